What follows belongs to an exercise in optimizing a design on an open flow for small area and a short achievable clock period; a production flow would make more cautious choices.
At most, simulation tests tie the RTL to the original design; equivalence was not proved.
Runs are listed by start time; runs that overlapped did not see each other's results, and the first one shown may already differ from the original design.
The series may have gaps, and a smaller design here may also do less where the tests do not look.
The RTL of runs 2 and 3 was laid out without a check of its function.
Power and IR drop assume default switching activity.

File: flow/config.mk
export PLATFORM = sky130hd
export DESIGN_NAME = home_inventory_wb
export DESIGN_NICKNAME = home_inventory_wb
export VERILOG_FILES = /design/flow/design.v
export SDC_FILE = /design/flow/constraint.sdc
export NUM_CORES = 4
export LEC_CHECK = 0
export CAP_MARGIN = 20
export CORE_MARGIN = 2
export CORE_UTILIZATION = 30
export PLACE_DENSITY = 0.45
export SLEW_MARGIN = 20
File: flow/constraint.sdc
create_clock -name core_clock -period 8.5 [get_ports {wb_clk_i}]
set_input_delay 1.7000 -clock core_clock [delete_from_list [all_inputs] [get_ports {wb_clk_i}]]
set_output_delay 1.7000 -clock core_clock [all_outputs]
set_load 0.01 [all_outputs]
File: flow/design.v
`timescale 1ns/100ps
`default_nettype none
package hic_event_pkg;
    localparam int N_CH_DEFAULT = 8;
    localparam int DATA_W       = 32;
    typedef logic signed [DATA_W-1:0] sample_t;
    typedef logic signed [DATA_W-1:0] delta_t;
    typedef logic [DATA_W-1:0] count_t;
    typedef logic [DATA_W-1:0] ts_t;
    localparam sample_t SAMPLE_BASE = 32'sh0000_1000;
endpackage
`default_nettype wire
`timescale 1ns/100ps
`default_nettype none
package hic_regmap_pkg;
    localparam logic [31:0] ADR_ID                 = 32'h0000_0000;
    localparam logic [31:0] ADR_VERSION            = 32'h0000_0004;
    localparam logic [31:0] ADR_CTRL               = 32'h0000_0008;
    localparam logic [31:0] ADR_TIME_NOW           = 32'h0000_0010;
    localparam logic [31:0] ADR_ADC_CMD            = 32'h0000_0020;
    localparam logic [31:0] ADR_ADC_SNAPSHOT_COUNT = 32'h0000_0024;
    localparam logic [31:0] ADR_EVT_CFG            = 32'h0000_0080;
    localparam logic [31:0] ADR_ADC_RAW_BASE        = 32'h0000_0040;
    localparam logic [31:0] ADR_EVT_THRESH_BASE     = 32'h0000_00A0;
    localparam logic [31:0] ADR_EVT_COUNT_BASE      = 32'h0000_00C0;
    localparam logic [31:0] ADR_EVT_LAST_DELTA_BASE = 32'h0000_00E0;
    localparam logic [31:0] ADR_EVT_LAST_TS_BASE    = 32'h0000_0100;
    localparam logic [31:0] CHIP_ID      = 32'h4849_4348;
    localparam logic [31:0] CHIP_VERSION = 32'h0000_0001;
    localparam int CTRL_ENABLE_BIT    = 0;
    localparam int CTRL_START_BIT     = 1;
    localparam int SNAPSHOT_BIT       = 0;
    localparam int EVT_CLR_COUNTS_BIT = 8;
    localparam int EVT_CLR_HIST_BIT   = 9;
endpackage
`default_nettype wire
`timescale 1ns/100ps
`default_nettype none
module hic_snapshot_gen #(
    parameter int N_CH = hic_event_pkg::N_CH_DEFAULT
) (
    input  logic        wb_clk_i,
    input  logic        wb_rst_i,
    input  logic        snapshot_fire_i,
    output logic        sample_valid_o,
    output logic [31:0] ts_now_o,
    output logic [31:0] snapshot_count_o
);
    logic [31:0] time_q;
    logic [31:0] snap_cnt_q;
    logic        valid_q;
    always_ff @(posedge wb_clk_i) begin
        if (wb_rst_i) begin
            time_q <= '0;
        end else begin
            time_q <= time_q + 1'b1;
        end
    end
    always_ff @(posedge wb_clk_i) begin
        if (wb_rst_i) begin
            snap_cnt_q <= '0;
            valid_q    <= 1'b0;
        end else begin
            valid_q <= snapshot_fire_i;
            if (snapshot_fire_i) begin
                snap_cnt_q <= snap_cnt_q + 1'b1;
            end
        end
    end
    assign sample_valid_o   = valid_q;
    assign ts_now_o         = time_q;
    assign snapshot_count_o = snap_cnt_q;
endmodule
`default_nettype wire
`timescale 1ns/100ps
`default_nettype none
module hic_evt_channel #(
    parameter int N_CH = hic_event_pkg::N_CH_DEFAULT,
    parameter int CH   = 0
) (
    input  logic        wb_clk_i,
    input  logic        wb_rst_i,
    input  logic        sample_valid_i,
    input  logic [31:0] sample_i,
    input  logic [31:0] ts_now_i,
    input  logic        enabled_i,
    input  logic [31:0] thresh_i,
    input  logic        clear_counts_i,
    input  logic        clear_history_i,
    output logic [31:0] count_o,
    output logic [31:0] last_delta_o,
    output logic [31:0] last_ts_o
);
    localparam int DATA_W = hic_event_pkg::DATA_W;
    logic signed [DATA_W-1:0] prev_q;
    logic                     have_prev_q;
    logic [DATA_W-1:0]        count_q;
    logic signed [DATA_W-1:0] last_delta_q;
    logic [DATA_W-1:0]        last_ts_q;
    logic signed [DATA_W-1:0] delta;
    logic [DATA_W-1:0]        abs_delta;
    logic                     hit;
    assign delta     = sample_i - prev_q;
    assign abs_delta = delta[DATA_W-1] ? DATA_W'(-delta) : DATA_W'(delta);
    assign hit       = have_prev_q && (abs_delta >= thresh_i);
    always_ff @(posedge wb_clk_i) begin
        if (wb_rst_i) begin
            prev_q       <= '0;
            have_prev_q  <= 1'b0;
            count_q      <= '0;
            last_delta_q <= '0;
            last_ts_q    <= '0;
        end else if (clear_counts_i || clear_history_i) begin
            if (clear_counts_i) begin
                count_q <= '0;
            end
            if (clear_history_i) begin
                prev_q       <= '0;
                have_prev_q  <= 1'b0;
                last_delta_q <= '0;
                last_ts_q    <= '0;
            end
        end else if (sample_valid_i && enabled_i) begin
            if (hit) begin
                count_q      <= count_q + 1'b1;
                last_delta_q <= delta;
                last_ts_q    <= ts_now_i;
            end
            prev_q      <= sample_i;
            have_prev_q <= 1'b1;
        end
    end
    assign count_o      = count_q;
    assign last_delta_o = last_delta_q;
    assign last_ts_o    = last_ts_q;
endmodule
`default_nettype wire
`timescale 1ns/100ps
`default_nettype none
module hic_wb_regs #(
    parameter int N_CH = hic_event_pkg::N_CH_DEFAULT
) (
    input  logic               wb_clk_i,
    input  logic               wb_rst_i,
    input  logic               wbs_cyc_i,
    input  logic               wbs_stb_i,
    input  logic               wbs_we_i,
    input  logic [3:0]         wbs_sel_i,
    input  logic [31:0]        wbs_adr_i,
    input  logic [31:0]        wbs_dat_i,
    output logic               wbs_ack_o,
    output logic [31:0]        wbs_dat_o,
    output logic               ctrl_enable_o,
    output logic               ctrl_start_o,
    output logic               snapshot_fire_o,
    input  logic [31:0]        ts_now_i,
    input  logic [31:0]        snapshot_count_i,
    input  logic [N_CH*32-1:0] sample_i,
    input  logic [N_CH*32-1:0] count_i,
    input  logic [N_CH*32-1:0] last_delta_i,
    input  logic [N_CH*32-1:0] last_ts_i,
    output logic [N_CH-1:0]    evt_en_o,
    output logic [N_CH*32-1:0] thresh_o,
    output logic               clear_counts_o,
    output logic               clear_history_o
);
    localparam int DATA_W = hic_event_pkg::DATA_W;
    localparam logic [31:0] ADR_ID                  = hic_regmap_pkg::ADR_ID;
    localparam logic [31:0] ADR_VERSION             = hic_regmap_pkg::ADR_VERSION;
    localparam logic [31:0] ADR_CTRL                = hic_regmap_pkg::ADR_CTRL;
    localparam logic [31:0] ADR_TIME_NOW            = hic_regmap_pkg::ADR_TIME_NOW;
    localparam logic [31:0] ADR_ADC_CMD             = hic_regmap_pkg::ADR_ADC_CMD;
    localparam logic [31:0] ADR_ADC_SNAPSHOT_COUNT  = hic_regmap_pkg::ADR_ADC_SNAPSHOT_COUNT;
    localparam logic [31:0] ADR_EVT_CFG             = hic_regmap_pkg::ADR_EVT_CFG;
    localparam logic [31:0] ADR_ADC_RAW_BASE        = hic_regmap_pkg::ADR_ADC_RAW_BASE;
    localparam logic [31:0] ADR_EVT_THRESH_BASE     = hic_regmap_pkg::ADR_EVT_THRESH_BASE;
    localparam logic [31:0] ADR_EVT_COUNT_BASE      = hic_regmap_pkg::ADR_EVT_COUNT_BASE;
    localparam logic [31:0] ADR_EVT_LAST_DELTA_BASE = hic_regmap_pkg::ADR_EVT_LAST_DELTA_BASE;
    localparam logic [31:0] ADR_EVT_LAST_TS_BASE    = hic_regmap_pkg::ADR_EVT_LAST_TS_BASE;
    localparam logic [31:0] CHIP_ID                 = hic_regmap_pkg::CHIP_ID;
    localparam logic [31:0] CHIP_VERSION            = hic_regmap_pkg::CHIP_VERSION;
    localparam int CTRL_ENABLE_BIT    = hic_regmap_pkg::CTRL_ENABLE_BIT;
    localparam int CTRL_START_BIT     = hic_regmap_pkg::CTRL_START_BIT;
    localparam int SNAPSHOT_BIT       = hic_regmap_pkg::SNAPSHOT_BIT;
    localparam int EVT_CLR_COUNTS_BIT = hic_regmap_pkg::EVT_CLR_COUNTS_BIT;
    localparam int EVT_CLR_HIST_BIT   = hic_regmap_pkg::EVT_CLR_HIST_BIT;
    logic              wb_valid;
    logic              wb_fire;
    logic              wr_fire;
    logic [31:0]       adr_w;
    logic [2:0]        ch_idx;
    logic              ch_ok;
    logic [31:0]       rd_data;
    logic              start_req;
    logic              clr_counts_req;
    logic              clr_hist_req;
    logic [31:0]       thresh_merged;
    logic              in_raw;
    logic              in_thresh;
    logic              in_count;
    logic              in_delta;
    logic              in_ts;
    logic              enable_q;
    logic              start_pend_q;
    logic              start_q;
    logic              clr_counts_q;
    logic              clr_hist_q;
    logic [N_CH-1:0]   evt_en_q;
    logic [N_CH*32-1:0] thresh_q;
    assign wb_valid = wbs_cyc_i & wbs_stb_i;
    assign wb_fire  = wb_valid & ~wbs_ack_o;
    assign wr_fire  = wb_fire & wbs_we_i;
    assign adr_w    = {wbs_adr_i[31:2], 2'b00};
    assign ch_idx   = wbs_adr_i[4:2];
    assign ch_ok    = {29'd0, ch_idx} < N_CH;
    assign in_raw    = adr_w[31:5] == ADR_ADC_RAW_BASE[31:5];
    assign in_thresh = adr_w[31:5] == ADR_EVT_THRESH_BASE[31:5];
    assign in_count  = adr_w[31:5] == ADR_EVT_COUNT_BASE[31:5];
    assign in_delta  = adr_w[31:5] == ADR_EVT_LAST_DELTA_BASE[31:5];
    assign in_ts     = adr_w[31:5] == ADR_EVT_LAST_TS_BASE[31:5];
    assign start_req = wr_fire && (adr_w == ADR_CTRL)
                       && wbs_sel_i[CTRL_START_BIT / 8] && wbs_dat_i[CTRL_START_BIT];
    assign snapshot_fire_o = wr_fire && (adr_w == ADR_ADC_CMD)
                             && wbs_sel_i[SNAPSHOT_BIT / 8] && wbs_dat_i[SNAPSHOT_BIT];
    assign clr_counts_req = wr_fire && (adr_w == ADR_EVT_CFG)
                            && wbs_sel_i[EVT_CLR_COUNTS_BIT / 8]
                            && wbs_dat_i[EVT_CLR_COUNTS_BIT];
    assign clr_hist_req = wr_fire && (adr_w == ADR_EVT_CFG)
                          && wbs_sel_i[EVT_CLR_HIST_BIT / 8]
                          && wbs_dat_i[EVT_CLR_HIST_BIT];
    always_comb begin
        thresh_merged = thresh_q[32*ch_idx +: 32];
        for (int b = 0; b < 4; b++) begin
            if (wbs_sel_i[b]) begin
                thresh_merged[8*b +: 8] = wbs_dat_i[8*b +: 8];
            end
        end
    end
    always_ff @(posedge wb_clk_i) begin
        if (wb_rst_i) begin
            wbs_ack_o    <= 1'b0;
            wbs_dat_o    <= '0;
            enable_q     <= 1'b0;
            start_pend_q <= 1'b0;
            start_q      <= 1'b0;
            clr_counts_q <= 1'b0;
            clr_hist_q   <= 1'b0;
            evt_en_q     <= '0;
            thresh_q     <= '0;
        end else begin
            wbs_ack_o <= wb_valid & ~wbs_ack_o;
            if (wb_fire) begin
                wbs_dat_o <= rd_data;
            end
            start_pend_q <= start_req;
            start_q      <= start_pend_q;
            clr_counts_q <= clr_counts_req;
            clr_hist_q   <= clr_hist_req;
            if (wr_fire && (adr_w == ADR_CTRL) && wbs_sel_i[CTRL_ENABLE_BIT / 8]) begin
                enable_q <= wbs_dat_i[CTRL_ENABLE_BIT];
            end
            if (wr_fire && (adr_w == ADR_EVT_CFG) && wbs_sel_i[0]) begin
                evt_en_q <= wbs_dat_i[N_CH-1:0];
            end
            if (wr_fire && ch_ok && in_thresh) begin
                thresh_q[32*ch_idx +: 32] <= thresh_merged;
            end
        end
    end
    always_comb begin
        rd_data = '0;
        if (ch_ok && in_raw) begin
            rd_data = sample_i[32*ch_idx +: 32];
        end else if (ch_ok && in_thresh) begin
            rd_data = thresh_q[32*ch_idx +: 32];
        end else if (ch_ok && in_count) begin
            rd_data = count_i[32*ch_idx +: 32];
        end else if (ch_ok && in_delta) begin
            rd_data = last_delta_i[32*ch_idx +: 32];
        end else if (ch_ok && in_ts) begin
            rd_data = last_ts_i[32*ch_idx +: 32];
        end else begin
            case (adr_w)
                ADR_ID:                 rd_data = CHIP_ID;
                ADR_VERSION:            rd_data = CHIP_VERSION;
                ADR_CTRL:               rd_data[CTRL_ENABLE_BIT] = enable_q;
                ADR_TIME_NOW:           rd_data = ts_now_i;
                ADR_ADC_SNAPSHOT_COUNT: rd_data = snapshot_count_i;
                ADR_EVT_CFG:            rd_data[N_CH-1:0] = evt_en_q;
                default:                rd_data = '0;
            endcase
        end
    end
    assign ctrl_enable_o   = enable_q;
    assign ctrl_start_o    = start_q;
    assign evt_en_o        = evt_en_q;
    assign thresh_o        = thresh_q;
    assign clear_counts_o  = clr_counts_q;
    assign clear_history_o = clr_hist_q;
endmodule
`default_nettype wire
`timescale 1ns/100ps
`default_nettype none
module home_inventory_wb #(
    parameter int N_CH = hic_event_pkg::N_CH_DEFAULT
) (
    input  logic               wb_clk_i,
    input  logic               wb_rst_i,
    input  logic               wbs_cyc_i,
    input  logic               wbs_stb_i,
    input  logic               wbs_we_i,
    input  logic [3:0]         wbs_sel_i,
    input  logic [31:0]        wbs_adr_i,
    input  logic [31:0]        wbs_dat_i,
    input  logic [N_CH*32-1:0] adc_data_i,
    output logic               wbs_ack_o,
    output logic [31:0]        wbs_dat_o,
    output logic               ctrl_enable_o,
    output logic               ctrl_start_o
);
    logic               snapshot_fire;
    logic               sample_valid;
    logic [31:0]        ts_now;
    logic [31:0]        snapshot_count;
    logic [N_CH-1:0]    evt_en;
    logic [N_CH*32-1:0] thresh;
    logic               clear_counts;
    logic               clear_history;
    logic [N_CH*32-1:0] count;
    logic [N_CH*32-1:0] last_delta;
    logic [N_CH*32-1:0] last_ts;
    hic_wb_regs #(.N_CH(N_CH)) i_hic_wb_regs (
        .wb_clk_i         (wb_clk_i),
        .wb_rst_i         (wb_rst_i),
        .wbs_cyc_i        (wbs_cyc_i),
        .wbs_stb_i        (wbs_stb_i),
        .wbs_we_i         (wbs_we_i),
        .wbs_sel_i        (wbs_sel_i),
        .wbs_adr_i        (wbs_adr_i),
        .wbs_dat_i        (wbs_dat_i),
        .wbs_ack_o        (wbs_ack_o),
        .wbs_dat_o        (wbs_dat_o),
        .ctrl_enable_o    (ctrl_enable_o),
        .ctrl_start_o     (ctrl_start_o),
        .snapshot_fire_o  (snapshot_fire),
        .ts_now_i         (ts_now),
        .snapshot_count_i (snapshot_count),
        .sample_i         (adc_data_i),
        .count_i          (count),
        .last_delta_i     (last_delta),
        .last_ts_i        (last_ts),
        .evt_en_o         (evt_en),
        .thresh_o         (thresh),
        .clear_counts_o   (clear_counts),
        .clear_history_o  (clear_history)
    );
    hic_snapshot_gen #(.N_CH(N_CH)) i_hic_snapshot_gen (
        .wb_clk_i         (wb_clk_i),
        .wb_rst_i         (wb_rst_i),
        .snapshot_fire_i  (snapshot_fire),
        .sample_valid_o   (sample_valid),
        .ts_now_o         (ts_now),
        .snapshot_count_o (snapshot_count)
    );
    for (genvar c = 0; c < N_CH; c++) begin : g_chan
        hic_evt_channel #(
            .N_CH (N_CH),
            .CH   (c)
        ) i_hic_evt_channel (
            .wb_clk_i        (wb_clk_i),
            .wb_rst_i        (wb_rst_i),
            .sample_valid_i  (sample_valid),
            .sample_i        (adc_data_i[32*c +: 32]),
            .ts_now_i        (ts_now),
            .enabled_i       (evt_en[c]),
            .thresh_i        (thresh[32*c +: 32]),
            .clear_counts_i  (clear_counts),
            .clear_history_i (clear_history),
            .count_o         (count[32*c +: 32]),
            .last_delta_o    (last_delta[32*c +: 32]),
            .last_ts_o       (last_ts[32*c +: 32])
        );
    end
endmodule
`default_nettype wire
File: flow/run.sh
#!/bin/bash
# synth_recipe.tcl (not shown) runs the flow's synth.tcl, then flattens the netlist and writes it again
# the make line also repeats each setting of config.mk as NAME=value (left out here)
make -C /OpenROAD-flow-scripts/flow DESIGN_CONFIG=/design/flow/config.mk WORK_HOME=/design/flow/orfs CLKGATE_MAP_FILE= SYNTH_SCRIPT=/design/flow/synth_recipe.tcl finish
==> flow_summary.json, run 1 <==
{
  "status": "complete, no violations",
  "finClkSkew_ns": 0.0916,
  "pin_count": 364,
  "grt_max_degree": 167,
  "p_leak_nw": 40.9,
  "wl_met1_um": 198000,
  "grt_overflow_total": 0,
  "ys.flop_type": "dfxtp_1",
  "min_path_cells": 1,
  "hold_path_end": "g_chan[5].i_hic_evt_channel.have_prev_q",
  "cts-root-buf": "clkbuf_16",
  "cts_buffers": 185,
  "synth_cell_types": 109,
  "synth_edf_count": 0,
  "rsz0062_at_grt": "false",
  "cp_common_cell": "buf_4",
  "num_vias": 87800,
  "avgSynthCellArea_um2": 8.54,
  "gp_congestion": 1.00,
  "rrSetupSlack_ns": 1.35,
  "drive_above_1_share_pct": 14.6,
  "core_area_mm2": 0.300,
  "routed_wl_um": 458000,
  "hold_viol_final": 0,
  "viasPerCell": 5.66,
  "worst_slack_ns": 0.350,
  "crit_buf_inv": 11,
  "synth_top_cell_area_share_pct": 31.1,
  "htreeDepth": 4,
  "path_max_fanout": 10,
  "route.met2.wl_um": 197000,
  "antenna_found_initial": 50,
  "grt_pass1_wl_um": 637000,
  "yosys.area.top_type": "dfxtp_1",
  "die_x_um": 552,
  "fmax_mhz": 123,
  "port_buffers": 361,
  "hp-start": "g_chan[5].i_hic_evt_channel.have_prev_q",
  "worstMarginPinSlew_ns": 1.22,
  "async_flop_share_pct": 0,
  "placed_cells": 15100,
  "synth_area_mm2": 0.0902,
  "power_density_mw_per_mm2": 170,
  "ys_seq_area_share_pct": 31.1,
  "timing.rr.end": "g_chan[2].i_hic_evt_channel.count_q[28]",
  "fin_area_mm2": 0.110,
  "wire_per_inst_um": 29.6,
  "slowest_stage": "nor4b_1",
  "utilization_pct": 36.9,
  "setup_viol": 0,
  "min_period_over_period_pct": 95.9,
  "hp-class": "flip-flop to flip-flop",
  "slowest_delay_ns": 0.57,
  "grt_usage_pct": 28.9,
  "instances_no_fill": 15500,
  "r2r-start": "g_chan[2].i_hic_evt_channel.prev_q[0]",
  "die_area_mm2": 0.305,
  "critPathCaptureType": "flip-flop",
  "synth_nets": 11400,
  "dr.pass1.iters": 8,
  "power_mw": 18.8,
  "cp-start-kind": "input pin",
  "max_cap_viol_count": 0,
  "cts_tree": "built",
  "final_cell_mix": "dfxtp_1 (1397), nor2_1 (1337), buf_4 (852)",
  "pre_cts_ws_ns": -0.693,
  "hpwl_um": 361000,
  "nNetsFinal": 12200,
  "drtIter0Drc": 9029,
  "cts.sinks": 1399,
  "layout_commonest_cell": "dfxtp_1",
  "synth_seq_cells": 1399,
  "clk_pin_slew_ns": 0.06,
  "post_cts_buffers": 0,
  "slew_headroom_pct": 18.1,
  "max-vdd-ir-drop_v": 0.000175,
  "drc": 0,
  "period_needed_ns": 8.15,
  "die_h_um": 552,
  "timing.setup.tns_ns": 0,
  "area_growth_pct": 22.5,
  "grt_pass1_vias": 83200,
  "top_layer_used": "met5",
  "cts_hold_buf": 0,
  "crit_family": "simple AND/OR/NAND/NOR gates",
  "yosysWarnings": 10,
  "ctsResizeCount": 0,
  "path_class": "input pin to flip-flop",
  "wl_met3_um": 31900,
  "yosys-top-cells-area": "dfxtp_1 (31%), mux4_2 (8.0%), ha_1 (7.3%), nor2_1 (5.6%), mux2i_1 (5.0%)",
  "cp.arrival_ns": 8.95,
  "crit_required_ns": 9.30,
  "syn_inst": 10600,
  "r2r_cells": 25,
  "drv_slew": 0,
  "clockBufferDepth": 4,
  "dpl_cell_area_mm2": 0.104,
  "clk_latency_ns": 0.91,
  "fp-row-count": 201,
  "holdWs_ns": 0.442,
  "start_util_pct": 30.1,
  "drtAntennaViolNets": 0
}
==> kinds of logic after synthesis <==
logic type                 share of synthesized area [%]
muxes                                               13.1
and+or+nand+nor                                     18.0
AOI/OAI and AO/OA                                   19.4
adders and majority gates                           7.52
DFF                                                 31.1
xor gates and xnor gates                            5.53
buffers and inverters                               5.47
==> cells in the mapped netlist, types with 22 or more instances <==
cell type / number
and2_1: 89
or4_1: 53
nor4_1: 74
dfxtp_1: 1399
o21ai_0: 382
inv_1: 652
nand2_1: 692
a31oi_1: 60
xnor2_1: 348
mux4_2: 320
nand2b_1: 46
a221oi_1: 36
and3_1: 125
o211ai_1: 58
a22oi_1: 359
o21a_1: 60
o22ai_1: 42
nor2_1: 1355
buf_1: 85
nand3_1: 255
or3_1: 158
o221ai_1: 22
o2111ai_1: 25
nor3_1: 152
and4_1: 35
nand4_1: 130
a21o_1: 209
a211oi_1: 90
nor3b_1: 54
a22o_1: 216
xor2_1: 221
o41ai_1: 22
nor4b_1: 27
o31ai_1: 65
ha_1: 529
clkbuf_1: 526
buf_2: 31
a21oi_1: 681
mux2i_1: 452
o21bai_1: 27
nor2b_1: 49
==> final cells by class <==
| type | count | area [um^2] |
|---|---|---|
| clock buffer | 266 | 5530 |
| inverter | 654 | 2460 |
| antenna | 28 | 70.1 |
| clock inverter | 69 | 820 |
| sequential | 1399 | 28000 |
| fill | 30400 | 189000 |
| timing repair buffer | 1265 | 11100 |
| multi-input combinational | 7864 | 57600 |
| tap | 3958 | 4950 |
==> state kept, by name (all words and copies together), names as in the netlist, 32 cells and up <==
| register | count |
|---|---|
| i_hic_wb_regs.wbs_dat_o | 32 |
| i_hic_snapshot_gen.snap_cnt_q | 32 |
| i_hic_wb_regs.thresh_q | 256 |
| g_chan.i_hic_evt_channel.count_q | 256 |
| i_hic_snapshot_gen.time_q | 32 |
| g_chan.i_hic_evt_channel.last_delta_q | 256 |
| g_chan.i_hic_evt_channel.last_ts_q | 256 |
| g_chan.i_hic_evt_channel.prev_q | 256 |
==> where the power goes <==
group / total (mW) / internal, mW / leakage, nW / switching (mW)
clock: 8.36 / 4.97 / 3.14 / 3.38
combinational: 3.82 / 1.51 / 26.5 / 2.31
sequential: 6.58 / 6.57 / 11.3 / 0.0187
==> per-layer routing <==
metal / vias up / GRT usage [%]
li1: 40100 / -
met1: 43500 / 38.6
met2: 3592 / 44.2
met3: 712 / 4.21
met4: 2 / 17.0
met5: - / 0
==> worst max path at each step <==
stage	startpoint	to	slack, ns	cells after the start
after floorplan	adc_data_i[64]	g_chan[2].i_hic_evt_channel.count_q[19]	0.72	28
after detailed placement	adc_data_i[64]	g_chan[2].i_hic_evt_channel.count_q[19]	-0.69	30
after global placement	adc_data_i[64]	g_chan[2].i_hic_evt_channel.count_q[17]	-0.80	30
final	adc_data_i[0]	g_chan[0].i_hic_evt_channel.count_q[30]	0.35	30
after CTS	adc_data_i[64]	g_chan[2].i_hic_evt_channel.count_q[9]	0.28	29
after global routing	adc_data_i[64]	g_chan[2].i_hic_evt_channel.count_q[19]	0.06	31
==> inputs of run 2 (changes only) <==
==> flow/design.v (replaced) <==
`timescale 1ns/100ps
`default_nettype none
package hic_event_pkg;
    localparam int N_CH_DEFAULT = 8;
    localparam int DATA_W       = 32;
    typedef logic signed [DATA_W-1:0] sample_t;
    typedef logic signed [DATA_W-1:0] delta_t;
    typedef logic [DATA_W-1:0] count_t;
    typedef logic [DATA_W-1:0] ts_t;
    localparam sample_t SAMPLE_BASE = 32'sh0000_1000;
endpackage
`default_nettype wire
`timescale 1ns/100ps
`default_nettype none
package hic_regmap_pkg;
    localparam logic [31:0] ADR_ID                 = 32'h0000_0000;
    localparam logic [31:0] ADR_VERSION            = 32'h0000_0004;
    localparam logic [31:0] ADR_CTRL               = 32'h0000_0008;
    localparam logic [31:0] ADR_TIME_NOW           = 32'h0000_0010;
    localparam logic [31:0] ADR_ADC_CMD            = 32'h0000_0020;
    localparam logic [31:0] ADR_ADC_SNAPSHOT_COUNT = 32'h0000_0024;
    localparam logic [31:0] ADR_EVT_CFG            = 32'h0000_0080;
    localparam logic [31:0] ADR_ADC_RAW_BASE        = 32'h0000_0040;
    localparam logic [31:0] ADR_EVT_THRESH_BASE     = 32'h0000_00A0;
    localparam logic [31:0] ADR_EVT_COUNT_BASE      = 32'h0000_00C0;
    localparam logic [31:0] ADR_EVT_LAST_DELTA_BASE = 32'h0000_00E0;
    localparam logic [31:0] ADR_EVT_LAST_TS_BASE    = 32'h0000_0100;
    localparam logic [31:0] CHIP_ID      = 32'h4849_4348;
    localparam logic [31:0] CHIP_VERSION = 32'h0000_0001;
    localparam int CTRL_ENABLE_BIT    = 0;
    localparam int CTRL_START_BIT     = 1;
    localparam int SNAPSHOT_BIT       = 0;
    localparam int EVT_CLR_COUNTS_BIT = 8;
    localparam int EVT_CLR_HIST_BIT   = 9;
endpackage
`default_nettype wire
`timescale 1ns/100ps
`default_nettype none
module hic_snapshot_gen (
    input  logic        wb_clk_i,
    input  logic        wb_rst_i,
    input  logic        snapshot_fire_i,
    output logic        sample_valid_o,
    output logic [31:0] ts_now_o,
    output logic [31:0] ts_prev_o,
    output logic [31:0] snapshot_count_o
);
    logic [31:0] time_q;
    logic [31:0] snap_cnt_q;
    logic        valid_q;
    always_ff @(posedge wb_clk_i) begin
        if (wb_rst_i) begin
            time_q <= '0;
        end else begin
            time_q <= time_q + 1'b1;
        end
    end
    always_ff @(posedge wb_clk_i) begin
        if (wb_rst_i) begin
            snap_cnt_q <= '0;
            valid_q    <= 1'b0;
        end else begin
            valid_q <= snapshot_fire_i;
            if (snapshot_fire_i) begin
                snap_cnt_q <= snap_cnt_q + 1'b1;
            end
        end
    end
    assign sample_valid_o   = valid_q;
    assign ts_now_o         = time_q;
    assign ts_prev_o        = time_q - 1'b1;
    assign snapshot_count_o = snap_cnt_q;
endmodule
`default_nettype wire
`timescale 1ns/100ps
`default_nettype none
module hic_evt_channel (
    input  logic        wb_clk_i,
    input  logic        wb_rst_i,
    input  logic        sample_valid_i,    
    input  logic [31:0] sample_i,
    input  logic [31:0] ts_prev_i,         
    input  logic        enabled_i,
    input  logic [31:0] thresh_i,
    input  logic        clear_counts_i,
    input  logic        clear_history_i,
    output logic [31:0] count_n_o,
    output logic [31:0] last_delta_n_o,
    output logic [31:0] last_ts_n_o,
    output logic        hist_zero_n_o
);
    logic [31:0] prev_q;
    logic        have_prev_q;
    logic [31:0] delta_q;
    logic        eval_q;
    logic [31:0] count_q;
    logic [31:0] last_delta_q;
    logic [31:0] last_ts_q;
    logic        hist_zero_q;
    logic        take;
    logic [31:0] abs_delta;
    logic        hit;
    assign take = sample_valid_i & enabled_i;
    always_ff @(posedge wb_clk_i) begin
        delta_q <= sample_i - prev_q;
        if (take) begin
            prev_q <= sample_i;
        end
    end
    always_ff @(posedge wb_clk_i) begin
        if (wb_rst_i) begin
            have_prev_q <= 1'b0;
            eval_q      <= 1'b0;
        end else begin
            eval_q <= take & have_prev_q;
            if (clear_history_i) begin
                have_prev_q <= 1'b0;
            end else if (take) begin
                have_prev_q <= 1'b1;
            end
        end
    end
    assign abs_delta = delta_q[31] ? -delta_q : delta_q;
    assign hit       = eval_q & (abs_delta >= thresh_i);
    always_ff @(posedge wb_clk_i) begin
        if (wb_rst_i || clear_counts_i) begin
            count_q <= '0;
        end else if (hit) begin
            count_q <= count_q + 1'b1;
        end
    end
    always_ff @(posedge wb_clk_i) begin
        if (hit) begin
            last_delta_q <= delta_q;
            last_ts_q    <= ts_prev_i;
        end
    end
    always_ff @(posedge wb_clk_i) begin
        if (wb_rst_i || clear_history_i) begin
            hist_zero_q <= 1'b1;
        end else if (hit) begin
            hist_zero_q <= 1'b0;
        end
    end
    assign count_n_o      = hit ? count_q + 1'b1 : count_q;
    assign last_delta_n_o = hit ? delta_q : last_delta_q;
    assign last_ts_n_o    = hit ? ts_prev_i : last_ts_q;
    assign hist_zero_n_o  = hist_zero_q & ~hit;
endmodule
`default_nettype wire
`timescale 1ns/100ps
`default_nettype none
module hic_wb_regs (
    input  logic           wb_clk_i,
    input  logic           wb_rst_i,
    input  logic           wbs_cyc_i,
    input  logic           wbs_stb_i,
    input  logic           wbs_we_i,
    input  logic [3:0]     wbs_sel_i,
    input  logic [31:0]    wbs_adr_i,
    input  logic [31:0]    wbs_dat_i,
    output logic           wbs_ack_o,
    output logic [31:0]    wbs_dat_o,
    output logic           ctrl_enable_o,
    output logic           ctrl_start_o,
    output logic           snapshot_fire_o,
    input  logic [31:0]    ts_now_i,
    input  logic [31:0]    snapshot_count_i,
    input  logic [255:0]   sample_i,
    input  logic [255:0]   count_i,
    input  logic [255:0]   last_delta_i,
    input  logic [255:0]   last_ts_i,
    input  logic [7:0]     hist_zero_i,
    output logic [7:0]     evt_en_o,
    output logic [255:0]   thresh_o,
    output logic           clear_counts_o,
    output logic           clear_history_o
);
    logic        wb_fire;
    logic        wr_fire;
    logic        hi_ok;
    logic [7:0]  ch;
    logic        b_raw, b_thr, b_cnt, b_dlt, b_ts;
    logic        a_id, a_ver, a_ctrl, a_time, a_cmd, a_snap, a_cfg;
    logic [31:0] rd_data;
    logic [31:0] wr_data;
    logic        ack_q;
    logic [31:0] dat_q;
    logic        enable_q;
    logic        start_pend_q;
    logic        start_q;
    logic        clr_counts_q;
    logic        clr_hist_q;
    logic [7:0]  evt_en_q;
    logic [255:0] thresh_q;
    assign wb_fire = wbs_cyc_i & wbs_stb_i & ~ack_q;
    assign wr_fire = wb_fire & wbs_we_i;
    assign hi_ok = wbs_adr_i[31:9] == 23'd0;
    always_comb begin
        for (int c = 0; c < 8; c++) ch[c] = wbs_adr_i[4:2] == 3'(c);
    end
    assign b_raw  = hi_ok & (wbs_adr_i[8:5] == 4'h2);
    assign b_thr  = hi_ok & (wbs_adr_i[8:5] == 4'h5);
    assign b_cnt  = hi_ok & (wbs_adr_i[8:5] == 4'h6);
    assign b_dlt  = hi_ok & (wbs_adr_i[8:5] == 4'h7);
    assign b_ts   = hi_ok & (wbs_adr_i[8:5] == 4'h8);
    assign a_id   = hi_ok & (wbs_adr_i[8:2] == 7'h00);
    assign a_ver  = hi_ok & (wbs_adr_i[8:2] == 7'h01);
    assign a_ctrl = hi_ok & (wbs_adr_i[8:2] == 7'h02);
    assign a_time = hi_ok & (wbs_adr_i[8:2] == 7'h04);
    assign a_cmd  = hi_ok & (wbs_adr_i[8:2] == 7'h08);
    assign a_snap = hi_ok & (wbs_adr_i[8:2] == 7'h09);
    assign a_cfg  = hi_ok & (wbs_adr_i[8:2] == 7'h20);
    assign snapshot_fire_o = wr_fire & a_cmd & wbs_sel_i[0] & wbs_dat_i[0];
    assign wr_data = wb_rst_i ? 32'd0 : wbs_dat_i;
    always_ff @(posedge wb_clk_i) begin
        if (wb_rst_i) begin
            ack_q        <= 1'b0;
            enable_q     <= 1'b0;
            start_pend_q <= 1'b0;
            start_q      <= 1'b0;
            clr_counts_q <= 1'b0;
            clr_hist_q   <= 1'b0;
            evt_en_q     <= '0;
        end else begin
            ack_q        <= wb_fire;
            start_pend_q <= wr_fire & a_ctrl & wbs_sel_i[0] & wbs_dat_i[1];
            start_q      <= start_pend_q;
            clr_counts_q <= wr_fire & a_cfg & wbs_sel_i[1] & wbs_dat_i[8];
            clr_hist_q   <= wr_fire & a_cfg & wbs_sel_i[1] & wbs_dat_i[9];
            if (wr_fire & a_ctrl & wbs_sel_i[0]) begin
                enable_q <= wbs_dat_i[0];
            end
            if (wr_fire & a_cfg & wbs_sel_i[0]) begin
                evt_en_q <= wbs_dat_i[7:0];
            end
        end
    end
    always_ff @(posedge wb_clk_i) begin
        for (int c = 0; c < 8; c++) begin
            for (int b = 0; b < 4; b++) begin
                if (wb_rst_i | (wr_fire & b_thr & ch[c] & wbs_sel_i[b])) begin
                    thresh_q[32*c + 8*b +: 8] <= wr_data[8*b +: 8];
                end
            end
        end
    end
    always_ff @(posedge wb_clk_i) begin
        dat_q <= rd_data;
    end
    always_comb begin
        rd_data = '0;
        for (int c = 0; c < 8; c++) begin
            rd_data = rd_data
                | ({32{b_raw & ch[c]}} & sample_i[32*c +: 32])
                | ({32{b_thr & ch[c]}} & thresh_q[32*c +: 32])
                | ({32{b_cnt & ch[c]}} & count_i[32*c +: 32])
                | ({32{b_dlt & ch[c] & ~hist_zero_i[c]}} & last_delta_i[32*c +: 32])
                | ({32{b_ts  & ch[c] & ~hist_zero_i[c]}} & last_ts_i[32*c +: 32]);
        end
        rd_data = rd_data
            | ({32{a_id}}   & hic_regmap_pkg::CHIP_ID)
            | ({32{a_ver}}  & hic_regmap_pkg::CHIP_VERSION)
            | ({32{a_ctrl}} & {31'd0, enable_q})
            | ({32{a_time}} & ts_now_i)
            | ({32{a_snap}} & snapshot_count_i)
            | ({32{a_cfg}}  & {24'd0, evt_en_q});
    end
    assign wbs_ack_o       = ack_q;
    assign wbs_dat_o       = dat_q;
    assign ctrl_enable_o   = enable_q;
    assign ctrl_start_o    = start_q;
    assign evt_en_o        = evt_en_q;
    assign thresh_o        = thresh_q;
    assign clear_counts_o  = clr_counts_q;
    assign clear_history_o = clr_hist_q;
endmodule
`default_nettype wire
`timescale 1ns/100ps
`default_nettype none
module home_inventory_wb #(
    parameter int N_CH = hic_event_pkg::N_CH_DEFAULT
) (
    input  logic               wb_clk_i,
    input  logic               wb_rst_i,
    input  logic               wbs_cyc_i,
    input  logic               wbs_stb_i,
    input  logic               wbs_we_i,
    input  logic [3:0]         wbs_sel_i,
    input  logic [31:0]        wbs_adr_i,
    input  logic [31:0]        wbs_dat_i,
    input  logic [N_CH*32-1:0] adc_data_i,
    output logic               wbs_ack_o,
    output logic [31:0]        wbs_dat_o,
    output logic               ctrl_enable_o,
    output logic               ctrl_start_o
);
    logic         snapshot_fire;
    logic         sample_valid;
    logic [31:0]  ts_now;
    logic [31:0]  ts_prev;
    logic [31:0]  snapshot_count;
    logic [7:0]   evt_en;
    logic [255:0] thresh;
    logic         clear_counts;
    logic         clear_history;
    logic [255:0] count;
    logic [255:0] last_delta;
    logic [255:0] last_ts;
    logic [7:0]   hist_zero;
    hic_wb_regs i_hic_wb_regs (
        .wb_clk_i         (wb_clk_i),
        .wb_rst_i         (wb_rst_i),
        .wbs_cyc_i        (wbs_cyc_i),
        .wbs_stb_i        (wbs_stb_i),
        .wbs_we_i         (wbs_we_i),
        .wbs_sel_i        (wbs_sel_i),
        .wbs_adr_i        (wbs_adr_i),
        .wbs_dat_i        (wbs_dat_i),
        .wbs_ack_o        (wbs_ack_o),
        .wbs_dat_o        (wbs_dat_o),
        .ctrl_enable_o    (ctrl_enable_o),
        .ctrl_start_o     (ctrl_start_o),
        .snapshot_fire_o  (snapshot_fire),
        .ts_now_i         (ts_now),
        .snapshot_count_i (snapshot_count),
        .sample_i         (adc_data_i),
        .count_i          (count),
        .last_delta_i     (last_delta),
        .last_ts_i        (last_ts),
        .hist_zero_i      (hist_zero),
        .evt_en_o         (evt_en),
        .thresh_o         (thresh),
        .clear_counts_o   (clear_counts),
        .clear_history_o  (clear_history)
    );
    hic_snapshot_gen i_hic_snapshot_gen (
        .wb_clk_i         (wb_clk_i),
        .wb_rst_i         (wb_rst_i),
        .snapshot_fire_i  (snapshot_fire),
        .sample_valid_o   (sample_valid),
        .ts_now_o         (ts_now),
        .ts_prev_o        (ts_prev),
        .snapshot_count_o (snapshot_count)
    );
    for (genvar c = 0; c < 8; c++) begin : g_chan
        hic_evt_channel i_hic_evt_channel (
            .wb_clk_i        (wb_clk_i),
            .wb_rst_i        (wb_rst_i),
            .sample_valid_i  (sample_valid),
            .sample_i        (adc_data_i[32*c +: 32]),
            .ts_prev_i       (ts_prev),
            .enabled_i       (evt_en[c]),
            .thresh_i        (thresh[32*c +: 32]),
            .clear_counts_i  (clear_counts),
            .clear_history_i (clear_history),
            .count_n_o       (count[32*c +: 32]),
            .last_delta_n_o  (last_delta[32*c +: 32]),
            .last_ts_n_o     (last_ts[32*c +: 32]),
            .hist_zero_n_o   (hist_zero[c])
        );
    end
endmodule
`default_nettype wire
==> run 2 against run 1 <==
Now fails the layout checks on negative setup slack. Count of clock-buffer cells in the layout increased by 44. Sequential power grew about 40%. Largest cell class unchanged. Routed wire length grew 24%. Clock power is 15% higher. First-iteration DRC count increased by 38%. Sequential share of layout area rose by 10 points. Critical endpoint is now i_hic_wb_regs.dat_q[10]. Non-clock buffer count decreased by 462. Clock skew decreased by 0.039 ns. Design area is 2.1% lower. Critical path depth is 8 lower. Largest power group unchanged. Combinational power down 23%. Highest routed layer unchanged.
==> flow_summary.json, run 2 <==
{
  "power_density_mw_per_mm2": 202,
  "critPathCaptureType": "flip-flop",
  "max_cap_viol_count": 0,
  "rsz0062_at_grt": "false",
  "period_needed_ns": 8.52,
  "p_comb_share_pct": 13.5,
  "dr.pass1.iters": 7,
  "p_sw_mw": 6.64,
  "post_cts_buffers": 0,
  "async_flop_share_pct": 0,
  "ys.flop_type": "dfxtp_1",
  "synth_nets": 10900,
  "die_area_mm2": 0.305,
  "fmax_mhz": 117,
  "cp.arrival_ns": 9.35,
  "fin_area_mm2": 0.108,
  "synth.most_common_cell": "nand2_1",
  "synth_common_cells": "nand2_1 (1350), dfxtp_1 (1159), nor2_1 (783)",
  "status": "complete, but fails checks",
  "drive_above_1_share_pct": 9.11,
  "clk_latency_ns": 0.96,
  "synth_cell_types": 100,
  "area_growth_pct": 20.0,
  "p_clk_share_pct": 44.0,
  "drtIter0Drc": 12500,
  "dpl_cell_area_mm2": 0.101,
  "cts-root-buf": "clkbuf_16",
  "worstMarginPinSlew_ns": 1.37,
  "violations": "negative setup slack",
  "utilization_pct": 36.1,
  "path_max_fanout": 14,
  "max-vdd-ir-drop_v": 0.000159,
  "antenna_found_initial": 70,
  "grt_usage_pct": 36.0,
  "gp_congestion": 1.08,
  "crit_required_ns": 9.32,
  "cts.sinks": 1671,
  "synth_compound_area_share_pct": 17.9,
  "core_area_mm2": 0.299,
  "layout_commonest_cell": "nand2_1",
  "synth_edf_count": 512,
  "drtAntennaViolNets": 0,
  "pwr-share-seq_pct": 42.4,
  "routed_wl_um": 569000,
  "hpwl_um": 466000,
  "synth_seq_cells": 1671,
  "yosys.area.top_type": "dfxtp_1",
  "synth_top_cell_area_share_pct": 25.7,
  "worst_slack_ns": -0.0240,
  "synth_xor_area_share_pct": 7.70,
  "path_class": "flip-flop to flip-flop",
  "finClkSkew_ns": 0.0531,
  "yosys.area_share.simple_pct": 18.1,
  "drc": 0,
  "critical_path.startpoint": "g_chan[6].i_hic_evt_channel.delta_q[4]",
  "clk_pin_slew_ns": 0.06,
  "synth_area_mm2": 0.0901,
  "fp-row-count": 201,
  "min_path_cells": 2,
  "internal_power_mw": 15.2,
  "yosysWarnings": 3,
  "avgSynthCellArea_um2": 8.97,
  "syn_inst": 10000,
  "cp-start-kind": "flip-flop",
  "r2r_cells": 22,
  "ctsResizeCount": 0,
  "ys_seq_area_share_pct": 42.8,
  "port_buffers": 361,
  "cts_tree": "built",
  "r2r-start": "g_chan[6].i_hic_evt_channel.delta_q[4]",
  "die_h_um": 552,
  "yosys-top-cells-area": "dfxtp_1 (26%), edfxtp_1 (17%), ha_1 (7.3%), nand2_1 (5.6%), xnor2_1 (5.4%)",
  "drv_slew": 0,
  "synth_fa_ha_area_share_pct": 7.44,
  "hp-start": "g_chan[7].i_hic_evt_channel.last_delta_q[7]",
  "start_util_pct": 30.1,
  "grt_overflow_total": 0,
  "setup_viol": 1,
  "hold_viol_final": 0,
  "clockBufferDepth": 4,
  "fillers": 30700,
  "nNetsFinal": 11400,
  "cts_hold_buf": 0,
  "synth_comb_area_leader": "simple AND/OR/NAND/NOR gates",
  "pin_count": 364,
  "num_vias": 86400,
  "htreeDepth": 4,
  "cts_buffers": 212,
  "die_x_um": 552,
  "slew_headroom_pct": 8.08,
  "grt_max_degree": 92,
  "final_cell_mix": "nand2_1 (1345), dfxtp_1 (1158), nor2_1 (761)",
  "min_period_over_period_pct": 100,
  "wire_per_inst_um": 38.6,
  "swShare_pct": 30.5,
  "p_leak_nw": 43.3,
  "viasPerCell": 5.85,
  "hp-class": "flip-flop to flip-flop",
  "grt_pass1_vias": 79000,
  "grt_pass1_wl_um": 736000,
  "synth.area.mux_share_pct": 1.29
}
==> run 2: routing by layer <==
layer  global-route usage (%)  routed length [um]  share of wire, %
met1                     44.6              225000                40
met2                     51.8              232000                41
met3                     9.30               53700               9.4
met4                     30.8               58200                10
met5                        0                  81             0.014
==> run 2: cell type report <==
type,instances,area [um^2],share of cell area (%)
multi-input combinational,7252,47700,44.1
sequential,1671,38600,35.7
timing repair buffer,803,7070,6.54
clock buffer,310,6400,5.92
tap,3958,4950,4.58
inverter,647,2430,2.25
clock inverter,77,860,0.795
antenna,44,110,0.102
==> run 2: final timing paths <==
kind                            slack (ns)                                           to
worst min register to register        0.43  g_chan[7].i_hic_evt_channel.last_delta_q[7]
worst max register to register       -0.02                      i_hic_wb_regs.dat_q[10]
worst max-delay path                 -0.02                      i_hic_wb_regs.dat_q[10]
worst min-delay path                  0.43  g_chan[7].i_hic_evt_channel.last_delta_q[7]
==> run 2: power by group through the flow <==
stage	Sequential [mW]	Combinational (mW)	Clock, mW
floorplan	8.80	1.54	0
global placement	9.35	2.82	0
detailed placement	9.35	2.85	0
CTS	9.18	2.87	9.68
global route	9.21	3.11	9.98
finish	9.24	2.95	9.60
==> run 2: logic make-up after synthesis <==
family	count (synthesis)
AO/OA/AOI/OAI	2348
XOR/XNOR	792
adder cells (fa/ha/maj)	531
buffers and inverters	1122
flip-flops	1671
multiplexers	112
AND/OR/NAND/NOR	3469
==> run 2: through the flow <==
stage          power [mW]  hold WS, ns  worst slack (ns)  setup TNS, ns  cells
3_3_place_gp         12.2        0.418             0.463              0  14300
6_report             21.8        0.434           -0.0240        -0.0240  14800
3_5_place_dp         12.2        0.427             0.376              0  14300
2_1_floorplan        10.3        0.408              2.86              0  10000
4_1_cts              21.7        0.437             0.323              0  14700
5_1_grt              22.3        0.453            0.0730              0  14700
==> run 2: worst max-delay path, cell delays in order, from the launching register on <==
cell and delay [ns]:
dfxtp_1 0.45, nor3_1 0.23, nand3_1 0.14, or3_1 0.42
or4_1 0.52, or3_1 0.41, or3_1 0.40, nand2b_1 0.27
nand2_1 0.14, xnor2_1 0.09, ha_1 0.35, and4_1 0.21
a221oi_1 0.64, a211oi_1 0.47, o31ai_1 0.98, a211oi_4 0.31
buf_4 0.31, a22o_1 0.24, a2111oi_1 0.79, buf_4 0.23
o2111ai_1 0.09, buf_4 0.19, or4_1 0.51
==> inputs of run 3 (changes only) <==
--- a/flow/design.v
+++ b/flow/design.v
@@ -5,8 +5,100 @@
     localparam int DATA_W       = 32;
-    typedef logic signed [DATA_W-1:0] sample_t;
-    typedef logic signed [DATA_W-1:0] delta_t;
-    typedef logic [DATA_W-1:0] count_t;
-    typedef logic [DATA_W-1:0] ts_t;
-    localparam sample_t SAMPLE_BASE = 32'sh0000_1000;
 endpackage
+module hic_pfx_gen #(
+    parameter int W = 32
+) (
+    input  logic [W-1:0] g,
+    input  logic [W-1:0] p,
+    output logic [W-1:0] go
+);
+    localparam int L = $clog2(W);
+    logic [W-1:0] gl [L+1];
+    logic [W-1:0] pl [L+1];
+    assign gl[0] = g;
+    assign pl[0] = p;
+    for (genvar l = 0; l < L; l++) begin : g_lvl
+        for (genvar i = 0; i < W; i++) begin : g_bit
+            if (((i >> l) & 1) == 1) begin : g_node
+                localparam int J = ((i >> l) << l) - 1;
+                assign gl[l+1][i] = gl[l][i] | (pl[l][i] & gl[l][J]);
+                assign pl[l+1][i] = pl[l][i] & pl[l][J];
+            end else begin : g_pass
+                assign gl[l+1][i] = gl[l][i];
+                assign pl[l+1][i] = pl[l][i];
+            end
+        end
+    end
+    assign go = gl[L];
+endmodule
+module hic_pfx_and #(
+    parameter int W = 32
+) (
+    input  logic [W-1:0] a,
+    output logic [W-1:0] yo
+);
+    localparam int L = $clog2(W);
+    logic [W-1:0] al [L+1];
+    assign al[0] = a;
+    for (genvar l = 0; l < L; l++) begin : g_lvl
+        for (genvar i = 0; i < W; i++) begin : g_bit
+            if (((i >> l) & 1) == 1) begin : g_node
+                localparam int J = ((i >> l) << l) - 1;
+                assign al[l+1][i] = al[l][i] & al[l][J];
+            end else begin : g_pass
+                assign al[l+1][i] = al[l][i];
+            end
+        end
+    end
+    assign yo = al[L];
+endmodule
+module hic_sub32 (
+    input  logic [31:0] a,
+    input  logic [31:0] b,
+    output logic [31:0] y
+);
+    logic [31:0] c;
+    hic_pfx_gen #(.W(32)) i_pfx (
+        .g  ({a[31:1] & ~b[31:1], a[0] | ~b[0]}),
+        .p  (a | ~b),
+        .go (c)
+    );
+    assign y = a ^ ~b ^ {c[30:0], 1'b1};
+endmodule
+module hic_inc32 (
+    input  logic [31:0] a,
+    output logic [31:0] y
+);
+    logic [31:0] all1;
+    hic_pfx_and #(.W(32)) i_pfx (.a(a), .yo(all1));
+    assign y = a ^ {all1[30:0], 1'b1};
+endmodule
+module hic_dec32 (
+    input  logic [31:0] a,
+    output logic [31:0] y
+);
+    logic [31:0] all0;
+    hic_pfx_and #(.W(32)) i_pfx (.a(~a), .yo(all0));
+    assign y = a ^ {all0[30:0], 1'b1};
+endmodule
+module hic_abs_ge (
+    input  logic [31:0] d,
+    input  logic [31:0] t,
+    output logic        ge
+);
+    logic [31:0] x;
+    logic [31:0] g;
+    logic [31:0] p;
+    logic [31:0] c;
+    logic        eq;
+    assign x = d ^ {32{d[31]}};
+    assign g = x & ~t;
+    assign p = x ^ ~t;
+    hic_pfx_gen #(.W(32)) i_pfx (
+        .g  ({g[31:1], g[0] | p[0]}),
+        .p  (p),
+        .go (c)
+    );
+    assign eq = ~p[0] & (p[1] ^ (x[0] | ~t[0])) & (&(p[31:2] ^ g[30:1]));
+    assign ge = c[31] | (d[31] & eq);
+endmodule
 `default_nettype wire
@@ -50,2 +142,7 @@
     logic        valid_q;
+    logic [31:0] time_inc;
+    logic [31:0] snap_inc;
+    hic_inc32 i_time_inc (.a(time_q), .y(time_inc));
+    hic_inc32 i_snap_inc (.a(snap_cnt_q), .y(snap_inc));
+    hic_dec32 i_time_dec (.a(time_q), .y(ts_prev_o));
     always_ff @(posedge wb_clk_i) begin
@@ -54,3 +151,3 @@
         end else begin
-            time_q <= time_q + 1'b1;
+            time_q <= time_inc;
         end
@@ -64,3 +161,3 @@
             if (snapshot_fire_i) begin
-                snap_cnt_q <= snap_cnt_q + 1'b1;
+                snap_cnt_q <= snap_inc;
             end
@@ -70,3 +167,2 @@
     assign ts_now_o         = time_q;
-    assign ts_prev_o        = time_q - 1'b1;
     assign snapshot_count_o = snap_cnt_q;
@@ -100,7 +196,13 @@
     logic        take;
-    logic [31:0] abs_delta;
+    logic [31:0] delta;
+    logic        ge;
     logic        hit;
+    logic [31:0] count_inc;
+    logic [31:0] count_n;
+    logic [31:0] last_delta_n;
+    logic [31:0] last_ts_n;
     assign take = sample_valid_i & enabled_i;
+    hic_sub32 i_sub (.a(sample_i), .b(prev_q), .y(delta));
     always_ff @(posedge wb_clk_i) begin
-        delta_q <= sample_i - prev_q;
+        delta_q <= delta;
         if (take) begin
@@ -122,4 +224,8 @@
     end
-    assign abs_delta = delta_q[31] ? -delta_q : delta_q;
-    assign hit       = eval_q & (abs_delta >= thresh_i);
+    hic_abs_ge i_cmp (.d(delta_q), .t(thresh_i), .ge(ge));
+    hic_inc32  i_inc (.a(count_q), .y(count_inc));
+    assign hit          = eval_q & ge;
+    assign count_n      = hit ? count_inc : count_q;
+    assign last_delta_n = hit ? delta_q : last_delta_q;
+    assign last_ts_n    = hit ? ts_prev_i : last_ts_q;
     always_ff @(posedge wb_clk_i) begin
@@ -127,4 +233,4 @@
             count_q <= '0;
-        end else if (hit) begin
-            count_q <= count_q + 1'b1;
+        end else begin
+            count_q <= count_n;
         end
@@ -132,6 +238,4 @@
     always_ff @(posedge wb_clk_i) begin
-        if (hit) begin
-            last_delta_q <= delta_q;
-            last_ts_q    <= ts_prev_i;
-        end
+        last_delta_q <= last_delta_n;
+        last_ts_q    <= last_ts_n;
     end
@@ -144,5 +248,5 @@
     end
-    assign count_n_o      = hit ? count_q + 1'b1 : count_q;
-    assign last_delta_n_o = hit ? delta_q : last_delta_q;
-    assign last_ts_n_o    = hit ? ts_prev_i : last_ts_q;
+    assign count_n_o      = count_n;
+    assign last_delta_n_o = last_delta_n;
+    assign last_ts_n_o    = last_ts_n;
     assign hist_zero_n_o  = hist_zero_q & ~hit;
@@ -182,4 +286,4 @@
     logic [7:0]  ch;
-    logic        b_raw, b_thr, b_cnt, b_dlt, b_ts;
-    logic        a_id, a_ver, a_ctrl, a_time, a_cmd, a_snap, a_cfg;
+    logic        b_thr;
+    logic        a_ctrl, a_cmd, a_cfg;
     logic [31:0] rd_data;
@@ -201,13 +305,5 @@
     end
-    assign b_raw  = hi_ok & (wbs_adr_i[8:5] == 4'h2);
     assign b_thr  = hi_ok & (wbs_adr_i[8:5] == 4'h5);
-    assign b_cnt  = hi_ok & (wbs_adr_i[8:5] == 4'h6);
-    assign b_dlt  = hi_ok & (wbs_adr_i[8:5] == 4'h7);
-    assign b_ts   = hi_ok & (wbs_adr_i[8:5] == 4'h8);
-    assign a_id   = hi_ok & (wbs_adr_i[8:2] == 7'h00);
-    assign a_ver  = hi_ok & (wbs_adr_i[8:2] == 7'h01);
     assign a_ctrl = hi_ok & (wbs_adr_i[8:2] == 7'h02);
-    assign a_time = hi_ok & (wbs_adr_i[8:2] == 7'h04);
     assign a_cmd  = hi_ok & (wbs_adr_i[8:2] == 7'h08);
-    assign a_snap = hi_ok & (wbs_adr_i[8:2] == 7'h09);
     assign a_cfg  = hi_ok & (wbs_adr_i[8:2] == 7'h20);
@@ -250,8 +346,64 @@
     end
+    hic_rd_mux i_rd_mux (
+        .adr_i        (wbs_adr_i),
+        .sample_i     (sample_i),
+        .thresh_i     (thresh_q),
+        .count_i      (count_i),
+        .last_delta_i (last_delta_i),
+        .last_ts_i    (last_ts_i),
+        .hist_zero_i  (hist_zero_i),
+        .enable_i     (enable_q),
+        .ts_now_i     (ts_now_i),
+        .snap_count_i (snapshot_count_i),
+        .evt_en_i     (evt_en_q),
+        .rd_data_o    (rd_data)
+    );
+    assign wbs_ack_o       = ack_q;
+    assign wbs_dat_o       = dat_q;
+    assign ctrl_enable_o   = enable_q;
+    assign ctrl_start_o    = start_q;
+    assign evt_en_o        = evt_en_q;
+    assign thresh_o        = thresh_q;
+    assign clear_counts_o  = clr_counts_q;
+    assign clear_history_o = clr_hist_q;
+endmodule
+module hic_rd_mux (
+    input  logic [31:0]  adr_i,
+    input  logic [255:0] sample_i,
+    input  logic [255:0] thresh_i,
+    input  logic [255:0] count_i,
+    input  logic [255:0] last_delta_i,
+    input  logic [255:0] last_ts_i,
+    input  logic [7:0]   hist_zero_i,
+    input  logic         enable_i,
+    input  logic [31:0]  ts_now_i,
+    input  logic [31:0]  snap_count_i,
+    input  logic [7:0]   evt_en_i,
+    output logic [31:0]  rd_data_o
+);
+    logic       hi_ok;
+    logic [7:0] ch;
+    logic       b_raw, b_thr, b_cnt, b_dlt, b_ts;
+    logic       a_id, a_ver, a_ctrl, a_time, a_snap, a_cfg;
+    assign hi_ok = adr_i[31:9] == 23'd0;
     always_comb begin
-        rd_data = '0;
+        for (int c = 0; c < 8; c++) ch[c] = adr_i[4:2] == 3'(c);
+    end
+    assign b_raw  = hi_ok & (adr_i[8:5] == 4'h2);
+    assign b_thr  = hi_ok & (adr_i[8:5] == 4'h5);
+    assign b_cnt  = hi_ok & (adr_i[8:5] == 4'h6);
+    assign b_dlt  = hi_ok & (adr_i[8:5] == 4'h7);
+    assign b_ts   = hi_ok & (adr_i[8:5] == 4'h8);
+    assign a_id   = hi_ok & (adr_i[8:2] == 7'h00);
+    assign a_ver  = hi_ok & (adr_i[8:2] == 7'h01);
+    assign a_ctrl = hi_ok & (adr_i[8:2] == 7'h02);
+    assign a_time = hi_ok & (adr_i[8:2] == 7'h04);
+    assign a_snap = hi_ok & (adr_i[8:2] == 7'h09);
+    assign a_cfg  = hi_ok & (adr_i[8:2] == 7'h20);
+    always_comb begin
+        rd_data_o = '0;
         for (int c = 0; c < 8; c++) begin
-            rd_data = rd_data
+            rd_data_o = rd_data_o
                 | ({32{b_raw & ch[c]}} & sample_i[32*c +: 32])
-                | ({32{b_thr & ch[c]}} & thresh_q[32*c +: 32])
+                | ({32{b_thr & ch[c]}} & thresh_i[32*c +: 32])
                 | ({32{b_cnt & ch[c]}} & count_i[32*c +: 32])
@@ -260,18 +412,10 @@
         end
-        rd_data = rd_data
+        rd_data_o = rd_data_o
             | ({32{a_id}}   & hic_regmap_pkg::CHIP_ID)
             | ({32{a_ver}}  & hic_regmap_pkg::CHIP_VERSION)
-            | ({32{a_ctrl}} & {31'd0, enable_q})
+            | ({32{a_ctrl}} & {31'd0, enable_i})
             | ({32{a_time}} & ts_now_i)
-            | ({32{a_snap}} & snapshot_count_i)
-            | ({32{a_cfg}}  & {24'd0, evt_en_q});
+            | ({32{a_snap}} & snap_count_i)
+            | ({32{a_cfg}}  & {24'd0, evt_en_i});
     end
-    assign wbs_ack_o       = ack_q;
-    assign wbs_dat_o       = dat_q;
-    assign ctrl_enable_o   = enable_q;
-    assign ctrl_start_o    = start_q;
-    assign evt_en_o        = evt_en_q;
-    assign thresh_o        = thresh_q;
-    assign clear_counts_o  = clr_counts_q;
-    assign clear_history_o = clr_hist_q;
 endmodule
--- a/flow/config.mk
+++ b/flow/config.mk
@@ -9,4 +9,6 @@
 export CORE_MARGIN = 2
-export CORE_UTILIZATION = 30
-export PLACE_DENSITY = 0.45
+export CORE_UTILIZATION = 45
+export PLACE_DENSITY = 0.6
 export SLEW_MARGIN = 20
+export SYNTH_HIERARCHICAL = 1
+export SYNTH_MINIMUM_KEEP_SIZE = 0
==> run 3 against run 2 <==
The run now finishes clean. Synthesized cell count is 5.1% lower. Design area up 3.5%. Maximum frequency up 12%. Highest routed layer unchanged.
==> flow_summary.json, run 3 <==
{
  "status": "complete, no violations",
  "post_cts_buffers": 0,
  "pwr-share-seq_pct": 41.9,
  "clk_latency_ns": 0.91,
  "timing.setup.tns_ns": 0,
  "crit_end": "i_hic_wb_regs.dat_q[26]",
  "p_leak_nw": 52.6,
  "grt_pass1_wl_um": 701000,
  "min_period_over_period_pct": 89.2,
  "drv_slew": 0,
  "area_growth_pct": 14.5,
  "cts-root-buf": "clkbuf_16",
  "swShare_pct": 30.7,
  "avgSynthCellArea_um2": 10.3,
  "timing.rr.end": "i_hic_wb_regs.dat_q[26]",
  "synth_area_mm2": 0.0977,
  "max-vdd-ir-drop_v": 0.000244,
  "fillers": 19400,
  "slew_headroom_pct": 5.91,
  "die_h_um": 470,
  "worstMarginPinSlew_ns": 1.41,
  "drtAntennaViolNets": 0,
  "grt_usage_pct": 47.7,
  "finClkSkew_ns": 0.0434,
  "seq_area_mm2": 0.0386,
  "multi_input_area_mm2": 0.0524,
  "clockBufferDepth": 3,
  "max_cap_viol_count": 0,
  "gp_congestion": 1.12,
  "fp-row-count": 171,
  "antenna_found_initial": 137,
  "grt_max_degree": 94,
  "die_area_mm2": 0.221,
  "cp-start-kind": "flip-flop",
  "wire_per_inst_um": 41.8,
  "die_x_um": 470,
  "crit_required_ns": 9.25,
  "fin_area_mm2": 0.112,
  "critical_path.startpoint": "g_chan[6].i_hic_evt_channel.delta_q[31]",
  "hpwl_um": 431000,
  "grt_pass1_vias": 76100,
  "dpl_cell_area_mm2": 0.105,
  "hold_viol_final": 0,
  "internal_power_mw": 15.0,
  "p_comb_share_pct": 16.7,
  "num_vias": 83000,
  "htreeDepth": 4,
  "start_util_pct": 45.1,
  "cts_tree": "built",
  "power_mw": 21.6,
  "port_buffers": 361,
  "period_needed_ns": 7.58,
  "ctsResizeCount": 0,
  "drc": 0,
  "layout_commonest_cell": "inv_1",
  "rsz0062_at_grt": "false",
  "path_class": "flip-flop to flip-flop",
  "routed_wl_um": 543000,
  "synth_nets": 10600,
  "cp.arrival_ns": 8.33,
  "p_sw_mw": 6.61,
  "cts_hold_buf": 0,
  "path_max_fanout": 33,
  "power_density_mw_per_mm2": 193,
  "cts.sinks": 1671,
  "critPathCaptureType": "flip-flop",
  "setup_viol": 0,
  "grt_overflow_total": 0,
  "final_cell_mix": "inv_1 (1219), dfxtp_1 (1143), xor2_1 (963)",
  "r2r_cells": 19,
  "syn_inst": 9530,
  "utilization_pct": 51.7,
  "pin_count": 364,
  "core_area_mm2": 0.217,
  "p_clk_share_pct": 41.4,
  "yosysWarnings": 15,
  "holdWs_ns": 0.458,
  "drive_above_1_share_pct": 16.4,
  "r2r-start": "g_chan[6].i_hic_evt_channel.delta_q[31]",
  "cts_buffers": 195,
  "fmax_mhz": 132,
  "drtIter0Drc": 12700,
  "viasPerCell": 6.39,
  "nNetsFinal": 11000,
  "clk_pin_slew_ns": 0.06,
  "hp-class": "flip-flop to flip-flop",
  "rrSetupSlack_ns": 0.92,
  "dr.pass1.iters": 9
}
-- run 3: per-layer routing --
layer  global-route usage, %  wire, um
met2                    65.2    214000
met1                    57.7    204000
met4                    42.1     56900
met5                       0       468
met3                    18.5     67900
-- run 3: critical path, cell delays in order, from the launching register on --
cell	delay [ns]
dfxtp_2	1.03
xor2_1	0.19
ha_1	0.37
a21oi_1	0.16
o21ai_0	0.12
a221oi_1	0.46
o31ai_4	0.15
a31oi_2	0.18
o211a_1	0.18
o31ai_1	0.08
a41o_2	0.36
nand2_4	0.44
and2_1	0.31
nand2b_1	0.25
nor4_4	0.05
buf_4	0.40
a22o_1	0.37
a221oi_1	1.00
nand4_1	0.59
or4_1	0.68
-- run 3: worst min path at each step --
stage	start	to	slack [ns]	cells past startpoint
final	g_chan[7].i_hic_evt_channel.hist_zero_q	g_chan[7].i_hic_evt_channel.hist_zero_q	0.46	1
after global routing	g_chan[0].i_hic_evt_channel.hist_zero_q	g_chan[0].i_hic_evt_channel.hist_zero_q	0.46	1
after CTS	g_chan[4].i_hic_evt_channel.hist_zero_q	g_chan[4].i_hic_evt_channel.hist_zero_q	0.46	1
after detailed placement	i_hic_wb_regs.start_pend_q	i_hic_wb_regs.start_q	0.43	1
after global placement	g_chan[6].i_hic_evt_channel.hist_zero_q	g_chan[6].i_hic_evt_channel.hist_zero_q	0.43	1
after floorplan	i_hic_wb_regs.start_pend_q	i_hic_wb_regs.start_q	0.41	1
-- run 3: layout make-up --
cell class                      instances  share of cell area, %
Antenna cell                           76                  0.170
Clock buffer                          263                   4.92
Clock inverter                        104                   1.03
Inverter                             1219                   4.09
Multi-Input combinational cell       6194                   46.8
Sequential cell                      1671                   34.5
Tap cell                             2854                   3.19
Timing Repair Buffer                  607                   5.27
-- run 3: stage by stage --
| stage | setup WS (ns) | instances |
|---|---|---|
| 2_1_floorplan | 4.03 | 9530 |
| 5_1_grt | 1.12 | 12900 |
| 3_3_place_gp | 1.61 | 12500 |
| 3_5_place_dp | 1.55 | 12500 |
| 4_1_cts | 1.52 | 12900 |
| 6_report | 0.917 | 13000 |
-- run 3: power by group through the flow --
stage | clock network [mW] | registers (mW) | logic [mW]
after floorplan | 0 | 8.75 | 2.25
after global placement | 0 | 9.17 | 3.44
after detailed placement | 0 | 9.16 | 3.47
after CTS | 8.94 | 8.99 | 3.50
after global routing | 9.23 | 9.00 | 3.78
final | 8.92 | 9.04 | 3.60
==> inputs of run 4 (changes only) <==
--- a/flow/design.v
+++ b/flow/design.v
@@ -6,16 +6,13 @@
 endpackage
-module hic_pfx_gen #(
-    parameter int W = 32
-) (
-    input  logic [W-1:0] g,
-    input  logic [W-1:0] p,
-    output logic [W-1:0] go
+module hic_sub32 (
+    input  logic [31:0] a,
+    input  logic [31:0] b,
+    output logic [31:0] y
 );
-    localparam int L = $clog2(W);
-    logic [W-1:0] gl [L+1];
-    logic [W-1:0] pl [L+1];
-    assign gl[0] = g;
-    assign pl[0] = p;
-    for (genvar l = 0; l < L; l++) begin : g_lvl
-        for (genvar i = 0; i < W; i++) begin : g_bit
+    logic [31:0] gl [6];
+    logic [31:0] pl [6];
+    assign gl[0] = {a[31:1] & ~b[31:1], a[0] | ~b[0]};
+    assign pl[0] = a | ~b;
+    for (genvar l = 0; l < 5; l++) begin : g_lvl
+        for (genvar i = 0; i < 32; i++) begin : g_bit
             if (((i >> l) & 1) == 1) begin : g_node
@@ -30,74 +27,3 @@
     end
-    assign go = gl[L];
-endmodule
-module hic_pfx_and #(
-    parameter int W = 32
-) (
-    input  logic [W-1:0] a,
-    output logic [W-1:0] yo
-);
-    localparam int L = $clog2(W);
-    logic [W-1:0] al [L+1];
-    assign al[0] = a;
-    for (genvar l = 0; l < L; l++) begin : g_lvl
-        for (genvar i = 0; i < W; i++) begin : g_bit
-            if (((i >> l) & 1) == 1) begin : g_node
-                localparam int J = ((i >> l) << l) - 1;
-                assign al[l+1][i] = al[l][i] & al[l][J];
-            end else begin : g_pass
-                assign al[l+1][i] = al[l][i];
-            end
-        end
-    end
-    assign yo = al[L];
-endmodule
-module hic_sub32 (
-    input  logic [31:0] a,
-    input  logic [31:0] b,
-    output logic [31:0] y
-);
-    logic [31:0] c;
-    hic_pfx_gen #(.W(32)) i_pfx (
-        .g  ({a[31:1] & ~b[31:1], a[0] | ~b[0]}),
-        .p  (a | ~b),
-        .go (c)
-    );
-    assign y = a ^ ~b ^ {c[30:0], 1'b1};
-endmodule
-module hic_inc32 (
-    input  logic [31:0] a,
-    output logic [31:0] y
-);
-    logic [31:0] all1;
-    hic_pfx_and #(.W(32)) i_pfx (.a(a), .yo(all1));
-    assign y = a ^ {all1[30:0], 1'b1};
-endmodule
-module hic_dec32 (
-    input  logic [31:0] a,
-    output logic [31:0] y
-);
-    logic [31:0] all0;
-    hic_pfx_and #(.W(32)) i_pfx (.a(~a), .yo(all0));
-    assign y = a ^ {all0[30:0], 1'b1};
-endmodule
-module hic_abs_ge (
-    input  logic [31:0] d,
-    input  logic [31:0] t,
-    output logic        ge
-);
-    logic [31:0] x;
-    logic [31:0] g;
-    logic [31:0] p;
-    logic [31:0] c;
-    logic        eq;
-    assign x = d ^ {32{d[31]}};
-    assign g = x & ~t;
-    assign p = x ^ ~t;
-    hic_pfx_gen #(.W(32)) i_pfx (
-        .g  ({g[31:1], g[0] | p[0]}),
-        .p  (p),
-        .go (c)
-    );
-    assign eq = ~p[0] & (p[1] ^ (x[0] | ~t[0])) & (&(p[31:2] ^ g[30:1]));
-    assign ge = c[31] | (d[31] & eq);
+    assign y = a ^ ~b ^ {gl[5][30:0], 1'b1};
 endmodule
@@ -144,5 +70,25 @@
     logic [31:0] snap_inc;
-    hic_inc32 i_time_inc (.a(time_q), .y(time_inc));
-    hic_inc32 i_snap_inc (.a(snap_cnt_q), .y(snap_inc));
-    hic_dec32 i_time_dec (.a(time_q), .y(ts_prev_o));
+    logic [31:0] ta [6];
+    logic [31:0] sa [6];
+    logic [31:0] tz [6];
+    assign ta[0] = time_q;
+    assign sa[0] = snap_cnt_q;
+    assign tz[0] = ~time_q;
+    for (genvar l = 0; l < 5; l++) begin : g_lvl
+        for (genvar i = 0; i < 32; i++) begin : g_bit
+            if (((i >> l) & 1) == 1) begin : g_node
+                localparam int J = ((i >> l) << l) - 1;
+                assign ta[l+1][i] = ta[l][i] & ta[l][J];
+                assign sa[l+1][i] = sa[l][i] & sa[l][J];
+                assign tz[l+1][i] = tz[l][i] & tz[l][J];
+            end else begin : g_pass
+                assign ta[l+1][i] = ta[l][i];
+                assign sa[l+1][i] = sa[l][i];
+                assign tz[l+1][i] = tz[l][i];
+            end
+        end
+    end
+    assign time_inc  = time_q ^ {ta[5][30:0], 1'b1};
+    assign snap_inc  = snap_cnt_q ^ {sa[5][30:0], 1'b1};
+    assign ts_prev_o = time_q ^ {tz[5][30:0], 1'b1};
     always_ff @(posedge wb_clk_i) begin
@@ -175,3 +121,3 @@
     input  logic        wb_rst_i,
-    input  logic        sample_valid_i,    
+    input  logic        sample_valid_i,
     input  logic [31:0] sample_i,
@@ -182,6 +128,9 @@
     input  logic        clear_history_i,
-    output logic [31:0] count_n_o,
-    output logic [31:0] last_delta_n_o,
-    output logic [31:0] last_ts_n_o,
-    output logic        hist_zero_n_o
+    output logic [31:0] count_o,
+    output logic [31:0] last_delta_o,
+    output logic [31:0] last_ts_o,
+    output logic        hist_zero_o,
+    output logic [31:0] delta_o,
+    output logic [31:0] count_inc_o,
+    output logic        hit_o
 );
@@ -197,10 +146,54 @@
     logic [31:0] delta;
-    logic        ge;
+    logic [31:0] d;
     logic        hit;
-    logic [31:0] count_inc;
-    logic [31:0] count_n;
-    logic [31:0] last_delta_n;
-    logic [31:0] last_ts_n;
     assign take = sample_valid_i & enabled_i;
     hic_sub32 i_sub (.a(sample_i), .b(prev_q), .y(delta));
+    assign d = delta_q;
+    logic [31:0] gp, pp;      
+    logic [31:0] gn, pn;      
+    logic [31:0] rgp [6];
+    logic [31:0] rpp [6];
+    logic [31:0] rgn [6];
+    logic [31:0] rpn [6];
+    logic        eqn;
+    assign gp = d & ~thresh_i;
+    assign pp = ~(d ^ thresh_i);
+    assign gn = ~d & ~thresh_i;
+    assign pn = d ^ thresh_i;
+    assign rgp[0] = {gp[31:1], d[0] | ~thresh_i[0]};
+    assign rpp[0] = pp;
+    assign rgn[0] = {gn[31:1], ~d[0] | ~thresh_i[0]};
+    assign rpn[0] = pn;
+    for (genvar l = 0; l < 5; l++) begin : g_red
+        for (genvar i = 0; i < 32; i++) begin : g_bit
+            if (i < (32 >> (l + 1))) begin : g_node
+                assign rgp[l+1][i] = rgp[l][2*i+1] | (rpp[l][2*i+1] & rgp[l][2*i]);
+                assign rpp[l+1][i] = rpp[l][2*i+1] & rpp[l][2*i];
+                assign rgn[l+1][i] = rgn[l][2*i+1] | (rpn[l][2*i+1] & rgn[l][2*i]);
+                assign rpn[l+1][i] = rpn[l][2*i+1] & rpn[l][2*i];
+            end else begin : g_zero
+                assign rgp[l+1][i] = 1'b0;
+                assign rpp[l+1][i] = 1'b0;
+                assign rgn[l+1][i] = 1'b0;
+                assign rpn[l+1][i] = 1'b0;
+            end
+        end
+    end
+    assign eqn = ~pn[0] & (pn[1] ^ (~d[0] | ~thresh_i[0])) & (&(pn[31:2] ^ gn[30:1]));
+    assign hit = eval_q
+               & (d[31] ? (rgn[5][0] | eqn) : rgp[5][0]);
+    logic [31:0] al [6];
+    logic [31:0] count_inc;
+    assign al[0] = count_q;
+    for (genvar l = 0; l < 5; l++) begin : g_inc
+        for (genvar i = 0; i < 32; i++) begin : g_bit
+            if (((i >> l) & 1) == 1) begin : g_node
+                localparam int J = ((i >> l) << l) - 1;
+                assign al[l+1][i] = al[l][i] & al[l][J];
+            end else begin : g_pass
+                assign al[l+1][i] = al[l][i];
+            end
+        end
+    end
+    assign count_inc = count_q ^ {al[5][30:0], 1'b1};
     always_ff @(posedge wb_clk_i) begin
@@ -210,22 +203,7 @@
         end
-    end
-    always_ff @(posedge wb_clk_i) begin
-        if (wb_rst_i) begin
-            have_prev_q <= 1'b0;
-            eval_q      <= 1'b0;
-        end else begin
-            eval_q <= take & have_prev_q;
-            if (clear_history_i) begin
-                have_prev_q <= 1'b0;
-            end else if (take) begin
-                have_prev_q <= 1'b1;
-            end
+        if (hit) begin
+            last_delta_q <= delta_q;
+            last_ts_q    <= ts_prev_i;
         end
     end
-    hic_abs_ge i_cmp (.d(delta_q), .t(thresh_i), .ge(ge));
-    hic_inc32  i_inc (.a(count_q), .y(count_inc));
-    assign hit          = eval_q & ge;
-    assign count_n      = hit ? count_inc : count_q;
-    assign last_delta_n = hit ? delta_q : last_delta_q;
-    assign last_ts_n    = hit ? ts_prev_i : last_ts_q;
     always_ff @(posedge wb_clk_i) begin
@@ -233,4 +211,4 @@
             count_q <= '0;
-        end else begin
-            count_q <= count_n;
+        end else if (hit) begin
+            count_q <= count_inc;
         end
@@ -238,4 +216,7 @@
     always_ff @(posedge wb_clk_i) begin
-        last_delta_q <= last_delta_n;
-        last_ts_q    <= last_ts_n;
+        if (wb_rst_i) begin
+            eval_q <= 1'b0;
+        end else begin
+            eval_q <= take & have_prev_q;
+        end
     end
@@ -243,11 +224,20 @@
         if (wb_rst_i || clear_history_i) begin
+            have_prev_q <= 1'b0;
             hist_zero_q <= 1'b1;
-        end else if (hit) begin
-            hist_zero_q <= 1'b0;
+        end else begin
+            if (take) begin
+                have_prev_q <= 1'b1;
+            end
+            if (hit) begin
+                hist_zero_q <= 1'b0;
+            end
         end
     end
-    assign count_n_o      = count_n;
-    assign last_delta_n_o = last_delta_n;
-    assign last_ts_n_o    = last_ts_n;
-    assign hist_zero_n_o  = hist_zero_q & ~hit;
+    assign count_o      = count_q;
+    assign last_delta_o = last_delta_q;
+    assign last_ts_o    = last_ts_q;
+    assign hist_zero_o  = hist_zero_q;
+    assign delta_o      = delta_q;
+    assign count_inc_o  = count_inc;
+    assign hit_o        = hit;
 endmodule
@@ -277,2 +267,6 @@
     input  logic [7:0]     hist_zero_i,
+    input  logic [255:0]   delta_i,
+    input  logic [255:0]   count_inc_i,
+    input  logic [7:0]     hit_i,
+    input  logic [31:0]    ts_prev_i,
     output logic [7:0]     evt_en_o,
@@ -286,5 +280,9 @@
     logic [7:0]  ch;
-    logic        b_thr;
-    logic        a_ctrl, a_cmd, a_cfg;
+    logic        b_raw, b_thr, b_cnt, b_dlt, b_ts;
+    logic        a_id, a_ver, a_ctrl, a_time, a_cmd, a_snap, a_cfg;
     logic [31:0] rd_data;
+    logic [31:0] rd_old;
+    logic [31:0] inc_sel;
+    logic [31:0] delta_sel;
+    logic        hit_sel;
     logic [31:0] wr_data;
@@ -305,5 +303,13 @@
     end
+    assign b_raw  = hi_ok & (wbs_adr_i[8:5] == 4'h2);
     assign b_thr  = hi_ok & (wbs_adr_i[8:5] == 4'h5);
+    assign b_cnt  = hi_ok & (wbs_adr_i[8:5] == 4'h6);
+    assign b_dlt  = hi_ok & (wbs_adr_i[8:5] == 4'h7);
+    assign b_ts   = hi_ok & (wbs_adr_i[8:5] == 4'h8);
+    assign a_id   = hi_ok & (wbs_adr_i[8:2] == 7'h00);
+    assign a_ver  = hi_ok & (wbs_adr_i[8:2] == 7'h01);
     assign a_ctrl = hi_ok & (wbs_adr_i[8:2] == 7'h02);
+    assign a_time = hi_ok & (wbs_adr_i[8:2] == 7'h04);
     assign a_cmd  = hi_ok & (wbs_adr_i[8:2] == 7'h08);
+    assign a_snap = hi_ok & (wbs_adr_i[8:2] == 7'h09);
     assign a_cfg  = hi_ok & (wbs_adr_i[8:2] == 7'h20);
@@ -346,64 +352,11 @@
     end
-    hic_rd_mux i_rd_mux (
-        .adr_i        (wbs_adr_i),
-        .sample_i     (sample_i),
-        .thresh_i     (thresh_q),
-        .count_i      (count_i),
-        .last_delta_i (last_delta_i),
-        .last_ts_i    (last_ts_i),
-        .hist_zero_i  (hist_zero_i),
-        .enable_i     (enable_q),
-        .ts_now_i     (ts_now_i),
-        .snap_count_i (snapshot_count_i),
-        .evt_en_i     (evt_en_q),
-        .rd_data_o    (rd_data)
-    );
-    assign wbs_ack_o       = ack_q;
-    assign wbs_dat_o       = dat_q;
-    assign ctrl_enable_o   = enable_q;
-    assign ctrl_start_o    = start_q;
-    assign evt_en_o        = evt_en_q;
-    assign thresh_o        = thresh_q;
-    assign clear_counts_o  = clr_counts_q;
-    assign clear_history_o = clr_hist_q;
-endmodule
-module hic_rd_mux (
-    input  logic [31:0]  adr_i,
-    input  logic [255:0] sample_i,
-    input  logic [255:0] thresh_i,
-    input  logic [255:0] count_i,
-    input  logic [255:0] last_delta_i,
-    input  logic [255:0] last_ts_i,
-    input  logic [7:0]   hist_zero_i,
-    input  logic         enable_i,
-    input  logic [31:0]  ts_now_i,
-    input  logic [31:0]  snap_count_i,
-    input  logic [7:0]   evt_en_i,
-    output logic [31:0]  rd_data_o
-);
-    logic       hi_ok;
-    logic [7:0] ch;
-    logic       b_raw, b_thr, b_cnt, b_dlt, b_ts;
-    logic       a_id, a_ver, a_ctrl, a_time, a_snap, a_cfg;
-    assign hi_ok = adr_i[31:9] == 23'd0;
-    always_comb begin
-        for (int c = 0; c < 8; c++) ch[c] = adr_i[4:2] == 3'(c);
-    end
-    assign b_raw  = hi_ok & (adr_i[8:5] == 4'h2);
-    assign b_thr  = hi_ok & (adr_i[8:5] == 4'h5);
-    assign b_cnt  = hi_ok & (adr_i[8:5] == 4'h6);
-    assign b_dlt  = hi_ok & (adr_i[8:5] == 4'h7);
-    assign b_ts   = hi_ok & (adr_i[8:5] == 4'h8);
-    assign a_id   = hi_ok & (adr_i[8:2] == 7'h00);
-    assign a_ver  = hi_ok & (adr_i[8:2] == 7'h01);
-    assign a_ctrl = hi_ok & (adr_i[8:2] == 7'h02);
-    assign a_time = hi_ok & (adr_i[8:2] == 7'h04);
-    assign a_snap = hi_ok & (adr_i[8:2] == 7'h09);
-    assign a_cfg  = hi_ok & (adr_i[8:2] == 7'h20);
     always_comb begin
-        rd_data_o = '0;
+        rd_old    = '0;
+        delta_sel = '0;
+        inc_sel   = '0;
+        hit_sel   = 1'b0;
         for (int c = 0; c < 8; c++) begin
-            rd_data_o = rd_data_o
+            rd_old = rd_old
                 | ({32{b_raw & ch[c]}} & sample_i[32*c +: 32])
-                | ({32{b_thr & ch[c]}} & thresh_i[32*c +: 32])
+                | ({32{b_thr & ch[c]}} & thresh_q[32*c +: 32])
                 | ({32{b_cnt & ch[c]}} & count_i[32*c +: 32])
@@ -411,11 +364,26 @@
                 | ({32{b_ts  & ch[c] & ~hist_zero_i[c]}} & last_ts_i[32*c +: 32]);
+            delta_sel = delta_sel | ({32{ch[c]}} & delta_i[32*c +: 32]);
+            inc_sel   = inc_sel | ({32{ch[c]}} & count_inc_i[32*c +: 32]);
+            hit_sel   = hit_sel | (ch[c] & hit_i[c]);
         end
-        rd_data_o = rd_data_o
+        rd_old = rd_old
             | ({32{a_id}}   & hic_regmap_pkg::CHIP_ID)
             | ({32{a_ver}}  & hic_regmap_pkg::CHIP_VERSION)
-            | ({32{a_ctrl}} & {31'd0, enable_i})
+            | ({32{a_ctrl}} & {31'd0, enable_q})
             | ({32{a_time}} & ts_now_i)
-            | ({32{a_snap}} & snap_count_i)
-            | ({32{a_cfg}}  & {24'd0, evt_en_i});
+            | ({32{a_snap}} & snapshot_count_i)
+            | ({32{a_cfg}}  & {24'd0, evt_en_q});
     end
+    assign rd_data = ~(hit_sel & (b_cnt | b_dlt | b_ts)) ? rd_old
+                   : b_cnt ? inc_sel
+                   : b_dlt ? delta_sel
+                   : ts_prev_i;
+    assign wbs_ack_o       = ack_q;
+    assign wbs_dat_o       = dat_q;
+    assign ctrl_enable_o   = enable_q;
+    assign ctrl_start_o    = start_q;
+    assign evt_en_o        = evt_en_q;
+    assign thresh_o        = thresh_q;
+    assign clear_counts_o  = clr_counts_q;
+    assign clear_history_o = clr_hist_q;
 endmodule
@@ -444,3 +412,2 @@
     logic [31:0]  ts_now;
-    logic [31:0]  ts_prev;
     logic [31:0]  snapshot_count;
@@ -454,2 +421,6 @@
     logic [7:0]   hist_zero;
+    logic [255:0] delta;
+    logic [255:0] count_inc;
+    logic [7:0]   hit;
+    logic [31:0]  ts_prev;
     hic_wb_regs i_hic_wb_regs (
@@ -475,2 +446,6 @@
         .hist_zero_i      (hist_zero),
+        .delta_i          (delta),
+        .count_inc_i      (count_inc),
+        .hit_i            (hit),
+        .ts_prev_i        (ts_prev),
         .evt_en_o         (evt_en),
@@ -500,6 +475,9 @@
             .clear_history_i (clear_history),
-            .count_n_o       (count[32*c +: 32]),
-            .last_delta_n_o  (last_delta[32*c +: 32]),
-            .last_ts_n_o     (last_ts[32*c +: 32]),
-            .hist_zero_n_o   (hist_zero[c])
+            .count_o         (count[32*c +: 32]),
+            .last_delta_o    (last_delta[32*c +: 32]),
+            .last_ts_o       (last_ts[32*c +: 32]),
+            .hist_zero_o     (hist_zero[c]),
+            .delta_o         (delta[32*c +: 32]),
+            .count_inc_o     (count_inc[32*c +: 32]),
+            .hit_o           (hit[c])
         );
--- a/flow/config.mk
+++ b/flow/config.mk
@@ -11,2 +11,3 @@
 export PLACE_DENSITY = 0.6
+export SETUP_SLACK_MARGIN = 4
 export SLEW_MARGIN = 20
==> run 4 against run 3 <==
Still clean on timing, DRC and antenna. Global-route usage grew 0.51 points. Maximum frequency grew 56%. Sequential cell count is the same. Via count grew 9.8%. Core utilization grew 2.1 points. Die area grew 4.2%. First-iteration DRC count grew 27%. Clock skew shrank 0.0061 ns. Critical endpoint is now i_hic_wb_regs.dat_q[9]. Largest power group unchanged.
==> flow_summary.json, run 4 <==
{
  "timing.setup.tns_ns": 0,
  "clockBufferDepth": 3,
  "path_max_fanout": 47,
  "synth_seq_cells": 1671,
  "slew_headroom_pct": 9.00,
  "clk_latency_ns": 0.89,
  "power_density_mw_per_mm2": 184,
  "port_buffers": 361,
  "core_area_mm2": 0.225,
  "dr.pass1.iters": 14,
  "fmax_mhz": 206,
  "yosysWarnings": 20,
  "period_needed_ns": 4.85,
  "max-vdd-ir-drop_v": 0.000235,
  "finClkSkew_ns": 0.0373,
  "routed_wl_um": 572000,
  "cts-root-buf": "clkbuf_16",
  "drc": 0,
  "dpl_cell_area_mm2": 0.110,
  "rrSetupSlack_ns": 3.75,
  "crit_required_ns": 9.25,
  "cts.sinks": 1671,
  "grt_overflow_total": 0,
  "status": "complete, no violations",
  "hp-class": "flip-flop to flip-flop",
  "synth_area_mm2": 0.102,
  "synth_edf_count": 1024,
  "syn_inst": 9667,
  "drtIter0Drc": 16100,
  "nNetsFinal": 11800,
  "synth_cell_types": 100,
  "cp-start-kind": "input pin",
  "worstMarginPinSlew_ns": 1.36,
  "clk_pin_slew_ns": 0.06,
  "pin_count": 364,
  "synth_top_cell_area_share_pct": 30.2,
  "wire_per_inst_um": 42.4,
  "synth.most_common_cell": "inv_1",
  "synth_nets": 11200,
  "ys_seq_area_share_pct": 42.9,
  "grt_pass1_vias": 84200,
  "setup_viol": 0,
  "yosys.area.top_type": "edfxtp_1",
  "fin_area_mm2": 0.121,
  "antenna_found_initial": 65,
  "min_period_over_period_pct": 57.0,
  "htreeDepth": 4,
  "num_vias": 91200,
  "critPathCaptureType": "flip-flop",
  "cts_hold_buf": 0,
  "layout_commonest_cell": "inv_1",
  "fp-row-count": 174,
  "gp_congestion": 1.10,
  "start_util_pct": 45.3,
  "r2r_cells": 19,
  "grt_pass1_wl_um": 741000,
  "drv_slew": 0,
  "hpwl_um": 436000,
  "synth_common_cells": "inv_1 (1388), ha_1 (1033), edfxtp_1 (1024)",
  "cp.arrival_ns": 5.59,
  "drive_above_1_share_pct": 13.3,
  "cts_buffers": 199,
  "async_flop_share_pct": 0,
  "cts_tree": "built",
  "hold_viol_final": 0,
  "die_h_um": 480,
  "rsz0062_at_grt": "true",
  "area_growth_pct": 18.8,
  "yosys-top-cells-area": "edfxtp_1 (30%), dfxtp_1 (13%), ha_1 (13%), inv_1 (5.1%), fa_1 (3.3%)",
  "drtAntennaViolNets": 0,
  "max_cap_viol_count": 0,
  "die_x_um": 480,
  "die_area_mm2": 0.230,
  "grt_usage_pct": 48.2,
  "ys.flop_type": "edfxtp_1",
  "path_class": "input pin to flip-flop",
  "min_path_cells": 1,
  "viasPerCell": 6.76,
  "final_cell_mix": "inv_1 (1376), edfxtp_1 (1024), ha_1 (1019)",
  "p_leak_nw": 50.1,
  "avgSynthCellArea_um2": 10.5,
  "grt_max_degree": 109
}
## run 4: modules after synthesis, one instance, submodules excluded, excerpt
module / cell area, um^2 / cells / times used
hic_sub32: 1980 / 273 / 8
hic_evt_channel: 7540 / 610 / 8
hic_snapshot_gen: 3660 / 441 / 1
hic_wb_regs: 22000 / 2162 / 1
## run 4: logic make-up after synthesis
logic type / count (synthesis) / share of synthesized area [%]
buffers and inverters: 1745 / 6.84
muxes: 104 / 1.05
and+or+nand+nor: 2147 / 12.2
adders and majority gates: 1201 / 16.0
DFF: 1671 / 42.9
AOI/OAI and AO/OA: 2221 / 16.1
xor gates and xnor gates: 578 / 4.97
## run 4: final timing paths
kind | from | endpoint
worst max-delay path | wbs_adr_i[2] | i_hic_wb_regs.dat_q[9]
worst min-delay path | i_hic_wb_regs.start_pend_q | i_hic_wb_regs.start_q
worst max register to register | g_chan[4].i_hic_evt_channel.delta_q[2] | i_hic_wb_regs.dat_q[1]
worst min register to register | i_hic_wb_regs.start_pend_q | i_hic_wb_regs.start_q
## run 4: critical path, cell delays in order
cell and delay (ns):
buf_4 0.31, buf_12 0.38, nand2b_2 0.47, nor2_4 0.17, buf_4 0.44, a22oi_1 0.94, o22ai_1 0.24, a221oi_1 0.27
o2111ai_1 0.17, nor3_1 0.29, a21oi_2 0.11
## run 4: routing by layer
| metal | global-route usage [%] | up-vias | part of all wire [%] |
|---|---|---|---|
| met5 | 0.559 | - | 0.15 |
| met4 | 28.3 | 32 | 7.6 |
| li1 | - | 36600 | - |
| met2 | 66.6 | 7378 | 39 |
| met1 | 60.3 | 45600 | 37 |
| met3 | 23.5 | 1637 | 16 |
## run 4: area by class of cell
type	instances	area (um^2)
antenna	38	95.1
clock buffer	264	5490
clock inverter	113	1280
fill	19800	104000
inverter	1388	5240
multi-input combinational	6254	53600
sequential	1671	43900
tap	2992	3740
timing repair buffer	777	7590
## run 4: timing repair
action | in CTS | in global routing
gates cloned | 7 | 1
endpoints found under the setup margin | 782 | 217
setup buffers | 136 | 54
resized for setup | 396 | 194
pin swaps | 84 | 76
## run 4: per-stage QoR
step	hold WS [ns]	power, mW	setup WS [ns]	instances	util (%)
after CTS	0.450	21.9	3.81	13400	53.2
after floorplan	0.414	10.9	3.94	9667	-
after detailed placement	0.435	12.8	1.84	12900	48.9
after global placement	0.422	12.8	1.95	12900	48.9
after global routing	0.483	22.6	3.78	13500	53.8
final	0.452	22.2	3.65	13500	53.8
## run 4: power by group
group / switching (mW) / internal [mW] / leakage (nW)
Clock: 3.92 / 5.20 / 3.27
Sequential: 0.590 / 8.93 / 14.7
Combinational: 2.41 / 1.18 / 32.2
==> inputs of run 5 (changes only) <==
--- a/flow/design.v
+++ b/flow/design.v
@@ -13,2 +13,3 @@
     logic [31:0] pl [6];
+    logic [31:0] c;
     assign gl[0] = {a[31:1] & ~b[31:1], a[0] | ~b[0]};
@@ -27,3 +28,11 @@
     end
-    assign y = a ^ ~b ^ {gl[5][30:0], 1'b1};
+    for (genvar i = 0; i < 32; i++) begin : g_c
+        if (i == 2 || i == 4 || i == 8 || i == 16) begin : g_pair
+            assign c[i] = (gl[0][i] | (pl[0][i] & gl[0][i-1]))
+                        | (pl[0][i] & pl[0][i-1] & gl[5][i-2]);
+        end else begin : g_tree
+            assign c[i] = gl[5][i];
+        end
+    end
+    assign y = a ^ (~b ^ {c[30:0], 1'b1});
 endmodule
@@ -70,25 +79,59 @@
     logic [31:0] snap_inc;
-    logic [31:0] ta [6];
-    logic [31:0] sa [6];
-    logic [31:0] tz [6];
-    assign ta[0] = time_q;
-    assign sa[0] = snap_cnt_q;
-    assign tz[0] = ~time_q;
-    for (genvar l = 0; l < 5; l++) begin : g_lvl
-        for (genvar i = 0; i < 32; i++) begin : g_bit
-            if (((i >> l) & 1) == 1) begin : g_node
-                localparam int J = ((i >> l) << l) - 1;
-                assign ta[l+1][i] = ta[l][i] & ta[l][J];
-                assign sa[l+1][i] = sa[l][i] & sa[l][J];
-                assign tz[l+1][i] = tz[l][i] & tz[l][J];
-            end else begin : g_pass
-                assign ta[l+1][i] = ta[l][i];
-                assign sa[l+1][i] = sa[l][i];
-                assign tz[l+1][i] = tz[l][i];
-            end
-        end
+    logic [31:0] ti_a;
+    logic [32:0] ti_c;
+    logic [3:0]  ti_b;
+    assign ti_a = time_q;
+    for (genvar k = 0; k < 4; k++) begin : g_ti_blk
+        assign ti_b[k] = &ti_a[8*k +: 8];
+        if (k == 0) begin : g_first
+            assign ti_c[0] = 1'b1;
+        end else begin : g_next
+            assign ti_c[8*k] = &ti_b[k-1:0];
+        end
+        for (genvar i = 8*k; i < 8*k + 7; i++) begin : g_rip
+            assign ti_c[i+1] = ti_c[i] & ti_a[i];
+        end
+    end
+    assign ti_c[32] = 1'b0;
+    for (genvar i = 0; i < 32; i++) begin : g_ti_x
+        assign time_inc[i] = ti_c[i] ? ~time_q[i] : time_q[i];
+    end
+    logic [31:0] si_a;
+    logic [32:0] si_c;
+    logic [3:0]  si_b;
+    assign si_a = snap_cnt_q;
+    for (genvar k = 0; k < 4; k++) begin : g_si_blk
+        assign si_b[k] = &si_a[8*k +: 8];
+        if (k == 0) begin : g_first
+            assign si_c[0] = 1'b1;
+        end else begin : g_next
+            assign si_c[8*k] = &si_b[k-1:0];
+        end
+        for (genvar i = 8*k; i < 8*k + 7; i++) begin : g_rip
+            assign si_c[i+1] = si_c[i] & si_a[i];
+        end
+    end
+    assign si_c[32] = 1'b0;
+    for (genvar i = 0; i < 32; i++) begin : g_si_x
+        assign snap_inc[i] = si_c[i] ? ~snap_cnt_q[i] : snap_cnt_q[i];
+    end
+    logic [31:0] td_a;
+    logic [32:0] td_c;
+    logic [3:0]  td_b;
+    assign td_a = ~time_q;
+    for (genvar k = 0; k < 4; k++) begin : g_td_blk
+        assign td_b[k] = &td_a[8*k +: 8];
+        if (k == 0) begin : g_first
+            assign td_c[0] = 1'b1;
+        end else begin : g_next
+            assign td_c[8*k] = &td_b[k-1:0];
+        end
+        for (genvar i = 8*k; i < 8*k + 7; i++) begin : g_rip
+            assign td_c[i+1] = td_c[i] & td_a[i];
+        end
+    end
+    assign td_c[32] = 1'b0;
+    for (genvar i = 0; i < 32; i++) begin : g_td_x
+        assign ts_prev_o[i] = td_c[i] ? ~time_q[i] : time_q[i];
     end
-    assign time_inc  = time_q ^ {ta[5][30:0], 1'b1};
-    assign snap_inc  = snap_cnt_q ^ {sa[5][30:0], 1'b1};
-    assign ts_prev_o = time_q ^ {tz[5][30:0], 1'b1};
     always_ff @(posedge wb_clk_i) begin
@@ -106,3 +149,3 @@
             valid_q <= snapshot_fire_i;
-            if (snapshot_fire_i) begin
+            if (valid_q) begin
                 snap_cnt_q <= snap_inc;
@@ -159,5 +202,5 @@
     assign gp = d & ~thresh_i;
-    assign pp = ~(d ^ thresh_i);
+    assign pp = d | ~thresh_i;
     assign gn = ~d & ~thresh_i;
-    assign pn = d ^ thresh_i;
+    assign pn = ~d | ~thresh_i;
     assign rgp[0] = {gp[31:1], d[0] | ~thresh_i[0]};
@@ -181,19 +224,30 @@
     end
-    assign eqn = ~pn[0] & (pn[1] ^ (~d[0] | ~thresh_i[0])) & (&(pn[31:2] ^ gn[30:1]));
+    logic [31:0] dt_or;
+    logic [31:0] en;
+    assign dt_or = d | thresh_i;
+    assign en[0] = ~(d[0] ^ thresh_i[0]);
+    assign en[31:1] = ~(d[31:1] ^ (thresh_i[31:1] ^ dt_or[30:0]));
+    assign eqn = &en;
     assign hit = eval_q
                & (d[31] ? (rgn[5][0] | eqn) : rgp[5][0]);
-    logic [31:0] al [6];
     logic [31:0] count_inc;
-    assign al[0] = count_q;
-    for (genvar l = 0; l < 5; l++) begin : g_inc
-        for (genvar i = 0; i < 32; i++) begin : g_bit
-            if (((i >> l) & 1) == 1) begin : g_node
-                localparam int J = ((i >> l) << l) - 1;
-                assign al[l+1][i] = al[l][i] & al[l][J];
-            end else begin : g_pass
-                assign al[l+1][i] = al[l][i];
-            end
-        end
+    logic [31:0] ci_a;
+    logic [32:0] ci_c;
+    logic [3:0]  ci_b;
+    assign ci_a = count_q;
+    for (genvar k = 0; k < 4; k++) begin : g_ci_blk
+        assign ci_b[k] = &ci_a[8*k +: 8];
+        if (k == 0) begin : g_first
+            assign ci_c[0] = 1'b1;
+        end else begin : g_next
+            assign ci_c[8*k] = &ci_b[k-1:0];
+        end
+        for (genvar i = 8*k; i < 8*k + 7; i++) begin : g_rip
+            assign ci_c[i+1] = ci_c[i] & ci_a[i];
+        end
+    end
+    assign ci_c[32] = 1'b0;
+    for (genvar i = 0; i < 32; i++) begin : g_ci_x
+        assign count_inc[i] = ci_c[i] ? ~count_q[i] : count_q[i];
     end
-    assign count_inc = count_q ^ {al[5][30:0], 1'b1};
     always_ff @(posedge wb_clk_i) begin
@@ -280,4 +334,6 @@
     logic [7:0]  ch;
-    logic        b_raw, b_thr, b_cnt, b_dlt, b_ts;
-    logic        a_id, a_ver, a_ctrl, a_time, a_cmd, a_snap, a_cfg;
+    logic        b_thr;
+    logic        a_ctrl, a_cmd, a_cfg;
+    logic        l_raw, l_thr, l_cnt, l_dlt, l_ts;
+    logic        l_id, l_ver, l_ctrl, l_time, l_snap, l_cfg;
     logic [31:0] rd_data;
@@ -303,14 +359,17 @@
     end
-    assign b_raw  = hi_ok & (wbs_adr_i[8:5] == 4'h2);
     assign b_thr  = hi_ok & (wbs_adr_i[8:5] == 4'h5);
-    assign b_cnt  = hi_ok & (wbs_adr_i[8:5] == 4'h6);
-    assign b_dlt  = hi_ok & (wbs_adr_i[8:5] == 4'h7);
-    assign b_ts   = hi_ok & (wbs_adr_i[8:5] == 4'h8);
-    assign a_id   = hi_ok & (wbs_adr_i[8:2] == 7'h00);
-    assign a_ver  = hi_ok & (wbs_adr_i[8:2] == 7'h01);
     assign a_ctrl = hi_ok & (wbs_adr_i[8:2] == 7'h02);
-    assign a_time = hi_ok & (wbs_adr_i[8:2] == 7'h04);
     assign a_cmd  = hi_ok & (wbs_adr_i[8:2] == 7'h08);
-    assign a_snap = hi_ok & (wbs_adr_i[8:2] == 7'h09);
     assign a_cfg  = hi_ok & (wbs_adr_i[8:2] == 7'h20);
+    assign l_raw  = wbs_adr_i[8:5] == 4'h2;
+    assign l_thr  = wbs_adr_i[8:5] == 4'h5;
+    assign l_cnt  = wbs_adr_i[8:5] == 4'h6;
+    assign l_dlt  = wbs_adr_i[8:5] == 4'h7;
+    assign l_ts   = wbs_adr_i[8:5] == 4'h8;
+    assign l_id   = wbs_adr_i[8:2] == 7'h00;
+    assign l_ver  = wbs_adr_i[8:2] == 7'h01;
+    assign l_ctrl = wbs_adr_i[8:2] == 7'h02;
+    assign l_time = wbs_adr_i[8:2] == 7'h04;
+    assign l_snap = wbs_adr_i[8:2] == 7'h09;
+    assign l_cfg  = wbs_adr_i[8:2] == 7'h20;
     assign snapshot_fire_o = wr_fire & a_cmd & wbs_sel_i[0] & wbs_dat_i[0];
@@ -359,7 +418,7 @@
             rd_old = rd_old
-                | ({32{b_raw & ch[c]}} & sample_i[32*c +: 32])
-                | ({32{b_thr & ch[c]}} & thresh_q[32*c +: 32])
-                | ({32{b_cnt & ch[c]}} & count_i[32*c +: 32])
-                | ({32{b_dlt & ch[c] & ~hist_zero_i[c]}} & last_delta_i[32*c +: 32])
-                | ({32{b_ts  & ch[c] & ~hist_zero_i[c]}} & last_ts_i[32*c +: 32]);
+                | ({32{l_raw & ch[c]}} & sample_i[32*c +: 32])
+                | ({32{l_thr & ch[c]}} & thresh_q[32*c +: 32])
+                | ({32{l_cnt & ch[c]}} & count_i[32*c +: 32])
+                | ({32{l_dlt & ch[c] & ~hist_zero_i[c]}} & last_delta_i[32*c +: 32])
+                | ({32{l_ts  & ch[c] & ~hist_zero_i[c]}} & last_ts_i[32*c +: 32]);
             delta_sel = delta_sel | ({32{ch[c]}} & delta_i[32*c +: 32]);
@@ -369,13 +428,14 @@
         rd_old = rd_old
-            | ({32{a_id}}   & hic_regmap_pkg::CHIP_ID)
-            | ({32{a_ver}}  & hic_regmap_pkg::CHIP_VERSION)
-            | ({32{a_ctrl}} & {31'd0, enable_q})
-            | ({32{a_time}} & ts_now_i)
-            | ({32{a_snap}} & snapshot_count_i)
-            | ({32{a_cfg}}  & {24'd0, evt_en_q});
-    end
-    assign rd_data = ~(hit_sel & (b_cnt | b_dlt | b_ts)) ? rd_old
-                   : b_cnt ? inc_sel
-                   : b_dlt ? delta_sel
-                   : ts_prev_i;
+            | ({32{l_id}}   & hic_regmap_pkg::CHIP_ID)
+            | ({32{l_ver}}  & hic_regmap_pkg::CHIP_VERSION)
+            | ({32{l_ctrl}} & {31'd0, enable_q})
+            | ({32{l_time}} & ts_now_i)
+            | ({32{l_snap}} & snapshot_count_i)
+            | ({32{l_cfg}}  & {24'd0, evt_en_q});
+    end
+    assign rd_data = {32{hi_ok}}
+                   & (~(hit_sel & (l_cnt | l_dlt | l_ts)) ? rd_old
+                      : l_cnt ? inc_sel
+                      : l_dlt ? delta_sel
+                      : ts_prev_i);
     assign wbs_ack_o       = ack_q;
==> run 5 against run 4 <==
Still clean on timing, DRC and antenna. Synthesized cell count decreased by 4.8%. Register-to-register slack got worse by 0.54 ns. First-iteration DRC count increased by 7.3%. Power decreased by 0.72%. Core utilization increased by 0.052 points. Sequential share of layout area increased by 2.2 points. Clock skew decreased by 0.00056 ns. Die area decreased by 6.1%. Global-route usage increased by 2.5 points. Area after synthesis decreased by 6.1%. Design area decreased by 5.8%. Critical path type unchanged. Largest cell class unchanged. Largest power group unchanged.
==> flow_summary.json, run 5 <==
{
  "grt_pass1_wl_um": 733000,
  "grt_pass1_vias": 82200,
  "period_needed_ns": 5.30,
  "syn_inst": 9202,
  "grt_overflow_total": 0,
  "fillers": 18700,
  "path_class": "input pin to flip-flop",
  "synth_nets": 9943,
  "power_mw": 22.1,
  "cp.arrival_ns": 6.03,
  "top_layer_used": "met5",
  "p_comb_share_pct": 16.1,
  "critPathCaptureType": "flip-flop",
  "start_util_pct": 45.2,
  "crit_required_ns": 9.22,
  "synth_common_cells": "edfxtp_1 (1024), dfxtp_1 (647), nand2_1 (636)",
  "setup_viol": 0,
  "p_leak_nw": 41.2,
  "dpl_cell_area_mm2": 0.103,
  "max_cap_viol_count": 0,
  "wire_per_inst_um": 44.1,
  "synth_cell_types": 109,
  "die_area_mm2": 0.216,
  "yosys-top-cells-area": "edfxtp_1 (32%), dfxtp_1 (14%), xnor2_1 (4.4%), a22oi_1 (4.0%), ha_1 (3.6%)",
  "fmax_mhz": 189,
  "pin_count": 364,
  "max-vdd-ir-drop_v": 0.000224,
  "rrSetupSlack_ns": 3.21,
  "grt_usage_pct": 50.7,
  "hpwl_um": 427000,
  "slew_headroom_pct": 8.36,
  "min_period_over_period_pct": 62.4,
  "grt_max_degree": 100,
  "hp-class": "flip-flop to flip-flop",
  "fin_area_mm2": 0.114,
  "synth_edf_count": 1024,
  "cts.sinks": 1671,
  "swShare_pct": 31.0,
  "drtIter0Drc": 17300,
  "seq_area_mm2": 0.0439,
  "cp-start-kind": "input pin",
  "yosys.area.top_type": "edfxtp_1",
  "htreeDepth": 4,
  "status": "complete, no violations",
  "avgSynthCellArea_um2": 10.4,
  "die_x_um": 465,
  "synth_seq_cells": 1671,
  "num_vias": 91500,
  "gp_congestion": 1.13,
  "drv_slew": 0,
  "die_h_um": 465,
  "worstMarginPinSlew_ns": 1.37,
  "drive_above_1_share_pct": 14.6,
  "cts-root-buf": "clkbuf_16",
  "antenna_found_initial": 85,
  "timing.setup.tns_ns": 0,
  "clk_pin_slew_ns": 0.06,
  "final_cell_mix": "edfxtp_1 (1024), nand2_1 (634), inv_1 (604)",
  "wl_met3_um": 97200,
  "cts_buffers": 194,
  "async_flop_share_pct": 0,
  "fp-row-count": 169,
  "path_max_fanout": 18,
  "yosysWarnings": 16,
  "clk_latency_ns": 0.87,
  "area_growth_pct": 19.2,
  "pwr-share-seq_pct": 43.5,
  "power_density_mw_per_mm2": 194,
  "ys.flop_type": "edfxtp_1",
  "drc": 0,
  "layout_commonest_cell": "edfxtp_1",
  "internal_power_mw": 15.2,
  "drtAntennaViolNets": 0,
  "dr.pass1.iters": 13,
  "wl_met1_um": 205000,
  "core_area_mm2": 0.212,
  "hold_viol_final": 0,
  "route.met2.wl_um": 218000,
  "synth.most_common_cell": "edfxtp_1",
  "synth_area_mm2": 0.0956,
  "p_sw_mw": 6.85,
  "finClkSkew_ns": 0.0367,
  "routed_wl_um": 568000,
  "cts_tree": "built",
  "p_clk_share_pct": 40.4,
  "clockBufferDepth": 3,
  "ys_seq_area_share_pct": 45.7,
  "nNetsFinal": 10600,
  "multi_input_area_mm2": 0.0495,
  "port_buffers": 361,
  "viasPerCell": 7.10,
  "synth_top_cell_area_share_pct": 32.2,
  "rsz0062_at_grt": "true"
}
## run 5: changes by cell type after synthesis, moves of 133 or more
cell,previous run,this run
a22oi_1,358,507
ha_1,1033,276
inv_1,1388,612
maj3_1,0,168
mux2i_1,83,216
nand2_1,378,636
nand2b_1,37,256
nor2_1,432,609
nor2b_1,84,245
xnor2_1,255,485
xor2_1,323,119
## run 5: worst max-delay path: stages
cell and delay (ns):
clkdlybuf4s50_1 0.79, and4b_4 0.53, buf_4 0.30, and2_2 0.28, buf_4 0.38, a22oi_1 0.97, nand4_1 0.25, nor4_1 0.59
a31oi_1 0.17
## run 5: cells by family after synthesis
logic type                 share of synthesized area (%)
xor gates and xnor gates                            5.53
DFF                                                 45.7
buffers and inverters                               4.71
adders and majority gates                           8.60
and+or+nand+nor                                     14.3
muxes                                               3.87
AOI/OAI and AO/OA                                   17.3
## run 5: final timing paths
| path | from | to | cells past startpoint |
|---|---|---|---|
| worst max-delay path | wbs_adr_i[7] | i_hic_wb_regs.dat_q[6] | 9 |
| worst min register to register | g_chan[6].i_hic_evt_channel.count_q[27] | g_chan[6].i_hic_evt_channel.count_q[27] | 2 |
| worst min-delay path | g_chan[6].i_hic_evt_channel.count_q[27] | g_chan[6].i_hic_evt_channel.count_q[27] | 2 |
| worst max register to register | g_chan[4].i_hic_evt_channel.delta_q[0] | i_hic_wb_regs.dat_q[20] | 19 |
## run 5: metrics by stage
step,std cells,util [%],setup slack (ns),hold WS (ns)
2_1_floorplan,9202,-,4.06,0.414
3_3_place_gp,12200,48.7,1.95,0.455
3_5_place_dp,12200,48.8,1.86,0.464
4_1_cts,12700,53.2,3.45,0.475
5_1_grt,12800,53.8,3.39,0.498
6_report,12900,53.8,3.20,0.483
## run 5: final cells by class
class / count / share of cell area, %
Multi-Input combinational cell: 6485 / 43.4
Clock inverter: 97 / 0.922
Inverter: 638 / 2.22
Antenna cell: 63 / 0.138
Timing Repair Buffer: 825 / 6.73
Tap cell: 2821 / 3.10
Clock buffer: 271 / 4.88
Sequential cell: 1671 / 38.5
Timing Repair inverter: 7 / 0.0582
## run 5: what timing repair did
item	CTS	global route
setup endpoints to repair	765	348
setup buffers	149	71
pin swaps	87	73
gates cloned	7	2
gates resized for setup	357	154
hold buffers	0	0
## run 5: metal layers
layer  global-route usage, %  vias to the layer above
met2                    67.2                     8376
met3                    26.6                     1887
met4                    33.2                       20
li1                        -                    35600
met5                    1.69                        -
met1                    63.1                    45600
## run 5: power groups by stage
stage | clock network, mW | logic (mW) | registers [mW]
after floorplan | 0 | 1.61 | 9.32
after global placement | 0 | 3.09 | 9.74
after detailed placement | 0 | 3.12 | 9.75
after CTS | 8.86 | 3.31 | 9.53
after global routing | 9.17 | 3.59 | 9.57
final | 8.92 | 3.55 | 9.60
## run 5: per-module statistics from Yosys (local to each module, per instance), excerpt
module | flip-flops and latches | cells inside
hic_wb_regs | 302 | 2474
hic_sub32 | 0 | 224
hic_evt_channel | 163 | 563
hic_snapshot_gen | 65 | 432
==> inputs of run 6 (changes only) <==
--- a/flow/config.mk
+++ b/flow/config.mk
@@ -9,7 +9,5 @@
 export CORE_MARGIN = 2
-export CORE_UTILIZATION = 45
-export PLACE_DENSITY = 0.6
+export CORE_UTILIZATION = 42
+export PLACE_DENSITY = 0.55
 export SETUP_SLACK_MARGIN = 4
 export SLEW_MARGIN = 20
-export SYNTH_HIERARCHICAL = 1
-export SYNTH_MINIMUM_KEEP_SIZE = 0
==> run 6 against run 5 <==
Global-route usage fell by 8.2 points. Sequential power rose by 2%. Still clean on timing, DRC and antenna. Critical endpoint is now g_chan[1].i_hic_evt_channel.delta_q[31]. Combinational power fell by about 20%. Die area fell by 0.87%. Maximum frequency rose by 0.68%. Synthesized cell count fell by 11%. Design area fell by 4.7%. Routed wire length fell by 16%. Sequential cell count did not move. Clock skew rose by 0.0047 ns.
==> flow_summary.json, run 6 <==
{
  "p_leak_nw": 40.3,
  "cts-root-buf": "clkbuf_16",
  "r2r_cells": 19,
  "clk_latency_ns": 0.88,
  "slew_headroom_pct": 3.56,
  "clk_pin_slew_ns": 0.06,
  "clockBufferDepth": 3,
  "fp-row-count": 168,
  "start_util_pct": 42.2,
  "drive_above_1_share_pct": 14.6,
  "synth.most_common_cell": "edfxtp_1",
  "drv_slew": 0,
  "power_mw": 21.5,
  "status": "complete, no violations",
  "htreeDepth": 4,
  "drtIter0Drc": 13000,
  "max-vdd-ir-drop_v": 0.000261,
  "wire_per_inst_um": 40.2,
  "rsz0062_at_grt": "true",
  "power_density_mw_per_mm2": 198,
  "timing.rr.end": "i_hic_wb_regs.dat_q[2]",
  "min_path_cells": 1,
  "period_needed_ns": 5.27,
  "fillers": 18800,
  "synth_area_mm2": 0.0884,
  "slowest_stage": "maj3_2",
  "finClkSkew_ns": 0.0414,
  "path_max_fanout": 3,
  "timing.setup.tns_ns": 0,
  "layout_commonest_cell": "edfxtp_1",
  "cts.sinks": 1671,
  "max_cap_viol_count": 0,
  "cts_hold_buf": 0,
  "ys.flop_type": "edfxtp_1",
  "core_area_mm2": 0.209,
  "fin_area_mm2": 0.109,
  "rrSetupSlack_ns": 3.40,
  "die_x_um": 463,
  "yosysWarnings": 10,
  "min_period_over_period_pct": 62.0,
  "holdWs_ns": 0.458,
  "final_cell_mix": "edfxtp_1 (1024), nor2_1 (756), inv_1 (642)",
  "slowest_delay_ns": 0.38,
  "routed_wl_um": 476000,
  "drtAntennaViolNets": 0,
  "grt_usage_pct": 42.5,
  "viasPerCell": 6.57,
  "grt_pass1_vias": 71600,
  "r2r-start": "i_hic_wb_regs.thresh_q[186]",
  "cp_common_cell": "maj3_2",
  "crit_required_ns": 9.23,
  "gp_congestion": 1.03,
  "antenna_found_initial": 61,
  "hpwl_um": 352000,
  "async_flop_share_pct": 0,
  "avgSynthCellArea_um2": 10.8,
  "nNetsFinal": 9580,
  "placed_cells": 11200,
  "setup_viol": 0,
  "grt_pass1_wl_um": 618000,
  "hold_path_end": "g_chan[1].i_hic_evt_channel.have_prev_q",
  "hp-class": "flip-flop to flip-flop",
  "cts_tree": "built",
  "synth_nets": 8898,
  "ys_seq_area_share_pct": 49.4,
  "hold_viol_final": 0,
  "synth_seq_cells": 1671,
  "area_growth_pct": 22.8,
  "cp.arrival_ns": 6.00,
  "die_h_um": 463,
  "cp-start-kind": "input pin",
  "pin_count": 364,
  "grt_max_degree": 149,
  "synth_cell_types": 92,
  "critPathCaptureType": "flip-flop",
  "dpl_cell_area_mm2": 0.0970,
  "die_area_mm2": 0.214,
  "instances_no_fill": 11800,
  "worstMarginPinSlew_ns": 1.45,
  "yosys-top-cells-area": "edfxtp_1 (35%), dfxtp_1 (15%), xnor2_1 (5.6%), ha_1 (3.9%), a22oi_1 (3.9%)",
  "path_class": "input pin to flip-flop",
  "synth_common_cells": "edfxtp_1 (1024), nor2_1 (805), inv_1 (667)",
  "hp-start": "g_chan[1].i_hic_evt_channel.have_prev_q",
  "syn_inst": 8157,
  "dr.pass1.iters": 10,
  "yosys.area.top_type": "edfxtp_1",
  "critical_path.cell_chain": "buf_8 > inv_8 > ha_4 > fa_2 > nand2b_4 > a211o_1 > a221oi_4 > nor2_2 > o211ai_2 > buf_6 > buf_6 > a211oi_4 > nor3_4 > o31ai_4 > o211ai_1 > maj3_2 > a221oi_4 > maj3_2 > maj3_2 > maj3_2 > xnor2_1",
  "synth_top_cell_area_share_pct": 34.8,
  "port_buffers": 361,
  "synth_edf_count": 1024,
  "cts_buffers": 193,
  "drc": 0,
  "grt_overflow_total": 0,
  "fmax_mhz": 190,
  "num_vias": 77800
}
[run 6: cell count changes after synthesis, sizes merged, moves of 75 or more]
cell    before  now
nand2      636  318
o21ai      393  160
nor2       616  805
buf        203   36
a221oi     152  292
nand2b     256  135
mux2       108    0
o211ai     124   17
a22o        94  180
a21oi      299  218
xnor2      485  563
xor2       119  194
[run 6: power breakdown]
part	total (mW)	switching (mW)	internal [mW]
logic	2.85	1.80	1.05
clock network	8.89	3.73	5.16
registers	9.75	0.834	8.91
[run 6: metrics by stage]
step,utilization [%],worst slack [ns]
2_1_floorplan,-,3.09
3_3_place_gp,46.3,1.42
3_5_place_dp,46.4,1.41
4_1_cts,51.1,3.17
5_1_grt,51.9,3.15
6_report,51.9,3.23
[run 6: critical path, delay by kind of cell]
| family | cells | cell delay (ns) |
|---|---|---|
| and+or+nand+nor | 3 | 0.53 |
| buffers and inverters | 4 | 0.37 |
| adders and majority gates | 6 | 1.89 |
| AOI/OAI and AO/OA | 7 | 1.38 |
| xor gates and xnor gates | 1 | 0.12 |
[run 6: worst max path at each step]
stage,slack (ns),to,cells after the start,start
global route,3.15,g_chan[1].i_hic_evt_channel.delta_q[31],21,adc_data_i[32]
global placement,1.42,g_chan[1].i_hic_evt_channel.delta_q[31],19,adc_data_i[32]
detailed placement,1.41,g_chan[2].i_hic_evt_channel.delta_q[31],19,adc_data_i[64]
finish,3.23,g_chan[1].i_hic_evt_channel.delta_q[31],21,adc_data_i[32]
CTS,3.17,g_chan[1].i_hic_evt_channel.delta_q[31],21,adc_data_i[32]
floorplan,3.09,g_chan[3].i_hic_evt_channel.delta_q[31],18,adc_data_i[96]
[run 6: cells by family (layout without fill, tap and decap cells)]
kind of cell / Yosys count / in the layout / share of synthesized area [%]
and+or+nand+nor: 2077 / 2077 / 11.4
AOI/OAI and AO/OA: 1808 / 1814 / 15.4
DFF: 1671 / 1671 / 49.4
buffers and inverters: 982 / 1828 / 4.19
xor gates and xnor gates: 757 / 757 / 7.50
adders and majority gates: 659 / 659 / 9.80
muxes: 203 / 203 / 2.30
other: 0 / 23 / 0
[run 6: layer usage]
| layer | vias up | routed length, um | track usage, % |
|---|---|---|---|
| li1 | 31700 | - | - |
| met3 | 981 | 72000 | 17.0 |
| met1 | 39300 | 191000 | 59.5 |
| met5 | - | 511 | 0.446 |
| met2 | 5825 | 187000 | 57.7 |
| met4 | 26 | 25200 | 17.6 |
[run 6: layout make-up]
class | count | area, um^2 | area share, %
diodes | 23 | 57.6 | 0.0530
clock inverters | 105 | 1320 | 1.21
well taps | 2805 | 3510 | 3.23
repair buffers | 782 | 8130 | 7.49
clock buffers | 260 | 5340 | 4.92
repair inverters | 2 | 20.0 | 0.0184
flip-flops and latches | 1671 | 43800 | 40.4
multi-input cells | 5510 | 43700 | 40.3
inverters | 679 | 2670 | 2.45
[run 6: what timing repair did]
item                       4_1_cts  5_1_grt
pin swaps                      170      160
gates resized for setup        492      234
setup buffers                  154       57
setup endpoints to repair     1075      576
gates cloned                    20       15

separate check: timing with driven ports:
The results above use ideal ports. As a check the final layouts listed here were re-extracted and re-timed, cells and wires unchanged. Step 1 assumes that a clkbuf_16 drives the clock port and a buf_2 every other input. Step 2 also shifts input and output timing later by t, the mid clock arrival at the registers, as if the neighbouring blocks saw the same clock. Slacks: ideal ports / drivers / drivers and shift; pairs: ideal ports / drivers.
run	t (ns)	slack for setup (ns)	worst setup path at the end	clock arrival spread, ns
run 1	0.982	0.350 / 0.404 / -0.577	input to register	0.093 / 0.093
run 2	1.051	-0.024 / -0.024 / -0.024	register to register	0.057 / 0.058
run 3	0.996	0.917 / 0.917 / 0.917	register to register	0.044 / 0.044
run 4	0.972	3.653 / 3.727 / 2.755	input to register	0.038 / 0.038
run 5	0.965	3.195 / 3.212 / 2.314	input to register	0.037 / 0.036
run 6	0.961	3.231 / 3.285 / 2.324	input to register	0.044 / 0.044
Met with ideal ports but missed after step 2: setup timing in run 1. The setup slack of run 1, which loses most, moves by +0.054 ns with the drivers and by -0.927 ns with both steps.
